This design comes from an exercise in tuning for small area, a short achievable clock period and few clock cycles on the open sky130 flow, not from production work. Where RTL was checked, it was by simulation tests only, not by an equivalence proof against the original. Runs are listed by start time; runs that overlapped did not see each other's results, and the first one shown may already differ from the original design. Some runs may be left out. An edit can pass the tests and still lose a function that they never use. The RTL of run 1 was laid out without a check of its function. Power is estimated from default activity; no workload was simulated.

--- design/flow/design.v ---
package oflow_pkg;
	localparam int COORD_W = 8;                 
	localparam int BBOX_W  = 4 * COORD_W;       
	localparam int X_LSB   = 0;                 
	localparam int Y_LSB   = X_LSB + COORD_W;
	localparam int W_LSB   = Y_LSB + COORD_W;
	localparam int H_LSB   = W_LSB + COORD_W;   
	localparam int WEIGHT_W = 4;
	localparam int COST_W   = 14;   
	localparam int ID_W       = 8;
	localparam int MAX_BBOXES = 8;                     
	localparam int IDX_W      = $clog2(MAX_BBOXES);
	localparam int CONF_W     = 8;                     
	localparam int CFG_ADDR_W = 3;
	localparam int CFG_DATA_W = 16;
	localparam logic [CFG_ADDR_W-1:0] CFG_WX  = 3'd0;
	localparam logic [CFG_ADDR_W-1:0] CFG_WY  = 3'd1;
	localparam logic [CFG_ADDR_W-1:0] CFG_WW  = 3'd2;
	localparam logic [CFG_ADDR_W-1:0] CFG_WH  = 3'd3;
	localparam logic [CFG_ADDR_W-1:0] CFG_THR = 3'd4;
	localparam logic [WEIGHT_W-1:0] WEIGHT_RST = 4'd1;    
	localparam logic [COST_W-1:0]   THR_RST    = 14'd64;
endpackage
`timescale 1ns/1ps
import oflow_pkg::*;
module oflow_weight_regs (
	input  logic                  clk,
	input  logic                  rst_i,
	input  logic                  cfg_we_i,
	input  logic [CFG_ADDR_W-1:0] cfg_addr_i,
	input  logic [CFG_DATA_W-1:0] cfg_data_i,
	output logic [WEIGHT_W-1:0]   w_wx,
	output logic [WEIGHT_W-1:0]   w_wy,
	output logic [WEIGHT_W-1:0]   w_ww,
	output logic [WEIGHT_W-1:0]   w_wh,
	output logic [COST_W-1:0]     w_thr
);
	always_ff @(posedge clk) begin
		if (rst_i) begin
			w_wx  <= WEIGHT_RST;
			w_wy  <= WEIGHT_RST;
			w_ww  <= WEIGHT_RST;
			w_wh  <= WEIGHT_RST;
			w_thr <= THR_RST;
		end else if (cfg_we_i) begin
			case (cfg_addr_i)
				CFG_WX:  w_wx  <= cfg_data_i[WEIGHT_W-1:0];
				CFG_WY:  w_wy  <= cfg_data_i[WEIGHT_W-1:0];
				CFG_WW:  w_ww  <= cfg_data_i[WEIGHT_W-1:0];
				CFG_WH:  w_wh  <= cfg_data_i[WEIGHT_W-1:0];
				CFG_THR: w_thr <= cfg_data_i[COST_W-1:0];
				default: begin
				end
			endcase
		end
	end
endmodule
`timescale 1ns/1ps
import oflow_pkg::*;
module oflow_frame_mem (
	input  logic                         clk,
	input  logic                         rst_i,
	input  logic                         wr_i,       
	input  logic [BBOX_W-1:0]            wr_bbox_i,
	input  logic                         swap_i,     
	output logic [MAX_BBOXES-1:0][BBOX_W-1:0] prev_bbox_o,
	output logic [MAX_BBOXES-1:0]        prev_valid_o
);
	logic [MAX_BBOXES-1:0][BBOX_W-1:0] cur_bbox;
	logic [MAX_BBOXES-1:0]             cur_valid;   
	always_ff @(posedge clk) begin
		if (rst_i) begin
			cur_valid    <= '0;
			prev_valid_o <= '0;
		end else if (swap_i) begin
			cur_valid    <= '0;
			prev_valid_o <= cur_valid;
		end else if (wr_i) begin
			cur_valid    <= {cur_valid[MAX_BBOXES-2:0], 1'b1};   
		end
	end
	logic [MAX_BBOXES-1:0] slot;
	assign slot = ~cur_valid & {cur_valid[MAX_BBOXES-2:0], 1'b1};
	always_ff @(posedge clk) begin
		for (int i = 0; i < MAX_BBOXES; i++) begin
			if (wr_i && slot[i])
				cur_bbox[i] <= wr_bbox_i;
		end
	end
	always_ff @(posedge clk) begin
		if (swap_i)
			prev_bbox_o <= cur_bbox;
	end
endmodule
`timescale 1ns/1ps
import oflow_pkg::*;
module oflow_match_pe (
	input  logic [BBOX_W-1:0]   new_bbox_i,
	input  logic [BBOX_W-1:0]   rec_bbox_i,
	input  logic                rec_valid_i,
	input  logic [WEIGHT_W-1:0] w_wx,
	input  logic [WEIGHT_W-1:0] w_wy,
	input  logic [WEIGHT_W-1:0] w_ww,
	input  logic [WEIGHT_W-1:0] w_wh,
	output logic [COST_W-1:0]   cost_o
);
	function automatic logic [COORD_W-1:0] abs_diff(input logic [COORD_W-1:0] a,
	                                                input logic [COORD_W-1:0] b);
		abs_diff = (a > b) ? (a - b) : (b - a);
	endfunction
	logic [COORD_W-1:0] dx, dy, dw, dh;
	logic [COST_W-1:0]  cost;
	assign dx = abs_diff(new_bbox_i[X_LSB +: COORD_W], rec_bbox_i[X_LSB +: COORD_W]);
	assign dy = abs_diff(new_bbox_i[Y_LSB +: COORD_W], rec_bbox_i[Y_LSB +: COORD_W]);
	assign dw = abs_diff(new_bbox_i[W_LSB +: COORD_W], rec_bbox_i[W_LSB +: COORD_W]);
	assign dh = abs_diff(new_bbox_i[H_LSB +: COORD_W], rec_bbox_i[H_LSB +: COORD_W]);
	assign cost = COST_W'(dx) * COST_W'(w_wx)
	            + COST_W'(dy) * COST_W'(w_wy)
	            + COST_W'(dw) * COST_W'(w_ww)
	            + COST_W'(dh) * COST_W'(w_wh);
	assign cost_o = rec_valid_i ? cost : '1;
endmodule
`timescale 1ns/1ps
import oflow_pkg::*;
module oflow_track_ctrl (
	input  logic              clk,
	input  logic              rst_i,
	input  logic              box_i,      
	input  logic              end_i,      
	input  logic [IDX_W-1:0]  best_i,     
	input  logic              hit_i,      
	output logic              id_valid_o,
	output logic [ID_W-1:0]   id_o,
	output logic              frame_done_o,
	output logic [CONF_W-1:0] conflict_cnt_o
);
	logic [MAX_BBOXES-1:0][ID_W-1:0] cur_id;
	logic [MAX_BBOXES-1:0][ID_W-1:0] prev_id;
	logic [MAX_BBOXES-1:0]           cur_used;   
	logic [MAX_BBOXES-1:0]           claim;      
	logic [ID_W-1:0]                 next_id;    
	logic [CONF_W-1:0]               conf_cnt;
	logic                            reuse;
	logic                            conflict;
	logic [ID_W-1:0]                 id;
	logic [MAX_BBOXES-1:0]           slot;
	assign reuse    = box_i && hit_i && !claim[best_i];
	assign conflict = box_i && hit_i && claim[best_i];   
	assign id       = reuse ? prev_id[best_i] : next_id;
	assign slot     = ~cur_used & {cur_used[MAX_BBOXES-2:0], 1'b1};
	always_ff @(posedge clk) begin
		if (rst_i) begin
			id_valid_o     <= 1'b0;
			frame_done_o   <= 1'b0;
			claim          <= '0;
			cur_used       <= '0;
			next_id        <= ID_W'(1);   
			conf_cnt       <= '0;
		end else begin
			id_valid_o   <= box_i;
			frame_done_o <= end_i;
			if (end_i) begin
				claim    <= '0;
				cur_used <= '0;
			end else if (box_i) begin
				if (reuse)
					claim[best_i] <= 1'b1;
				else
					next_id <= (next_id == '1) ? ID_W'(1) : next_id + 1'b1;   
				if (conflict && (conf_cnt != '1))
					conf_cnt <= conf_cnt + 1'b1;   
				cur_used <= {cur_used[MAX_BBOXES-2:0], 1'b1};
			end
		end
	end
	always_ff @(posedge clk) begin
		id_o           <= id;
		conflict_cnt_o <= conf_cnt;
	end
	always_ff @(posedge clk) begin
		for (int i = 0; i < MAX_BBOXES; i++) begin
			if (box_i && slot[i])
				cur_id[i] <= id;
		end
		if (end_i)
			prev_id <= cur_id;
	end
endmodule
`timescale 1ns/1ps
import oflow_pkg::*;
module oflow_core (
	input  logic                  clk,
	input  logic                  rst_i,
	input  logic                  cfg_we_i,
	input  logic [CFG_ADDR_W-1:0] cfg_addr_i,
	input  logic [CFG_DATA_W-1:0] cfg_data_i,
	input  logic                  bbox_valid_i,
	input  logic [BBOX_W-1:0]     bbox_i,
	input  logic                  frame_end_i,
	output logic                  ready_o,
	output logic                  id_valid_o,
	output logic [ID_W-1:0]       id_o,
	output logic                  frame_done_o,
	output logic [CONF_W-1:0]     conflict_cnt_o
);
	logic [WEIGHT_W-1:0] w_wx;
	logic [WEIGHT_W-1:0] w_wy;
	logic [WEIGHT_W-1:0] w_ww;
	logic [WEIGHT_W-1:0] w_wh;
	logic [COST_W-1:0]   w_thr;
	oflow_weight_regs oflow_weight_regs (
		.clk        (clk),
		.rst_i      (rst_i),
		.cfg_we_i   (cfg_we_i),
		.cfg_addr_i (cfg_addr_i),
		.cfg_data_i (cfg_data_i),
		.w_wx       (w_wx),
		.w_wy       (w_wy),
		.w_ww       (w_ww),
		.w_wh       (w_wh),
		.w_thr      (w_thr)
	);
	logic              ready_q;
	logic              s1_box, s1_end;
	logic [BBOX_W-1:0] s1_bbox;
	always_ff @(posedge clk) begin
		if (rst_i) begin
			ready_q <= 1'b0;
			s1_box  <= 1'b0;
			s1_end  <= 1'b0;
		end else begin
			ready_q <= 1'b1;
			s1_box  <= ready_q && bbox_valid_i && !frame_end_i;   
			s1_end  <= ready_q && frame_end_i;
		end
	end
	always_ff @(posedge clk) begin
		s1_bbox <= bbox_i;
	end
	assign ready_o = ready_q;
	logic [MAX_BBOXES-1:0][BBOX_W-1:0] prev_bbox;
	logic [MAX_BBOXES-1:0]             prev_valid;
	oflow_frame_mem oflow_frame_mem (
		.clk          (clk),
		.rst_i        (rst_i),
		.wr_i         (s1_box),
		.wr_bbox_i    (s1_bbox),
		.swap_i       (s1_end),
		.prev_bbox_o  (prev_bbox),
		.prev_valid_o (prev_valid)
	);
	logic [MAX_BBOXES-1:0][COST_W-1:0] cost;
	logic [MAX_BBOXES-1:0][COST_W-1:0] s2_cost;
	logic                              s2_box, s2_end, s2_any;
	for (genvar i = 0; i < MAX_BBOXES; i++) begin : g_pe
		oflow_match_pe oflow_match_pe (
			.new_bbox_i  (s1_bbox),
			.rec_bbox_i  (prev_bbox[i]),
			.rec_valid_i (prev_valid[i]),
			.w_wx        (w_wx),
			.w_wy        (w_wy),
			.w_ww        (w_ww),
			.w_wh        (w_wh),
			.cost_o      (cost[i])
		);
	end
	always_ff @(posedge clk) begin
		if (rst_i) begin
			s2_box <= 1'b0;
			s2_end <= 1'b0;
		end else begin
			s2_box <= s1_box;
			s2_end <= s1_end;
		end
	end
	always_ff @(posedge clk) begin
		s2_cost <= cost;
		s2_any  <= prev_valid[0];   
	end
	logic [3:0][COST_W-1:0] l1_cost;
	logic [3:0][0:0]        l1_idx;
	logic [1:0][COST_W-1:0] l2_cost;
	logic [1:0][1:0]        l2_idx;
	logic [IDX_W-1:0]       best;
	logic                   hit;
	logic [MAX_BBOXES-1:0]  under;
	logic [IDX_W-1:0]       s3_best;
	logic                   s3_hit, s3_box, s3_end;
	for (genvar i = 0; i < 4; i++) begin : g_l1
		assign l1_idx[i]  = (s2_cost[2*i+1] < s2_cost[2*i]);
		assign l1_cost[i] = l1_idx[i] ? s2_cost[2*i+1] : s2_cost[2*i];
	end
	for (genvar i = 0; i < 2; i++) begin : g_l2
		logic right;
		assign right      = (l1_cost[2*i+1] < l1_cost[2*i]);
		assign l2_idx[i]  = right ? {1'b1, l1_idx[2*i+1]} : {1'b0, l1_idx[2*i]};
		assign l2_cost[i] = right ? l1_cost[2*i+1] : l1_cost[2*i];
	end
	assign best = (l2_cost[1] < l2_cost[0]) ? {1'b1, l2_idx[1]} : {1'b0, l2_idx[0]};
	for (genvar i = 0; i < MAX_BBOXES; i++) begin : g_thr
		assign under[i] = (s2_cost[i] <= w_thr);
	end
	assign hit = s2_any && (|under);
	always_ff @(posedge clk) begin
		if (rst_i) begin
			s3_box <= 1'b0;
			s3_end <= 1'b0;
		end else begin
			s3_box <= s2_box;
			s3_end <= s2_end;
		end
	end
	always_ff @(posedge clk) begin
		s3_best <= best;
		s3_hit  <= hit;
	end
	oflow_track_ctrl oflow_track_ctrl (
		.clk            (clk),
		.rst_i          (rst_i),
		.box_i          (s3_box),
		.end_i          (s3_end),
		.best_i         (s3_best),
		.hit_i          (s3_hit),
		.id_valid_o     (id_valid_o),
		.id_o           (id_o),
		.frame_done_o   (frame_done_o),
		.conflict_cnt_o (conflict_cnt_o)
	);
endmodule
--- design/flow/config.mk ---
export PLATFORM = sky130hd
export DESIGN_NAME = oflow_core
export DESIGN_NICKNAME = oflow_core
export VERILOG_FILES = /design/flow/design.v
export SDC_FILE = /design/flow/constraint.sdc
export NUM_CORES = 4
export LEC_CHECK = 0
export CAP_MARGIN = 20
export CORE_MARGIN = 2
export CORE_UTILIZATION = 40
export SLEW_MARGIN = 20
--- design/flow/run.sh ---
#!/bin/bash
# synth_recipe.tcl (not shown) runs the flow's synth.tcl, then flattens the netlist and writes it again
# the make line also repeats each setting of config.mk as NAME=value (left out here)
make -C /OpenROAD-flow-scripts/flow DESIGN_CONFIG=/design/flow/config.mk WORK_HOME=/design/flow/orfs CLKGATE_MAP_FILE= SYNTH_SCRIPT=/design/flow/synth_recipe.tcl finish
--- design/flow/constraint.sdc ---
create_clock -name core_clock -period 11.0 [get_ports {clk}]
set_input_delay 2.2000 -clock core_clock [delete_from_list [all_inputs] [get_ports {clk}]]
set_output_delay 2.2000 -clock core_clock [all_outputs]
set_load 0.01 [all_outputs]
==> results of run 1 <==
[routing by layer]
layer	track usage	share of wire	vias to the layer above	wire length, µm
met4	0.112	0.058	2	14700
li1	-	-	30700	-
met1	0.298	0.45	31300	115000
met3	0.0256	0.049	408	12500
met5	0	0.000043	-	11
met2	0.351	0.44	1467	113000
[synthesized netlist by cell type (11+ instances only)]
| master | n | area share |
|---|---|---|
| a21o_1 | 206 | 0.017 |
| fa_1 | 640 | 0.14 |
| and4_1 | 19 | 0.0019 |
| edfxtp_1 | 640 | 0.21 |
| nand4_1 | 89 | 0.0062 |
| or2_2 | 18 | 0.0013 |
| o21ai_1 | 21 | 0.0012 |
| dfxtp_1 | 252 | 0.056 |
| nand4b_1 | 11 | 0.0011 |
| nor3b_1 | 11 | 0.00092 |
| nor4_1 | 16 | 0.0011 |
| nor2_1 | 236 | 0.0099 |
| a31oi_1 | 30 | 0.0021 |
| o31a_1 | 15 | 0.0015 |
| o221ai_1 | 22 | 0.0021 |
| a211o_1 | 15 | 0.0015 |
| o21a_1 | 59 | 0.0049 |
| o21ai_0 | 247 | 0.014 |
| a211oi_1 | 27 | 0.0023 |
| nor2b_1 | 303 | 0.021 |
| and2_1 | 453 | 0.032 |
| mux2_2 | 58 | 0.0073 |
| xor2_1 | 132 | 0.013 |
| a21boi_0 | 29 | 0.0024 |
| nand2_1 | 553 | 0.023 |
| ha_1 | 1305 | 0.18 |
| mux2_1 | 13 | 0.0016 |
| a21oi_1 | 566 | 0.032 |
| nand2b_1 | 181 | 0.013 |
| xnor2_1 | 370 | 0.036 |
| o31ai_1 | 32 | 0.0027 |
| and3_1 | 25 | 0.0017 |
| nand3b_1 | 13 | 0.0011 |
| buf_2 | 24 | 0.0013 |
| o21bai_1 | 164 | 0.014 |
| nor3_1 | 42 | 0.0023 |
| buf_6 | 13 | 0.0016 |
| mux4_2 | 18 | 0.0045 |
| nand3_1 | 73 | 0.0041 |
| mux2i_1 | 215 | 0.024 |
| clkbuf_1 | 171 | 0.0072 |
| o211ai_1 | 34 | 0.0028 |
| inv_1 | 1670 | 0.070 |
[report_power, final]
part           switching (mW)  internal [mW]  total [mW]
logic                    3.54           2.39        5.93
registers              0.0425           3.62        3.67
clock network            1.57           2.09        3.65
[cells by family after synthesis]
family / after synthesis / share of synthesized area
AO/OA/AOI/OAI: 1572 / 0.112
buffers and inverters: 1887 / 0.0804
adder cells (fa/ha/maj): 1945 / 0.325
flip-flops: 892 / 0.270
XOR/XNOR: 502 / 0.0490
multiplexers: 312 / 0.0387
AND/OR/NAND/NOR: 2094 / 0.125
[registers in the layout, indices dropped and copies added (netlist names), 4 cells and up]
signal,cells
oflow_frame_mem.cur_bbox,256
oflow_frame_mem.prev_bbox_o,256
s2_cost,112
oflow_track_ctrl.cur_id,64
oflow_track_ctrl.prev_id,64
s1_bbox,32
oflow_weight_regs.w_thr,14
oflow_frame_mem.cur_valid,8
oflow_frame_mem.prev_valid_o,8
oflow_track_ctrl.claim,8
oflow_track_ctrl.conf_cnt,8
oflow_track_ctrl.conflict_cnt_o,8
oflow_track_ctrl.cur_used,8
oflow_track_ctrl.id_o,8
oflow_track_ctrl.next_id,8
oflow_weight_regs.w_wh,4
oflow_weight_regs.w_ww,4
oflow_weight_regs.w_wx,4
oflow_weight_regs.w_wy,4
[worst max-delay path: cells and delay by family (launching register included)]
kind | cells | cell delay, ps
buffers and inverters | 5 | 850
AND/OR/NAND/NOR | 4 | 710
XOR/XNOR | 2 | 720
adder cells (fa/ha/maj) | 7 | 3220
AO/OA/AOI/OAI | 11 | 2860
flip-flops | 1 | 310
multiplexers | 1 | 190
[per-stage QoR]
step,instances,utilization,power [mW]
after floorplan,9204,-,8.07
after global placement,12100,0.422,9.55
after detailed placement,12100,0.422,9.60
after CTS,12300,0.439,13.3
after global routing,12300,0.439,14.3
final,12300,0.439,13.2
[layout make-up]
cell class | instances | share of cell area
multi-input combinational | 6425 | 0.597
sequential | 892 | 0.248
clock inverter | 75 | 0.00897
tap | 2975 | 0.0381
inverter | 1673 | 0.0642
clock buffer | 125 | 0.0283
antenna | 8 | 0.000205
timing repair buffer | 173 | 0.0151
[final timing paths]
path | endpoint | depth (start not counted)
setup / recovery | s2_cost[81] | 30
setup reg to reg | s2_cost[81] | 30
hold / removal | oflow_frame_mem.prev_bbox_o[172] | 0
hold reg to reg | oflow_frame_mem.prev_bbox_o[172] | 0
==> results.sh, run 1 <==
export IMPL_pwr_density_cell_mw_per_mm2=136
export IMPL_yosysSeqAreaShare=0.270
export IMPL_slew_headroom=0.215
export IMPL_route_vias_total=63900
export IMPL_status="finished clean"
export IMPL_layout_setup_ws_ps=1900
export IMPL_finalInstanceArea_mm2=0.0978
export IMPL_dr_pass1_iters=9
export IMPL_start_util=0.403
export IMPL_multiInputGateArea_mm2=0.0583
export IMPL_critical_path_required_ps=11610
export IMPL_ctsHoldBuffers=0
export IMPL_die_area_mm2=0.228
export IMPL_drc_errors=0
export IMPL_rows=173
export IMPL_die_w_um=478
export IMPL_leakagePower_nw=46.2
export IMPL_synth_cell_types=93
export IMPL_fmax_mhz=110
export IMPL_grt_usage=0.221
export IMPL_setup_tns_ps=0
export IMPL_wl_per_cell_um=20.6
export IMPL_ir_worst_vdd_mv=0.147
export IMPL_rsz0062_at_grt="no"
export IMPL_hold_ws_ps=371
export IMPL_timing_rr_start="s1_bbox[11]"
export IMPL_grt_pass1_wl_um=385000
export IMPL_mostFrequentLayoutCell="inv_1"
export IMPL_portBuffers=72
export IMPL_place_area_mm2=0.0941
export IMPL_path_clk_slew_ps=60
export IMPL_coreArea_mm2=0.223
export IMPL_cp_start_kind="flip-flop"
export IMPL_synthArstFlopShare=0
export IMPL_cts_root_buffer="clkbuf_16"
export IMPL_crit_start="s1_bbox[11]"
export IMPL_clk_latency_ps=810
export IMPL_yosys_warnings=5
export IMPL_grt_max_degree=69
export IMPL_place_gp_congestion=0.958
export IMPL_layout_common_cells="1670 x inv_1, 1305 x ha_1, 640 x fa_1, 640 x edfxtp_1, 566 x a21oi_1"
export IMPL_synth_edf_count=640
export IMPL_nFillCells=21200
export IMPL_tightest_slew_ps=1140
export IMPL_grt_antenna_before_repair=20
export IMPL_wl_um=255000
export IMPL_synthesis_area_mm2=0.0897
export IMPL_min_period_over_period=0.828
export IMPL_max_stage_delay_ps=770
export IMPL_drtIter0Drc=4016
export IMPL_cts_resized=0
export IMPL_finalHoldViolCount=0
export IMPL_drt_antenna_violating_nets=0
export IMPL_slew_viol_final=0
export IMPL_syn_to_final_growth_pct=8.94
export IMPL_synthCells=9204
export IMPL_min_period_ps=9100
export IMPL_pre_cts_ws_ps=2090
export IMPL_r2r_setup_slack_ps=1900
export IMPL_drive_gt1_frac=0.0498
export IMPL_grt_pass1_vias=64300
export IMPL_crit_type="reg2reg"
export IMPL_h_tree_depth=3
export IMPL_cts_setup_buffers=0
export IMPL_grt_overflow=0
export IMPL_cts_tree="built"
export IMPL_cp_end_kind="flip-flop"
export IMPL_cts_buffers=106
export IMPL_dp_hpwl_um=203000
export IMPL_hold_path_class="reg2reg"
export IMPL_finalSetupViolCount=0
export IMPL_avgSynthCellArea_um2=9.75
export IMPL_maxCapViolCount=0
export IMPL_fin_worst_skew_ps=59.7
export IMPL_hp_start="oflow_frame_mem.cur_bbox[172]"
export IMPL_pin_count=75
export IMPL_die_h_um=478
export IMPL_crit_fanout=17
export IMPL_ys_ff_latch=892
export IMPL_seqCellArea_mm2=0.0243
export IMPL_cpMaxStageDelayCell="o21ai_1"
export IMPL_arrival_ps=9710
export IMPL_numClockSinks=892
export IMPL_viasPerCell=5.18
export IMPL_nets=11300
export IMPL_cts_path_max_buffers=3
export IMPL_synth_ff_type="edfxtp_1"
==> run 2: changes to the inputs <==
--- a/design/flow/design.v
+++ b/design/flow/design.v
@@ -95,30 +95,346 @@
 `timescale 1ns/1ps
 import oflow_pkg::*;
 module oflow_match_pe (
+	input  logic                clk,
 	input  logic [BBOX_W-1:0]   new_bbox_i,
 	input  logic [BBOX_W-1:0]   rec_bbox_i,
-	input  logic                rec_valid_i,
 	input  logic [WEIGHT_W-1:0] w_wx,
 	input  logic [WEIGHT_W-1:0] w_wy,
 	input  logic [WEIGHT_W-1:0] w_ww,
 	input  logic [WEIGHT_W-1:0] w_wh,
-	output logic [COST_W-1:0]   cost_o
+	output logic [COST_W-1:0]   sum_a_o,
+	output logic [COST_W-1:0]   sum_b_o
 );
-	function automatic logic [COORD_W-1:0] abs_diff(input logic [COORD_W-1:0] a,
-	                                                input logic [COORD_W-1:0] b);
-		abs_diff = (a > b) ? (a - b) : (b - a);
-	endfunction
-	logic [COORD_W-1:0] dx, dy, dw, dh;
-	logic [COST_W-1:0]  cost;
-	assign dx = abs_diff(new_bbox_i[X_LSB +: COORD_W], rec_bbox_i[X_LSB +: COORD_W]);
-	assign dy = abs_diff(new_bbox_i[Y_LSB +: COORD_W], rec_bbox_i[Y_LSB +: COORD_W]);
-	assign dw = abs_diff(new_bbox_i[W_LSB +: COORD_W], rec_bbox_i[W_LSB +: COORD_W]);
-	assign dh = abs_diff(new_bbox_i[H_LSB +: COORD_W], rec_bbox_i[H_LSB +: COORD_W]);
-	assign cost = COST_W'(dx) * COST_W'(w_wx)
-	            + COST_W'(dy) * COST_W'(w_wy)
-	            + COST_W'(dw) * COST_W'(w_ww)
-	            + COST_W'(dh) * COST_W'(w_wh);
-	assign cost_o = rec_valid_i ? cost : '1;
+	logic [COORD_W-1:0] a_x, b_x, t_x, e_x, q_x;
+	logic [COORD_W:0]   k_x;   
+	logic               nc_x, qn_x;
+	assign a_x = new_bbox_i[X_LSB +: COORD_W];
+	assign b_x = ~rec_bbox_i[X_LSB +: COORD_W];
+	assign k_x[0] = 1'b1;
+	for (genvar i = 0; i < COORD_W; i++) begin : g_x
+		assign t_x[i]   = a_x[i] ^ b_x[i] ^ k_x[i];
+		assign k_x[i+1] = (a_x[i] & b_x[i]) | (a_x[i] & k_x[i]) | (b_x[i] & k_x[i]);
+	end
+	assign nc_x = ~k_x[COORD_W];   
+	assign e_x  = t_x ^ {COORD_W{nc_x}};
+	logic [COORD_W-1:0] a_y, b_y, t_y, e_y, q_y;
+	logic [COORD_W:0]   k_y;   
+	logic               nc_y, qn_y;
+	assign a_y = new_bbox_i[Y_LSB +: COORD_W];
+	assign b_y = ~rec_bbox_i[Y_LSB +: COORD_W];
+	assign k_y[0] = 1'b1;
+	for (genvar i = 0; i < COORD_W; i++) begin : g_y
+		assign t_y[i]   = a_y[i] ^ b_y[i] ^ k_y[i];
+		assign k_y[i+1] = (a_y[i] & b_y[i]) | (a_y[i] & k_y[i]) | (b_y[i] & k_y[i]);
+	end
+	assign nc_y = ~k_y[COORD_W];   
+	assign e_y  = t_y ^ {COORD_W{nc_y}};
+	logic [COORD_W-1:0] a_w, b_w, t_w, e_w, q_w;
+	logic [COORD_W:0]   k_w;   
+	logic               nc_w, qn_w;
+	assign a_w = new_bbox_i[W_LSB +: COORD_W];
+	assign b_w = ~rec_bbox_i[W_LSB +: COORD_W];
+	assign k_w[0] = 1'b1;
+	for (genvar i = 0; i < COORD_W; i++) begin : g_w
+		assign t_w[i]   = a_w[i] ^ b_w[i] ^ k_w[i];
+		assign k_w[i+1] = (a_w[i] & b_w[i]) | (a_w[i] & k_w[i]) | (b_w[i] & k_w[i]);
+	end
+	assign nc_w = ~k_w[COORD_W];   
+	assign e_w  = t_w ^ {COORD_W{nc_w}};
+	logic [COORD_W-1:0] a_h, b_h, t_h, e_h, q_h;
+	logic [COORD_W:0]   k_h;   
+	logic               nc_h, qn_h;
+	assign a_h = new_bbox_i[H_LSB +: COORD_W];
+	assign b_h = ~rec_bbox_i[H_LSB +: COORD_W];
+	assign k_h[0] = 1'b1;
+	for (genvar i = 0; i < COORD_W; i++) begin : g_h
+		assign t_h[i]   = a_h[i] ^ b_h[i] ^ k_h[i];
+		assign k_h[i+1] = (a_h[i] & b_h[i]) | (a_h[i] & k_h[i]) | (b_h[i] & k_h[i]);
+	end
+	assign nc_h = ~k_h[COORD_W];   
+	assign e_h  = t_h ^ {COORD_W{nc_h}};
+	always_ff @(posedge clk) begin
+		q_x  <= e_x;
+		qn_x <= nc_x;
+		q_y  <= e_y;
+		qn_y <= nc_y;
+		q_w  <= e_w;
+		qn_w <= nc_w;
+		q_h  <= e_h;
+		qn_h <= nc_h;
+	end
+	logic t1, t2, t3, t4, t5, t6, t7, t8, t9, t10, t11, t12, t13, t14, t15, t16, t17, t18, t19, t20, t21, t22, t23, t24, t25, t26, t27, t28, t29, t30, t31, t32, t33, t34, t35, t36, t37, t38, t39, t40, t41, t42, t43, t44, t45, t46, t47, t48, t49, t50, t51, t52, t53, t54, t55, t56, t57, t58, t59, t60, t61, t62, t63, t64, t65, t66, t67, t68, t69, t70, t71, t72, t73, t74, t75, t76, t77, t78, t79, t80, t81, t82, t83, t84, t85, t86, t87, t88, t89, t90, t91, t92, t93, t94, t95, t96, t97, t98, t99, t100, t101, t102, t103, t104, t105, t106, t107, t108, t109, t110, t111, t112, t113, t114, t115, t116, t117, t118, t119, t120, t121, t122, t123, t124, t125, t126, t127, t128, t129, t130, t131, t132, t133, t134, t135, t136, t137, t138, t139, t140, t141, t142, t143, t144, t145, t146, t147, t148, t149, t150, t151, t152, t153, t154, t155, t156, t157, t158, t159, t160, t161, t162, t163, t164, t165, t166, t167, t168, t169, t170, t171, t172, t173, t174, t175, t176, t177, t178, t179, t180, t181, t182, t183, t184, t185, t186, t187, t188, t189, t190, t191, t192, t193, t194, t195, t196, t197, t198, t199, t200, t201, t202, t203, t204, t205, t206, t207, t208, t209, t210, t211, t212, t213, t214, t215, t216, t217, t218, t219, t220, t221, t222, t223, t224, t225, t226, t227, t228, t229, t230, t231, t232, t233, t234, t235, t236, t237, t238, t239, t240, t241, t242, t243, t244, t245, t246, t247, t248, t249, t250, t251, t252, t253, t254, t255, t256, t257, t258, t259, t260, t261, t262, t263, t264;
+	assign t1 = (w_wx[0] & q_x[2]) ^ (w_wx[1] & q_x[1]) ^ (w_wx[2] & q_x[0]);
+	assign t2 = ((w_wx[0] & q_x[2]) & (w_wx[1] & q_x[1])) | ((w_wx[0] & q_x[2]) & (w_wx[2] & q_x[0])) | ((w_wx[1] & q_x[1]) & (w_wx[2] & q_x[0]));
+	assign t3 = (w_wx[2] & qn_x) ^ (w_wx[3] & qn_x) ^ (w_wx[3] & qn_x);
+	assign t4 = ((w_wx[2] & qn_x) & (w_wx[3] & qn_x)) | ((w_wx[2] & qn_x) & (w_wx[3] & qn_x)) | ((w_wx[3] & qn_x) & (w_wx[3] & qn_x));
+	assign t5 = (w_wy[0] & q_y[2]) ^ (w_wy[1] & q_y[1]);
+	assign t6 = (w_wy[0] & q_y[2]) & (w_wy[1] & q_y[1]);
+	assign t7 = (w_wx[0] & q_x[3]) ^ (w_wx[1] & q_x[2]) ^ (w_wx[2] & q_x[1]);
+	assign t8 = ((w_wx[0] & q_x[3]) & (w_wx[1] & q_x[2])) | ((w_wx[0] & q_x[3]) & (w_wx[2] & q_x[1])) | ((w_wx[1] & q_x[2]) & (w_wx[2] & q_x[1]));
+	assign t9 = (w_wx[3] & q_x[0]) ^ (w_wy[0] & q_y[3]) ^ (w_wy[1] & q_y[2]);
+	assign t10 = ((w_wx[3] & q_x[0]) & (w_wy[0] & q_y[3])) | ((w_wx[3] & q_x[0]) & (w_wy[1] & q_y[2])) | ((w_wy[0] & q_y[3]) & (w_wy[1] & q_y[2]));
+	assign t11 = (w_wy[2] & q_y[1]) ^ (w_wy[3] & q_y[0]) ^ (w_wy[3] & qn_y);
+	assign t12 = ((w_wy[2] & q_y[1]) & (w_wy[3] & q_y[0])) | ((w_wy[2] & q_y[1]) & (w_wy[3] & qn_y)) | ((w_wy[3] & q_y[0]) & (w_wy[3] & qn_y));
+	assign t13 = (w_ww[0] & q_w[3]) ^ (w_ww[1] & q_w[2]) ^ (w_ww[2] & q_w[1]);
+	assign t14 = ((w_ww[0] & q_w[3]) & (w_ww[1] & q_w[2])) | ((w_ww[0] & q_w[3]) & (w_ww[2] & q_w[1])) | ((w_ww[1] & q_w[2]) & (w_ww[2] & q_w[1]));
+	assign t15 = (w_ww[3] & q_w[0]) ^ (w_ww[3] & qn_w);
+	assign t16 = (w_ww[3] & q_w[0]) & (w_ww[3] & qn_w);
+	assign t17 = (w_wx[0] & q_x[4]) ^ (w_wx[1] & q_x[3]) ^ (w_wx[2] & q_x[2]);
+	assign t18 = ((w_wx[0] & q_x[4]) & (w_wx[1] & q_x[3])) | ((w_wx[0] & q_x[4]) & (w_wx[2] & q_x[2])) | ((w_wx[1] & q_x[3]) & (w_wx[2] & q_x[2]));
+	assign t19 = (w_wx[3] & q_x[1]) ^ (w_wy[0] & q_y[4]) ^ (w_wy[1] & q_y[3]);
+	assign t20 = ((w_wx[3] & q_x[1]) & (w_wy[0] & q_y[4])) | ((w_wx[3] & q_x[1]) & (w_wy[1] & q_y[3])) | ((w_wy[0] & q_y[4]) & (w_wy[1] & q_y[3]));
+	assign t21 = (w_wy[2] & q_y[2]) ^ (w_wy[3] & q_y[1]) ^ (w_ww[0] & q_w[4]);
+	assign t22 = ((w_wy[2] & q_y[2]) & (w_wy[3] & q_y[1])) | ((w_wy[2] & q_y[2]) & (w_ww[0] & q_w[4])) | ((w_wy[3] & q_y[1]) & (w_ww[0] & q_w[4]));
+	assign t23 = (w_ww[1] & q_w[3]) ^ (w_ww[2] & q_w[2]) ^ (w_ww[3] & q_w[1]);
+	assign t24 = ((w_ww[1] & q_w[3]) & (w_ww[2] & q_w[2])) | ((w_ww[1] & q_w[3]) & (w_ww[3] & q_w[1])) | ((w_ww[2] & q_w[2]) & (w_ww[3] & q_w[1]));
+	assign t25 = (w_wx[0] & q_x[5]) ^ (w_wx[1] & q_x[4]) ^ (w_wx[2] & q_x[3]);
+	assign t26 = ((w_wx[0] & q_x[5]) & (w_wx[1] & q_x[4])) | ((w_wx[0] & q_x[5]) & (w_wx[2] & q_x[3])) | ((w_wx[1] & q_x[4]) & (w_wx[2] & q_x[3]));
+	assign t27 = (w_wx[3] & q_x[2]) ^ (w_wy[0] & q_y[5]) ^ (w_wy[1] & q_y[4]);
+	assign t28 = ((w_wx[3] & q_x[2]) & (w_wy[0] & q_y[5])) | ((w_wx[3] & q_x[2]) & (w_wy[1] & q_y[4])) | ((w_wy[0] & q_y[5]) & (w_wy[1] & q_y[4]));
+	assign t29 = (w_wy[2] & q_y[3]) ^ (w_wy[3] & q_y[2]) ^ (w_ww[0] & q_w[5]);
+	assign t30 = ((w_wy[2] & q_y[3]) & (w_wy[3] & q_y[2])) | ((w_wy[2] & q_y[3]) & (w_ww[0] & q_w[5])) | ((w_wy[3] & q_y[2]) & (w_ww[0] & q_w[5]));
+	assign t31 = (w_ww[1] & q_w[4]) ^ (w_ww[2] & q_w[3]);
+	assign t32 = (w_ww[1] & q_w[4]) & (w_ww[2] & q_w[3]);
+	assign t33 = (w_wx[0] & q_x[6]) ^ (w_wx[1] & q_x[5]) ^ (w_wx[2] & q_x[4]);
+	assign t34 = ((w_wx[0] & q_x[6]) & (w_wx[1] & q_x[5])) | ((w_wx[0] & q_x[6]) & (w_wx[2] & q_x[4])) | ((w_wx[1] & q_x[5]) & (w_wx[2] & q_x[4]));
+	assign t35 = (w_wx[3] & q_x[3]) ^ (w_wy[0] & q_y[6]) ^ (w_wy[1] & q_y[5]);
+	assign t36 = ((w_wx[3] & q_x[3]) & (w_wy[0] & q_y[6])) | ((w_wx[3] & q_x[3]) & (w_wy[1] & q_y[5])) | ((w_wy[0] & q_y[6]) & (w_wy[1] & q_y[5]));
+	assign t37 = (w_wy[2] & q_y[4]) ^ (w_wy[3] & q_y[3]) ^ (w_ww[0] & q_w[6]);
+	assign t38 = ((w_wy[2] & q_y[4]) & (w_wy[3] & q_y[3])) | ((w_wy[2] & q_y[4]) & (w_ww[0] & q_w[6])) | ((w_wy[3] & q_y[3]) & (w_ww[0] & q_w[6]));
+	assign t39 = (w_ww[1] & q_w[5]) ^ (w_ww[2] & q_w[4]);
+	assign t40 = (w_ww[1] & q_w[5]) & (w_ww[2] & q_w[4]);
+	assign t41 = (w_wx[0] & q_x[7]) ^ (w_wx[1] & q_x[6]) ^ (w_wx[2] & q_x[5]);
+	assign t42 = ((w_wx[0] & q_x[7]) & (w_wx[1] & q_x[6])) | ((w_wx[0] & q_x[7]) & (w_wx[2] & q_x[5])) | ((w_wx[1] & q_x[6]) & (w_wx[2] & q_x[5]));
+	assign t43 = (w_wx[3] & q_x[4]) ^ (w_wy[0] & q_y[7]) ^ (w_wy[1] & q_y[6]);
+	assign t44 = ((w_wx[3] & q_x[4]) & (w_wy[0] & q_y[7])) | ((w_wx[3] & q_x[4]) & (w_wy[1] & q_y[6])) | ((w_wy[0] & q_y[7]) & (w_wy[1] & q_y[6]));
+	assign t45 = (w_wy[2] & q_y[5]) ^ (w_wy[3] & q_y[4]) ^ (w_ww[0] & q_w[7]);
+	assign t46 = ((w_wy[2] & q_y[5]) & (w_wy[3] & q_y[4])) | ((w_wy[2] & q_y[5]) & (w_ww[0] & q_w[7])) | ((w_wy[3] & q_y[4]) & (w_ww[0] & q_w[7]));
+	assign t47 = (w_ww[1] & q_w[6]) ^ (w_ww[2] & q_w[5]);
+	assign t48 = (w_ww[1] & q_w[6]) & (w_ww[2] & q_w[5]);
+	assign t49 = (w_wx[1] & q_x[7]) ^ (w_wx[2] & q_x[6]) ^ (w_wx[3] & q_x[5]);
+	assign t50 = ((w_wx[1] & q_x[7]) & (w_wx[2] & q_x[6])) | ((w_wx[1] & q_x[7]) & (w_wx[3] & q_x[5])) | ((w_wx[2] & q_x[6]) & (w_wx[3] & q_x[5]));
+	assign t51 = (w_wy[1] & q_y[7]) ^ (w_wy[2] & q_y[6]);
+	assign t52 = (w_wy[1] & q_y[7]) & (w_wy[2] & q_y[6]);
+	assign t53 = (w_wx[0] & q_x[1]) ^ (w_wx[1] & q_x[0]) ^ (w_wx[1] & qn_x);
+	assign t54 = ((w_wx[0] & q_x[1]) & (w_wx[1] & q_x[0])) | ((w_wx[0] & q_x[1]) & (w_wx[1] & qn_x)) | ((w_wx[1] & q_x[0]) & (w_wx[1] & qn_x));
+	assign t55 = (w_wy[0] & q_y[1]) ^ (w_wy[1] & q_y[0]);
+	assign t56 = (w_wy[0] & q_y[1]) & (w_wy[1] & q_y[0]);
+	assign t57 = t1 ^ t3 ^ t5;
+	assign t58 = (t1 & t3) | (t1 & t5) | (t3 & t5);
+	assign t59 = (w_wy[2] & q_y[0]) ^ (w_wy[2] & qn_y) ^ (w_ww[0] & q_w[2]);
+	assign t60 = ((w_wy[2] & q_y[0]) & (w_wy[2] & qn_y)) | ((w_wy[2] & q_y[0]) & (w_ww[0] & q_w[2])) | ((w_wy[2] & qn_y) & (w_ww[0] & q_w[2]));
+	assign t61 = (w_ww[1] & q_w[1]) ^ (w_ww[2] & q_w[0]) ^ (w_ww[2] & qn_w);
+	assign t62 = ((w_ww[1] & q_w[1]) & (w_ww[2] & q_w[0])) | ((w_ww[1] & q_w[1]) & (w_ww[2] & qn_w)) | ((w_ww[2] & q_w[0]) & (w_ww[2] & qn_w));
+	assign t63 = t2 ^ t4 ^ t6;
+	assign t64 = (t2 & t4) | (t2 & t6) | (t4 & t6);
+	assign t65 = t7 ^ t9 ^ t11;
+	assign t66 = (t7 & t9) | (t7 & t11) | (t9 & t11);
+	assign t67 = t13 ^ t15 ^ (w_wh[0] & q_h[3]);
+	assign t68 = (t13 & t15) | (t13 & (w_wh[0] & q_h[3])) | (t15 & (w_wh[0] & q_h[3]));
+	assign t69 = (w_wh[1] & q_h[2]) ^ (w_wh[2] & q_h[1]);
+	assign t70 = (w_wh[1] & q_h[2]) & (w_wh[2] & q_h[1]);
+	assign t71 = t8 ^ t10 ^ t12;
+	assign t72 = (t8 & t10) | (t8 & t12) | (t10 & t12);
+	assign t73 = t14 ^ t16 ^ t17;
+	assign t74 = (t14 & t16) | (t14 & t17) | (t16 & t17);
+	assign t75 = t19 ^ t21 ^ t23;
+	assign t76 = (t19 & t21) | (t19 & t23) | (t21 & t23);
+	assign t77 = (w_wh[0] & q_h[4]) ^ (w_wh[1] & q_h[3]) ^ (w_wh[2] & q_h[2]);
+	assign t78 = ((w_wh[0] & q_h[4]) & (w_wh[1] & q_h[3])) | ((w_wh[0] & q_h[4]) & (w_wh[2] & q_h[2])) | ((w_wh[1] & q_h[3]) & (w_wh[2] & q_h[2]));
+	assign t79 = t18 ^ t20 ^ t22;
+	assign t80 = (t18 & t20) | (t18 & t22) | (t20 & t22);
+	assign t81 = t24 ^ t25 ^ t27;
+	assign t82 = (t24 & t25) | (t24 & t27) | (t25 & t27);
+	assign t83 = t29 ^ t31 ^ (w_ww[3] & q_w[2]);
+	assign t84 = (t29 & t31) | (t29 & (w_ww[3] & q_w[2])) | (t31 & (w_ww[3] & q_w[2]));
+	assign t85 = (w_wh[0] & q_h[5]) ^ (w_wh[1] & q_h[4]) ^ (w_wh[2] & q_h[3]);
+	assign t86 = ((w_wh[0] & q_h[5]) & (w_wh[1] & q_h[4])) | ((w_wh[0] & q_h[5]) & (w_wh[2] & q_h[3])) | ((w_wh[1] & q_h[4]) & (w_wh[2] & q_h[3]));
+	assign t87 = t26 ^ t28 ^ t30;
+	assign t88 = (t26 & t28) | (t26 & t30) | (t28 & t30);
+	assign t89 = t32 ^ t33 ^ t35;
+	assign t90 = (t32 & t33) | (t32 & t35) | (t33 & t35);
+	assign t91 = t37 ^ t39 ^ (w_ww[3] & q_w[3]);
+	assign t92 = (t37 & t39) | (t37 & (w_ww[3] & q_w[3])) | (t39 & (w_ww[3] & q_w[3]));
+	assign t93 = (w_wh[0] & q_h[6]) ^ (w_wh[1] & q_h[5]) ^ (w_wh[2] & q_h[4]);
+	assign t94 = ((w_wh[0] & q_h[6]) & (w_wh[1] & q_h[5])) | ((w_wh[0] & q_h[6]) & (w_wh[2] & q_h[4])) | ((w_wh[1] & q_h[5]) & (w_wh[2] & q_h[4]));
+	assign t95 = t34 ^ t36 ^ t38;
+	assign t96 = (t34 & t36) | (t34 & t38) | (t36 & t38);
+	assign t97 = t40 ^ t41 ^ t43;
+	assign t98 = (t40 & t41) | (t40 & t43) | (t41 & t43);
+	assign t99 = t45 ^ t47 ^ (w_ww[3] & q_w[4]);
+	assign t100 = (t45 & t47) | (t45 & (w_ww[3] & q_w[4])) | (t47 & (w_ww[3] & q_w[4]));
+	assign t101 = (w_wh[0] & q_h[7]) ^ (w_wh[1] & q_h[6]) ^ (w_wh[2] & q_h[5]);
+	assign t102 = ((w_wh[0] & q_h[7]) & (w_wh[1] & q_h[6])) | ((w_wh[0] & q_h[7]) & (w_wh[2] & q_h[5])) | ((w_wh[1] & q_h[6]) & (w_wh[2] & q_h[5]));
+	assign t103 = t42 ^ t44 ^ t46;
+	assign t104 = (t42 & t44) | (t42 & t46) | (t44 & t46);
+	assign t105 = t48 ^ t49 ^ t51;
+	assign t106 = (t48 & t49) | (t48 & t51) | (t49 & t51);
+	assign t107 = (w_wy[3] & q_y[5]) ^ (w_ww[1] & q_w[7]) ^ (w_ww[2] & q_w[6]);
+	assign t108 = ((w_wy[3] & q_y[5]) & (w_ww[1] & q_w[7])) | ((w_wy[3] & q_y[5]) & (w_ww[2] & q_w[6])) | ((w_ww[1] & q_w[7]) & (w_ww[2] & q_w[6]));
+	assign t109 = (w_ww[3] & q_w[5]) ^ (w_wh[1] & q_h[7]) ^ (w_wh[2] & q_h[6]);
+	assign t110 = ((w_ww[3] & q_w[5]) & (w_wh[1] & q_h[7])) | ((w_ww[3] & q_w[5]) & (w_wh[2] & q_h[6])) | ((w_wh[1] & q_h[7]) & (w_wh[2] & q_h[6]));
+	assign t111 = t50 ^ t52 ^ (w_wx[2] & q_x[7]);
+	assign t112 = (t50 & t52) | (t50 & (w_wx[2] & q_x[7])) | (t52 & (w_wx[2] & q_x[7]));
+	assign t113 = (w_wx[3] & q_x[6]) ^ (w_wy[2] & q_y[7]) ^ (w_wy[3] & q_y[6]);
+	assign t114 = ((w_wx[3] & q_x[6]) & (w_wy[2] & q_y[7])) | ((w_wx[3] & q_x[6]) & (w_wy[3] & q_y[6])) | ((w_wy[2] & q_y[7]) & (w_wy[3] & q_y[6]));
+	assign t115 = (w_ww[2] & q_w[7]) ^ (w_ww[3] & q_w[6]);
+	assign t116 = (w_ww[2] & q_w[7]) & (w_ww[3] & q_w[6]);
+	assign t117 = (w_wx[0] & q_x[0]) ^ (w_wx[0] & qn_x) ^ (w_wy[0] & q_y[0]);
+	assign t118 = ((w_wx[0] & q_x[0]) & (w_wx[0] & qn_x)) | ((w_wx[0] & q_x[0]) & (w_wy[0] & q_y[0])) | ((w_wx[0] & qn_x) & (w_wy[0] & q_y[0]));
+	assign t119 = t53 ^ t55 ^ (w_wy[1] & qn_y);
+	assign t120 = (t53 & t55) | (t53 & (w_wy[1] & qn_y)) | (t55 & (w_wy[1] & qn_y));
+	assign t121 = (w_ww[0] & q_w[1]) ^ (w_ww[1] & q_w[0]) ^ (w_ww[1] & qn_w);
+	assign t122 = ((w_ww[0] & q_w[1]) & (w_ww[1] & q_w[0])) | ((w_ww[0] & q_w[1]) & (w_ww[1] & qn_w)) | ((w_ww[1] & q_w[0]) & (w_ww[1] & qn_w));
+	assign t123 = t54 ^ t56 ^ t57;
+	assign t124 = (t54 & t56) | (t54 & t57) | (t56 & t57);
+	assign t125 = t59 ^ t61 ^ (w_wh[0] & q_h[2]);
+	assign t126 = (t59 & t61) | (t59 & (w_wh[0] & q_h[2])) | (t61 & (w_wh[0] & q_h[2]));
+	assign t127 = (w_wh[1] & q_h[1]) ^ (w_wh[2] & q_h[0]);
+	assign t128 = (w_wh[1] & q_h[1]) & (w_wh[2] & q_h[0]);
+	assign t129 = t58 ^ t60 ^ t62;
+	assign t130 = (t58 & t60) | (t58 & t62) | (t60 & t62);
+	assign t131 = t63 ^ t65 ^ t67;
+	assign t132 = (t63 & t65) | (t63 & t67) | (t65 & t67);
+	assign t133 = t69 ^ (w_wh[3] & q_h[0]) ^ (w_wh[3] & qn_h);
+	assign t134 = (t69 & (w_wh[3] & q_h[0])) | (t69 & (w_wh[3] & qn_h)) | ((w_wh[3] & q_h[0]) & (w_wh[3] & qn_h));
+	assign t135 = t64 ^ t66 ^ t68;
+	assign t136 = (t64 & t66) | (t64 & t68) | (t66 & t68);
+	assign t137 = t70 ^ t71 ^ t73;
+	assign t138 = (t70 & t71) | (t70 & t73) | (t71 & t73);
+	assign t139 = t75 ^ t77 ^ (w_wh[3] & q_h[1]);
+	assign t140 = (t75 & t77) | (t75 & (w_wh[3] & q_h[1])) | (t77 & (w_wh[3] & q_h[1]));
+	assign t141 = t72 ^ t74 ^ t76;
+	assign t142 = (t72 & t74) | (t72 & t76) | (t74 & t76);
+	assign t143 = t78 ^ t79 ^ t81;
+	assign t144 = (t78 & t79) | (t78 & t81) | (t79 & t81);
+	assign t145 = t83 ^ t85 ^ (w_wh[3] & q_h[2]);
+	assign t146 = (t83 & t85) | (t83 & (w_wh[3] & q_h[2])) | (t85 & (w_wh[3] & q_h[2]));
+	assign t147 = t80 ^ t82 ^ t84;
+	assign t148 = (t80 & t82) | (t80 & t84) | (t82 & t84);
+	assign t149 = t86 ^ t87 ^ t89;
+	assign t150 = (t86 & t87) | (t86 & t89) | (t87 & t89);
+	assign t151 = t91 ^ t93 ^ (w_wh[3] & q_h[3]);
+	assign t152 = (t91 & t93) | (t91 & (w_wh[3] & q_h[3])) | (t93 & (w_wh[3] & q_h[3]));
+	assign t153 = t88 ^ t90 ^ t92;
+	assign t154 = (t88 & t90) | (t88 & t92) | (t90 & t92);
+	assign t155 = t94 ^ t95 ^ t97;
+	assign t156 = (t94 & t95) | (t94 & t97) | (t95 & t97);
+	assign t157 = t99 ^ t101 ^ (w_wh[3] & q_h[4]);
+	assign t158 = (t99 & t101) | (t99 & (w_wh[3] & q_h[4])) | (t101 & (w_wh[3] & q_h[4]));
+	assign t159 = t96 ^ t98 ^ t100;
+	assign t160 = (t96 & t98) | (t96 & t100) | (t98 & t100);
+	assign t161 = t102 ^ t103 ^ t105;
+	assign t162 = (t102 & t103) | (t102 & t105) | (t103 & t105);
+	assign t163 = t107 ^ t109 ^ (w_wh[3] & q_h[5]);
+	assign t164 = (t107 & t109) | (t107 & (w_wh[3] & q_h[5])) | (t109 & (w_wh[3] & q_h[5]));
+	assign t165 = t104 ^ t106 ^ t108;
+	assign t166 = (t104 & t106) | (t104 & t108) | (t106 & t108);
+	assign t167 = t110 ^ t111 ^ t113;
+	assign t168 = (t110 & t111) | (t110 & t113) | (t111 & t113);
+	assign t169 = t115 ^ (w_wh[2] & q_h[7]) ^ (w_wh[3] & q_h[6]);
+	assign t170 = (t115 & (w_wh[2] & q_h[7])) | (t115 & (w_wh[3] & q_h[6])) | ((w_wh[2] & q_h[7]) & (w_wh[3] & q_h[6]));
+	assign t171 = t112 ^ t114 ^ t116;
+	assign t172 = (t112 & t114) | (t112 & t116) | (t114 & t116);
+	assign t173 = (w_wx[3] & q_x[7]) ^ (w_wy[3] & q_y[7]) ^ (w_ww[3] & q_w[7]);
+	assign t174 = ((w_wx[3] & q_x[7]) & (w_wy[3] & q_y[7])) | ((w_wx[3] & q_x[7]) & (w_ww[3] & q_w[7])) | ((w_wy[3] & q_y[7]) & (w_ww[3] & q_w[7]));
+	assign t175 = t117 ^ (w_wy[0] & qn_y) ^ (w_ww[0] & q_w[0]);
+	assign t176 = (t117 & (w_wy[0] & qn_y)) | (t117 & (w_ww[0] & q_w[0])) | ((w_wy[0] & qn_y) & (w_ww[0] & q_w[0]));
+	assign t177 = t118 ^ t119 ^ t121;
+	assign t178 = (t118 & t119) | (t118 & t121) | (t119 & t121);
+	assign t179 = (w_wh[0] & q_h[1]) ^ (w_wh[1] & q_h[0]);
+	assign t180 = (w_wh[0] & q_h[1]) & (w_wh[1] & q_h[0]);
+	assign t181 = t120 ^ t122 ^ t123;
+	assign t182 = (t120 & t122) | (t120 & t123) | (t122 & t123);
+	assign t183 = t125 ^ t127 ^ (w_wh[2] & qn_h);
+	assign t184 = (t125 & t127) | (t125 & (w_wh[2] & qn_h)) | (t127 & (w_wh[2] & qn_h));
+	assign t185 = t124 ^ t126 ^ t128;
+	assign t186 = (t124 & t126) | (t124 & t128) | (t126 & t128);
+	assign t187 = t129 ^ t131 ^ t133;
+	assign t188 = (t129 & t131) | (t129 & t133) | (t131 & t133);
+	assign t189 = t130 ^ t132 ^ t134;
+	assign t190 = (t130 & t132) | (t130 & t134) | (t132 & t134);
+	assign t191 = t135 ^ t137 ^ t139;
+	assign t192 = (t135 & t137) | (t135 & t139) | (t137 & t139);
+	assign t193 = t136 ^ t138 ^ t140;
+	assign t194 = (t136 & t138) | (t136 & t140) | (t138 & t140);
+	assign t195 = t141 ^ t143 ^ t145;
+	assign t196 = (t141 & t143) | (t141 & t145) | (t143 & t145);
+	assign t197 = t142 ^ t144 ^ t146;
+	assign t198 = (t142 & t144) | (t142 & t146) | (t144 & t146);
+	assign t199 = t147 ^ t149 ^ t151;
+	assign t200 = (t147 & t149) | (t147 & t151) | (t149 & t151);
+	assign t201 = t148 ^ t150 ^ t152;
+	assign t202 = (t148 & t150) | (t148 & t152) | (t150 & t152);
+	assign t203 = t153 ^ t155 ^ t157;
+	assign t204 = (t153 & t155) | (t153 & t157) | (t155 & t157);
+	assign t205 = t154 ^ t156 ^ t158;
+	assign t206 = (t154 & t156) | (t154 & t158) | (t156 & t158);
+	assign t207 = t159 ^ t161 ^ t163;
+	assign t208 = (t159 & t161) | (t159 & t163) | (t161 & t163);
+	assign t209 = t160 ^ t162 ^ t164;
+	assign t210 = (t160 & t162) | (t160 & t164) | (t162 & t164);
+	assign t211 = t165 ^ t167 ^ t169;
+	assign t212 = (t165 & t167) | (t165 & t169) | (t167 & t169);
+	assign t213 = t166 ^ t168 ^ t170;
+	assign t214 = (t166 & t168) | (t166 & t170) | (t168 & t170);
+	assign t215 = t171 ^ t173 ^ (w_wh[3] & q_h[7]);
+	assign t216 = (t171 & t173) | (t171 & (w_wh[3] & q_h[7])) | (t173 & (w_wh[3] & q_h[7]));
+	assign t217 = t175 ^ (w_ww[0] & qn_w);
+	assign t218 = t175 & (w_ww[0] & qn_w);
+	assign t219 = t176 ^ t177 ^ t179;
+	assign t220 = (t176 & t177) | (t176 & t179) | (t177 & t179);
+	assign t221 = t178 ^ t180 ^ t181;
+	assign t222 = (t178 & t180) | (t178 & t181) | (t180 & t181);
+	assign t223 = t182 ^ t184 ^ t185;
+	assign t224 = (t182 & t184) | (t182 & t185) | (t184 & t185);
+	assign t225 = t186 ^ t188 ^ t189;
+	assign t226 = (t186 & t188) | (t186 & t189) | (t188 & t189);
+	assign t227 = t190 ^ t192 ^ t193;
+	assign t228 = (t190 & t192) | (t190 & t193) | (t192 & t193);
+	assign t229 = t194 ^ t196 ^ t197;
+	assign t230 = (t194 & t196) | (t194 & t197) | (t196 & t197);
+	assign t231 = t198 ^ t200 ^ t201;
+	assign t232 = (t198 & t200) | (t198 & t201) | (t200 & t201);
+	assign t233 = t202 ^ t204 ^ t205;
+	assign t234 = (t202 & t204) | (t202 & t205) | (t204 & t205);
+	assign t235 = t206 ^ t208 ^ t209;
+	assign t236 = (t206 & t208) | (t206 & t209) | (t208 & t209);
+	assign t237 = t210 ^ t212 ^ t213;
+	assign t238 = (t210 & t212) | (t210 & t213) | (t212 & t213);
+	assign t239 = t214 ^ t216 ^ t172;
+	assign t240 = (t214 & t216) | (t214 & t172) | (t216 & t172);
+	assign t241 = t217 ^ (w_wh[0] & q_h[0]);
+	assign t242 = t217 & (w_wh[0] & q_h[0]);
+	assign t243 = t218 ^ t219 ^ (w_wh[1] & qn_h);
+	assign t244 = (t218 & t219) | (t218 & (w_wh[1] & qn_h)) | (t219 & (w_wh[1] & qn_h));
+	assign t245 = t220 ^ t221 ^ t183;
+	assign t246 = (t220 & t221) | (t220 & t183) | (t221 & t183);
+	assign t247 = t222 ^ t223 ^ t187;
+	assign t248 = (t222 & t223) | (t222 & t187) | (t223 & t187);
+	assign t249 = t224 ^ t225 ^ t191;
+	assign t250 = (t224 & t225) | (t224 & t191) | (t225 & t191);
+	assign t251 = t226 ^ t227 ^ t195;
+	assign t252 = (t226 & t227) | (t226 & t195) | (t227 & t195);
+	assign t253 = t228 ^ t229 ^ t199;
+	assign t254 = (t228 & t229) | (t228 & t199) | (t229 & t199);
+	assign t255 = t230 ^ t231 ^ t203;
+	assign t256 = (t230 & t231) | (t230 & t203) | (t231 & t203);
+	assign t257 = t232 ^ t233 ^ t207;
+	assign t258 = (t232 & t233) | (t232 & t207) | (t233 & t207);
+	assign t259 = t234 ^ t235 ^ t211;
+	assign t260 = (t234 & t235) | (t234 & t211) | (t235 & t211);
+	assign t261 = t236 ^ t237 ^ t215;
+	assign t262 = (t236 & t237) | (t236 & t215) | (t237 & t215);
+	assign t263 = t238 ^ t239 ^ t174;
+	assign t264 = (t238 & t239) | (t238 & t174) | (t239 & t174);
+	logic [COST_W-1:0] row_a, row_b;
+	assign row_a = {1'b0, t264, t262, t260, t258, t256, t254, t252, t250, t248, t246, t244, t242, t241};
+	assign row_b = {1'b0, t240, t263, t261, t259, t257, t255, t253, t251, t249, t247, t245, t243, (w_wh[0] & qn_h)};
+	always_ff @(posedge clk) begin
+		sum_a_o <= row_a;
+		sum_b_o <= row_b;
+	end
 endmodule
 `timescale 1ns/1ps
 import oflow_pkg::*;
@@ -220,18 +536,20 @@
 		.w_wh       (w_wh),
 		.w_thr      (w_thr)
 	);
+	logic [6:1] st_box, st_end;
 	logic              ready_q;
-	logic              s1_box, s1_end;
 	logic [BBOX_W-1:0] s1_bbox;
 	always_ff @(posedge clk) begin
 		if (rst_i) begin
 			ready_q <= 1'b0;
-			s1_box  <= 1'b0;
-			s1_end  <= 1'b0;
+			st_box  <= '0;
+			st_end  <= '0;
 		end else begin
-			ready_q <= 1'b1;
-			s1_box  <= ready_q && bbox_valid_i && !frame_end_i;   
-			s1_end  <= ready_q && frame_end_i;
+			ready_q   <= 1'b1;
+			st_box[1] <= ready_q && bbox_valid_i && !frame_end_i;   
+			st_end[1] <= ready_q && frame_end_i;
+			st_box[6:2] <= st_box[5:1];
+			st_end[6:2] <= st_end[5:1];
 		end
 	end
 	always_ff @(posedge clk) begin
@@ -243,84 +561,72 @@
 	oflow_frame_mem oflow_frame_mem (
 		.clk          (clk),
 		.rst_i        (rst_i),
-		.wr_i         (s1_box),
+		.wr_i         (st_box[1]),
 		.wr_bbox_i    (s1_bbox),
-		.swap_i       (s1_end),
+		.swap_i       (st_end[1]),
 		.prev_bbox_o  (prev_bbox),
 		.prev_valid_o (prev_valid)
 	);
-	logic [MAX_BBOXES-1:0][COST_W-1:0] cost;
-	logic [MAX_BBOXES-1:0][COST_W-1:0] s2_cost;
-	logic                              s2_box, s2_end, s2_any;
+	logic [MAX_BBOXES-1:0][COST_W-1:0] s3_sum_a, s3_sum_b;
+	logic [MAX_BBOXES-1:0]             s2_valid, s3_valid;
 	for (genvar i = 0; i < MAX_BBOXES; i++) begin : g_pe
 		oflow_match_pe oflow_match_pe (
-			.new_bbox_i  (s1_bbox),
-			.rec_bbox_i  (prev_bbox[i]),
-			.rec_valid_i (prev_valid[i]),
-			.w_wx        (w_wx),
-			.w_wy        (w_wy),
-			.w_ww        (w_ww),
-			.w_wh        (w_wh),
-			.cost_o      (cost[i])
+			.clk        (clk),
+			.new_bbox_i (s1_bbox),
+			.rec_bbox_i (prev_bbox[i]),
+			.w_wx       (w_wx),
+			.w_wy       (w_wy),
+			.w_ww       (w_ww),
+			.w_wh       (w_wh),
+			.sum_a_o    (s3_sum_a[i]),
+			.sum_b_o    (s3_sum_b[i])
 		);
 	end
 	always_ff @(posedge clk) begin
-		if (rst_i) begin
-			s2_box <= 1'b0;
-			s2_end <= 1'b0;
-		end else begin
-			s2_box <= s1_box;
-			s2_end <= s1_end;
-		end
+		s2_valid <= prev_valid;
+		s3_valid <= s2_valid;
+	end
+	logic [MAX_BBOXES-1:0][COST_W-1:0] cost;
+	logic [3:0][COST_W-1:0]            s4_cost;
+	logic [3:0]                        s4_idx;
+	logic                              s4_any;
+	for (genvar i = 0; i < MAX_BBOXES; i++) begin : g_cost
+		assign cost[i] = s3_valid[i] ? (s3_sum_a[i] + s3_sum_b[i]) : '1;
 	end
 	always_ff @(posedge clk) begin
-		s2_cost <= cost;
-		s2_any  <= prev_valid[0];   
+		for (int i = 0; i < 4; i++) begin
+			s4_idx[i]  <= (cost[2*i+1] < cost[2*i]);
+			s4_cost[i] <= (cost[2*i+1] < cost[2*i]) ? cost[2*i+1] : cost[2*i];
+		end
+		s4_any <= s3_valid[0];   
 	end
-	logic [3:0][COST_W-1:0] l1_cost;
-	logic [3:0][0:0]        l1_idx;
 	logic [1:0][COST_W-1:0] l2_cost;
 	logic [1:0][1:0]        l2_idx;
 	logic [IDX_W-1:0]       best;
-	logic                   hit;
-	logic [MAX_BBOXES-1:0]  under;
-	logic [IDX_W-1:0]       s3_best;
-	logic                   s3_hit, s3_box, s3_end;
-	for (genvar i = 0; i < 4; i++) begin : g_l1
-		assign l1_idx[i]  = (s2_cost[2*i+1] < s2_cost[2*i]);
-		assign l1_cost[i] = l1_idx[i] ? s2_cost[2*i+1] : s2_cost[2*i];
-	end
+	logic [3:0]             under;
+	logic [IDX_W-1:0]       s5_best;
+	logic                   s5_hit;
 	for (genvar i = 0; i < 2; i++) begin : g_l2
 		logic right;
-		assign right      = (l1_cost[2*i+1] < l1_cost[2*i]);
-		assign l2_idx[i]  = right ? {1'b1, l1_idx[2*i+1]} : {1'b0, l1_idx[2*i]};
-		assign l2_cost[i] = right ? l1_cost[2*i+1] : l1_cost[2*i];
+		assign right      = (s4_cost[2*i+1] < s4_cost[2*i]);
+		assign l2_idx[i]  = right ? {1'b1, s4_idx[2*i+1]} : {1'b0, s4_idx[2*i]};
+		assign l2_cost[i] = right ? s4_cost[2*i+1] : s4_cost[2*i];
 	end
 	assign best = (l2_cost[1] < l2_cost[0]) ? {1'b1, l2_idx[1]} : {1'b0, l2_idx[0]};
-	for (genvar i = 0; i < MAX_BBOXES; i++) begin : g_thr
-		assign under[i] = (s2_cost[i] <= w_thr);
-	end
-	assign hit = s2_any && (|under);
-	always_ff @(posedge clk) begin
-		if (rst_i) begin
-			s3_box <= 1'b0;
-			s3_end <= 1'b0;
-		end else begin
-			s3_box <= s2_box;
-			s3_end <= s2_end;
-		end
+	for (genvar i = 0; i < 4; i++) begin : g_thr
+		assign under[i] = (s4_cost[i] <= w_thr);
 	end
 	always_ff @(posedge clk) begin
-		s3_best <= best;
-		s3_hit  <= hit;
+		s5_best <= best;
+		s5_hit  <= s4_any && (|under);
 	end
 	oflow_track_ctrl oflow_track_ctrl (
 		.clk            (clk),
 		.rst_i          (rst_i),
-		.box_i          (s3_box),
-		.end_i          (s3_end),
-		.best_i         (s3_best),
-		.hit_i          (s3_hit),
+		.box_i          (st_box[5]),
+		.end_i          (st_end[5]),
+		.best_i         (s5_best),
+		.hit_i          (s5_hit),
 		.id_valid_o     (id_valid_o),
 		.id_o           (id_o),
 		.frame_done_o   (frame_done_o),
==> run 2 against run 1 <==
Against the previous run:
- utilization up 0.86 points
- sequential power up 71%
- setup slack better by 3900 ps
- register-to-register slack better by 3900 ps
- via count down 25%
- combinational power down 14%
- fmax up 76%
- count of clock-buffer cells in the layout up 90
- critical path type unchanged
- critical endpoint is now g_pe[4].oflow_match_pe.sum_b_o[4]
==> results.sh, run 2 <==
export IMPL_pre_cts_ws_ps=5760
export IMPL_syn_to_final_growth_pct=11.3
export IMPL_drive_gt1_frac=0.0584
export IMPL_cts_setup_buffers=0
export IMPL_wl_um=212000
export IMPL_viasPerCell=4.82
export IMPL_rsz0062_at_grt="no"
export IMPL_hp_start="s2_valid[5]"
export IMPL_post_route_util=0.448
export IMPL_ir_worst_vdd_mv=0.169
export IMPL_layout_common_cells="1281 x inv_1, 1176 x fa_1, 729 x and2_1"
export IMPL_cts_root_buffer="clkbuf_16"
export IMPL_layout_setup_ws_ps=5810
export IMPL_ctsHoldBuffers=0
export IMPL_slew_headroom=0.205
export IMPL_use_met3=0.0340
export IMPL_synthArstFlopShare=0
export IMPL_largestRegisters="oflow_frame_mem.cur_bbox: 256 flops, oflow_frame_mem.prev_bbox_o: 256 flops"
export IMPL_r2r_setup_slack_ps=5810
export IMPL_wl_per_cell_um=21.2
export IMPL_place_area_mm2=0.0872
export IMPL_yosysTopAreaCellShare=0.283
export IMPL_yosys_top_cells_area="fa_1 28%, edfxtp_1 23%, dfxtp_1 17%"
export IMPL_hold_depth=0
export IMPL_leakagePower_nw=38.8
export IMPL_avgSynthCellArea_um2=11.9
export IMPL_holdPathEnd="s3_valid[5]"
export IMPL_min_period_over_period=0.471
export IMPL_met2_usage=0.339
export IMPL_synthesis_area_mm2=0.0832
export IMPL_place_gp_congestion=0.873
export IMPL_pin_count=75
export IMPL_drt_antenna_violating_nets=0
export IMPL_p_sw_frac=0.334
export IMPL_min_period_ps=5190
export IMPL_finalHoldViolCount=0
export IMPL_die_area_mm2=0.212
export IMPL_cts_tree="built"
export IMPL_dp_hpwl_um=152000
export IMPL_nets=8683
export IMPL_arrival_ps=5860
export IMPL_grt_pass1_vias=51200
export IMPL_route_vias_total=48200
export IMPL_met1_usage=0.272
export IMPL_critical_path_required_ps=11670
export IMPL_reg2reg_depth=11
export IMPL_grt_antenna_before_repair=25
export IMPL_yosysSeqAreaShare=0.403
export IMPL_grt_max_degree=161
export IMPL_cp_start_kind="flip-flop"
export IMPL_timing_rr_start="oflow_weight_regs.w_wx[0]"
export IMPL_p_comb_frac=0.305
export IMPL_rows=167
export IMPL_dp_cells=9688
export IMPL_grt_overflow=0
export IMPL_synth_edf_count=640
export IMPL_cp_end_kind="flip-flop"
export IMPL_crit_fanout=38
export IMPL_status="finished clean"
export IMPL_clk_latency_ps=800
export IMPL_crit_type="reg2reg"
export IMPL_yosysMostFrequentCell="inv_1"
export IMPL_path_clk_slew_ps=60
export IMPL_slew_viol_final=0
export IMPL_power_frac_seq=0.374
export IMPL_instances_no_fill=9997
export IMPL_netSwitchingPower_mw=5.59
export IMPL_die_h_um=460
export IMPL_synth_ff_type="dfxtp_1"
export IMPL_finalInstanceArea_mm2=0.0927
export IMPL_synthCells=6967
export IMPL_hold_path_class="reg2reg"
export IMPL_cts_path_max_buffers=3
export IMPL_yosys_warnings=5
export IMPL_die_w_um=460
export IMPL_maxCapViolCount=0
export IMPL_synth_cell_types=75
export IMPL_drtIter0Drc=3765
export IMPL_fin_worst_skew_ps=34.4
export IMPL_grt_pass1_wl_um=321000
export IMPL_p_int_mw=11.1
export IMPL_clockPowerShare=0.321
export IMPL_r2r_end="g_pe[4].oflow_match_pe.sum_b_o[4]"
export IMPL_numClockSinks=1356
export IMPL_drc_errors=0
export IMPL_cts_buffers=156
export IMPL_pwr_density_cell_mw_per_mm2=180
export IMPL_coreArea_mm2=0.207
export IMPL_h_tree_depth=4
export IMPL_synthTopCellsByCount="1287 x inv_1, 1176 x fa_1, 729 x and2_1"
export IMPL_grt_most_used_layer="met2"
export IMPL_finalSetupViolCount=0
export IMPL_portBuffers=72
export IMPL_setup_tns_ps=0
export IMPL_ys_ff_latch=1356
export IMPL_mostFrequentLayoutCell="inv_1"
export IMPL_start_util=0.402
export IMPL_fmax_mhz=193
export IMPL_tightest_slew_ps=1190
export IMPL_grt_usage=0.205
export IMPL_synth_top_area_cell="fa_1"
export IMPL_cts_resized=0
export IMPL_dr_pass1_iters=6
[run 2: per-stage QoR]
| stage | hold slack [ps] | power (mW) |
|---|---|---|
| after floorplan | 310 | 9.93 |
| after global placement | 314 | 11.4 |
| after detailed placement | 314 | 11.5 |
| after CTS | 326 | 16.9 |
| after global routing | 337 | 17.9 |
| final | 324 | 16.7 |
[run 2: per-layer routing]
layer / up-vias / wire [µm] / part of all wire
li1: 21700 / - / -
met1: 24600 / 91700 / 0.43
met2: 1453 / 101000 / 0.47
met3: 329 / 13000 / 0.061
met4: 4 / 6950 / 0.033
met5: - / 27 / 0.00013
[run 2: cell families after synthesis]
group / Yosys count / synth area share
AO/OA/AOI/OAI: 406 / 0.0308
multiplexers: 87 / 0.0135
buffers and inverters: 1497 / 0.0677
flip-flops: 1356 / 0.403
XOR/XNOR: 346 / 0.0364
AND/OR/NAND/NOR: 1707 / 0.107
adder cells (fa/ha/maj): 1568 / 0.342
[run 2: critical path: stages, from the launching register on]
cell	delay (ps)
dfxtp_2	1050
buf_4	670
nand2_1	190
fa_1	570
inv_1	50
fa_1	460
fa_1	550
inv_1	60
fa_1	440
fa_1	510
inv_1	50
fa_1	440
[run 2: how the worst max path moves through the flow]
stage	startpoint	endpoint	slack, ps	depth (start not counted)
2_1_floorplan	st_end[0]	oflow_frame_mem.cur_valid[1]	3840	4
3_3_place_gp	oflow_weight_regs.w_wx[0]	g_pe[3].oflow_match_pe.sum_b_o[4]	5820	11
3_5_place_dp	g_pe[3].oflow_match_pe.sum_b_o[0]	s4_cost[27]	5760	17
4_1_cts	g_pe[3].oflow_match_pe.sum_b_o[0]	s4_cost[27]	5690	17
5_1_grt	g_pe[3].oflow_match_pe.sum_b_o[0]	s4_cost[27]	5300	19
6_report	oflow_weight_regs.w_wx[0]	g_pe[4].oflow_match_pe.sum_b_o[4]	5810	11
[run 2: layout make-up]
cell class              count  area [µm²]
well taps                2788        3490
clock buffers             215        4490
flip-flops and latches   1356       33600
inverters                1288        4830
multi-input cells        4114       44100
repair buffers            143        1260
diodes                     17        42.5
clock inverters            76         881
fillers                 18900      114000
[run 2: power by group through the flow]
stage | Clock, mW | Combinational, mW | Sequential, mW
finish | 5.36 | 5.10 | 6.26
global route | 5.69 | 5.93 | 6.31
CTS | 5.49 | 5.19 | 6.26
detailed placement | 0 | 5.17 | 6.36
global placement | 0 | 5.07 | 6.36
floorplan | 0 | 3.74 | 6.19
Testbench counts for the RTL of run 2, summed over its fixed seeds: cycles 3,851.
==> run 3: changes to the inputs <==
==> design/flow/flow/run.sh (new file) <==
#!/bin/bash
set -euo pipefail
cd "$(dirname "$0")/.."
MARGIN=$(cat flow/margin.txt)
bash standard.sh SETUP_SLACK_MARGIN="$MARGIN" finish > flow_make.log 2>&1
==> design/flow/flow/margin.txt (new file) <==
7.5
==> design/flow/standard.sh (new file) <==
#!/bin/bash
# synth_recipe.tcl (not shown) runs the flow's synth.tcl, then flattens the netlist and writes it again
# the make line also repeats each setting of config.mk as NAME=value (left out here)
make -C /OpenROAD-flow-scripts/flow DESIGN_CONFIG=/design/flow/config.mk WORK_HOME=/design/flow/orfs CLKGATE_MAP_FILE= SYNTH_SCRIPT=/design/flow/synth_recipe.tcl "${@:-finish}"
removed: design/flow/run.sh
==> run 3 against run 2 <==
Against the previous run:
- still clean on timing, DRC and antenna
- cell count is 5.6% higher
- flip-flop and latch count stayed put
- clock power is 1% lower
- area after synthesis stayed put
- first-iteration DRC count is 38% higher
- critical path depth is 3 higher
- utilization is 7.1 points higher
- largest cell class unchanged
==> results.sh, run 3 <==
export IMPL_status="finished clean"
export IMPL_grt_overflow=0
export IMPL_setup_tns_ps=0
export IMPL_cpMaxStageDelayCell="fa_2"
export IMPL_cts_buffers=151
export IMPL_yosysMostFrequentCell="inv_1"
export IMPL_dp_hpwl_um=157000
export IMPL_yosys_warnings=5
export IMPL_drive_gt1_frac=0.338
export IMPL_layout_common_cells="943 x inv_1, 648 x fa_2, 646 x dfxtp_1"
export IMPL_mostFrequentLayoutCell="inv_1"
export IMPL_synth_edf_count=640
export IMPL_fmax_mhz=242
export IMPL_min_period_over_period=0.376
export IMPL_path_common_cell="fa_2"
export IMPL_drc_errors=0
export IMPL_yosysSeqAreaShare=0.403
export IMPL_cp_end_kind="flip-flop"
export IMPL_path_buf_inv=7
export IMPL_numClockSinks=1356
export IMPL_yosysTopAreaCellShare=0.283
export IMPL_grt_most_used_layer="met2"
export IMPL_avgSynthCellArea_um2=11.9
export IMPL_max_stage_delay_ps=550
export IMPL_maxCapViolCount=0
export IMPL_synthArstFlopShare=0
export IMPL_grt_antenna_before_repair=33
export IMPL_rows=167
export IMPL_coreArea_mm2=0.207
export IMPL_synth_cell_types=75
export IMPL_die_w_um=460
export IMPL_fin_worst_skew_ps=77.0
export IMPL_hold_path_class="reg2reg"
export IMPL_ir_worst_vdd_mv=0.187
export IMPL_cts_path_max_buffers=3
export IMPL_hp_start="s2_valid[3]"
export IMPL_met1_usage=0.331
export IMPL_wl_per_cell_um=25.7
export IMPL_h_tree_depth=4
export IMPL_drtIter0Drc=5208
export IMPL_ys_ff_latch=1356
export IMPL_path_cells="buf_12, buf_16, buf_8, buf_12, nand2_4, fa_2, inv_2, fa_1, fa_2, inv_2, fa_2, fa_1, inv_2, fa_2"
export IMPL_syn_to_final_growth_pct=28.9
export IMPL_yosys_top_cells_area="fa_1 28%, edfxtp_1 23%, dfxtp_1 17%"
export IMPL_cts_tree="built"
export IMPL_hold_depth=0
export IMPL_wl_um=272000
export IMPL_finalSetupViolCount=0
export IMPL_nets=9251
export IMPL_synthTopCellsByCount="1287 x inv_1, 1176 x fa_1, 729 x and2_1"
export IMPL_path_clk_slew_ps=60
export IMPL_slew_headroom=0.229
export IMPL_die_h_um=460
export IMPL_slew_viol_final=0
export IMPL_cts_root_buffer="clkbuf_16"
export IMPL_reg2reg_depth=14
export IMPL_place_gp_congestion=0.856
export IMPL_min_period_ps=4140
export IMPL_pin_count=75
export IMPL_grt_pass1_wl_um=385000
export IMPL_met2_usage=0.408
export IMPL_holdPathEnd="s3_valid[3]"
export IMPL_post_route_util=0.518
export IMPL_ctsHoldBuffers=0
export IMPL_synth_ff_type="dfxtp_1"
export IMPL_largestRegisters="oflow_frame_mem.cur_bbox: 256 flops, oflow_frame_mem.prev_bbox_o: 256 flops"
export IMPL_route_vias_total=53800
export IMPL_r2r_setup_slack_ps=6860
export IMPL_arrival_ps=4910
export IMPL_timing_rr_start="oflow_weight_regs.w_wx[3]"
export IMPL_critical_path_required_ps=11770
export IMPL_critPathTopFamily="adder cells"
export IMPL_portBuffers=72
export IMPL_use_met3=0.0528
export IMPL_pwr_density_cell_mw_per_mm2=172
export IMPL_clk_latency_ps=860
export IMPL_die_area_mm2=0.212
export IMPL_cp_depth=14
export IMPL_r2r_end="g_pe[5].oflow_match_pe.sum_b_o[9]"
export IMPL_grt_max_degree=161
export IMPL_grt_usage=0.256
export IMPL_cp_start_kind="flip-flop"
export IMPL_synthesis_area_mm2=0.0832
export IMPL_grt_pass1_vias=56300
export IMPL_crit_fanout=7
export IMPL_synth_top_area_cell="fa_1"
export IMPL_finalHoldViolCount=0
export IMPL_dr_pass1_iters=6
export IMPL_rsz0062_at_grt="yes"
export IMPL_tightest_slew_ps=1160
export IMPL_drt_antenna_violating_nets=0
export IMPL_synthCells=6967
export IMPL_viasPerCell=5.09
export IMPL_start_util=0.402
export IMPL_leakagePower_nw=44.1
export IMPL_crit_type="reg2reg"
[run 3: cell counts after synthesis]
No cell type changed its count.
[run 3: worst max-delay path by stage]
stage | startpoint | to | slack, ps
after floorplan | oflow_weight_regs.w_wx[3] | g_pe[3].oflow_match_pe.sum_b_o[5] | 7070
after global placement | oflow_weight_regs.w_wx[2] | g_pe[0].oflow_match_pe.sum_b_o[9] | 5900
after detailed placement | oflow_weight_regs.w_wx[2] | g_pe[0].oflow_match_pe.sum_b_o[9] | 5830
after CTS | oflow_weight_regs.w_wx[3] | g_pe[3].oflow_match_pe.sum_b_o[5] | 6880
after global routing | oflow_weight_regs.w_ww[0] | g_pe[7].oflow_match_pe.sum_b_o[4] | 6800
final | oflow_weight_regs.w_wx[3] | g_pe[5].oflow_match_pe.sum_b_o[9] | 6860
[run 3: repair_timing]
item	CTS	global route
resized for setup	1435	521
setup buffers	377	99
pin swaps	529	367
gates cloned	78	8
setup endpoints to repair	568	532
[run 3: report_power, final]
| group | switching, mW | internal (mW) |
|---|---|---|
| Sequential | 0.485 | 5.85 |
| Combinational | 3.82 | 2.95 |
| Clock | 2.27 | 3.03 |
[run 3: routing by layer]
layer	wire [µm]	up-vias
met5	48	-
met4	15100	6
met3	24100	613
met2	125000	2395
met1	107000	27800
li1	-	22900
[run 3: per-stage QoR]
| stage | area [µm²] | std cells | power, mW | hold WS [ps] | worst slack [ps] |
|---|---|---|---|---|---|
| detailed placement | 88500 | 9700 | 12.0 | 312 | 5830 |
| finish | 107000 | 10600 | 18.4 | 326 | 6860 |
| global route | 107000 | 10500 | 19.5 | 332 | 6800 |
| floorplan | 85400 | 6967 | 10.1 | 310 | 7070 |
| global placement | 88500 | 9698 | 11.9 | 313 | 5900 |
| CTS | 104000 | 10400 | 18.1 | 326 | 6880 |
[run 3: worst register-to-register path, delay by kind of cell, from the launching register on]
family | cells | cell delay [ps]
adders and majority gates | 6 | 2910
buffers and inverters | 7 | 750
DFF | 1 | 380
and+or+nand+nor | 1 | 40
[run 3: kinds of logic after synthesis]
family | Yosys count | share of synthesized area
buffers and inverters | 1497 | 0.0677
flip-flops | 1356 | 0.403
AND/OR/NAND/NOR | 1707 | 0.107
adder cells (fa/ha/maj) | 1568 | 0.342
AO/OA/AOI/OAI | 406 | 0.0308
XOR/XNOR | 346 | 0.0364
multiplexers | 87 | 0.0135
[run 3: cell type report]
type / count / area, µm²
antenna: 16 / 40.0
clock buffer: 210 / 4280
clock inverter: 73 / 967
sequential: 1356 / 33700
multi-input combinational: 4114 / 49700
fill: 17100 / 99800
tap: 2788 / 3490
inverter: 1288 / 4880
timing repair buffer: 716 / 10200
==> run 4: changes to the inputs <==
==> design/flow/design.v (replaced) <==
package oflow_pkg;
	localparam int COORD_W = 8;                 
	localparam int BBOX_W  = 4 * COORD_W;       
	localparam int X_LSB   = 0;                 
	localparam int Y_LSB   = X_LSB + COORD_W;
	localparam int W_LSB   = Y_LSB + COORD_W;
	localparam int H_LSB   = W_LSB + COORD_W;   
	localparam int WEIGHT_W = 4;
	localparam int COST_W   = 14;   
	localparam int ID_W       = 8;
	localparam int MAX_BBOXES = 8;                     
	localparam int IDX_W      = $clog2(MAX_BBOXES);
	localparam int CONF_W     = 8;                     
	localparam int CFG_ADDR_W = 3;
	localparam int CFG_DATA_W = 16;
	localparam logic [CFG_ADDR_W-1:0] CFG_WX  = 3'd0;
	localparam logic [CFG_ADDR_W-1:0] CFG_WY  = 3'd1;
	localparam logic [CFG_ADDR_W-1:0] CFG_WW  = 3'd2;
	localparam logic [CFG_ADDR_W-1:0] CFG_WH  = 3'd3;
	localparam logic [CFG_ADDR_W-1:0] CFG_THR = 3'd4;
	localparam logic [WEIGHT_W-1:0] WEIGHT_RST = 4'd1;    
	localparam logic [COST_W-1:0]   THR_RST    = 14'd64;
endpackage
`timescale 1ns/1ps
import oflow_pkg::*;
module oflow_weight_regs (
	input  logic                  clk,
	input  logic                  rst_i,
	input  logic                  cfg_we_i,
	input  logic [CFG_ADDR_W-1:0] cfg_addr_i,
	input  logic [CFG_DATA_W-1:0] cfg_data_i,
	output logic [WEIGHT_W-1:0]   w_wx,
	output logic [WEIGHT_W-1:0]   w_wy,
	output logic [WEIGHT_W-1:0]   w_ww,
	output logic [WEIGHT_W-1:0]   w_wh,
	output logic [COST_W-1:0]     w_thr
);
	always_ff @(posedge clk) begin
		if (rst_i) begin
			w_wx  <= WEIGHT_RST;
			w_wy  <= WEIGHT_RST;
			w_ww  <= WEIGHT_RST;
			w_wh  <= WEIGHT_RST;
			w_thr <= THR_RST;
		end else if (cfg_we_i) begin
			case (cfg_addr_i)
				CFG_WX:  w_wx  <= cfg_data_i[WEIGHT_W-1:0];
				CFG_WY:  w_wy  <= cfg_data_i[WEIGHT_W-1:0];
				CFG_WW:  w_ww  <= cfg_data_i[WEIGHT_W-1:0];
				CFG_WH:  w_wh  <= cfg_data_i[WEIGHT_W-1:0];
				CFG_THR: w_thr <= cfg_data_i[COST_W-1:0];
				default: begin
				end
			endcase
		end
	end
endmodule
`timescale 1ns/1ps
import oflow_pkg::*;
module oflow_frame_mem (
	input  logic                         clk,
	input  logic                         rst_i,
	input  logic                         wr_i,       
	input  logic [BBOX_W-1:0]            wr_bbox_i,
	input  logic                         swap_i,     
	output logic [MAX_BBOXES-1:0][BBOX_W-1:0] prev_bbox_o,
	output logic [MAX_BBOXES-1:0]        prev_valid_o
);
	logic [MAX_BBOXES-1:0][BBOX_W-1:0] cur_bbox;
	logic [MAX_BBOXES-1:0]             cur_valid;   
	always_ff @(posedge clk) begin
		if (rst_i) begin
			cur_valid    <= '0;
			prev_valid_o <= '0;
		end else if (swap_i) begin
			cur_valid    <= '0;
			prev_valid_o <= cur_valid;
		end else if (wr_i) begin
			cur_valid    <= {cur_valid[MAX_BBOXES-2:0], 1'b1};   
		end
	end
	logic [MAX_BBOXES-1:0] slot;
	assign slot = ~cur_valid & {cur_valid[MAX_BBOXES-2:0], 1'b1};
	always_ff @(posedge clk) begin
		for (int i = 0; i < MAX_BBOXES; i++) begin
			if (wr_i && slot[i])
				cur_bbox[i] <= wr_bbox_i;
		end
	end
	always_ff @(posedge clk) begin
		if (swap_i)
			prev_bbox_o <= cur_bbox;
	end
endmodule
`timescale 1ns/1ps
import oflow_pkg::*;
module oflow_match_pe (
	input  logic                clk,
	input  logic [BBOX_W-1:0]   new_bbox_i,
	input  logic [BBOX_W-1:0]   rec_bbox_n_i,   
	input  logic [WEIGHT_W-1:0] wn_x_i,   
	input  logic [WEIGHT_W-1:0] wn_y_i,   
	input  logic [WEIGHT_W-1:0] wn_w_i,   
	input  logic [WEIGHT_W-1:0] wn_h_i,   
	output logic [COST_W-1:0]   sum_a_o,
	output logic [COST_W-1:0]   sum_b_o
);
	logic [COORD_W-1:0] a_x, b_x, t_x, e_x, qb_x, wn_x;
	logic [COORD_W:1]   k_x;   
	logic               nc_x, qc_x;
	assign a_x = new_bbox_i[X_LSB +: COORD_W];
	assign b_x = rec_bbox_n_i[X_LSB +: COORD_W];
	assign t_x[0]   = ~(a_x[0] ^ b_x[0]);
	assign k_x[1]   = a_x[0] | b_x[0];
	oflow_fa u_x1 (.a_i(a_x[1]), .b_i(b_x[1]), .c_i(k_x[1]), .s_o(t_x[1]), .c_o(k_x[2]));
	oflow_fa u_x2 (.a_i(a_x[2]), .b_i(b_x[2]), .c_i(k_x[2]), .s_o(t_x[2]), .c_o(k_x[3]));
	oflow_fa u_x3 (.a_i(a_x[3]), .b_i(b_x[3]), .c_i(k_x[3]), .s_o(t_x[3]), .c_o(k_x[4]));
	oflow_fa u_x4 (.a_i(a_x[4]), .b_i(b_x[4]), .c_i(k_x[4]), .s_o(t_x[4]), .c_o(k_x[5]));
	oflow_fa u_x5 (.a_i(a_x[5]), .b_i(b_x[5]), .c_i(k_x[5]), .s_o(t_x[5]), .c_o(k_x[6]));
	oflow_fa u_x6 (.a_i(a_x[6]), .b_i(b_x[6]), .c_i(k_x[6]), .s_o(t_x[6]), .c_o(k_x[7]));
	oflow_fa u_x7 (.a_i(a_x[7]), .b_i(b_x[7]), .c_i(k_x[7]), .s_o(t_x[7]), .c_o(k_x[8]));
	assign nc_x = ~k_x[COORD_W];   
	assign e_x  = t_x ^ {COORD_W{nc_x}};
	logic [COORD_W-1:0] a_y, b_y, t_y, e_y, qb_y, wn_y;
	logic [COORD_W:1]   k_y;   
	logic               nc_y, qc_y;
	assign a_y = new_bbox_i[Y_LSB +: COORD_W];
	assign b_y = rec_bbox_n_i[Y_LSB +: COORD_W];
	assign t_y[0]   = ~(a_y[0] ^ b_y[0]);
	assign k_y[1]   = a_y[0] | b_y[0];
	oflow_fa u_y1 (.a_i(a_y[1]), .b_i(b_y[1]), .c_i(k_y[1]), .s_o(t_y[1]), .c_o(k_y[2]));
	oflow_fa u_y2 (.a_i(a_y[2]), .b_i(b_y[2]), .c_i(k_y[2]), .s_o(t_y[2]), .c_o(k_y[3]));
	oflow_fa u_y3 (.a_i(a_y[3]), .b_i(b_y[3]), .c_i(k_y[3]), .s_o(t_y[3]), .c_o(k_y[4]));
	oflow_fa u_y4 (.a_i(a_y[4]), .b_i(b_y[4]), .c_i(k_y[4]), .s_o(t_y[4]), .c_o(k_y[5]));
	oflow_fa u_y5 (.a_i(a_y[5]), .b_i(b_y[5]), .c_i(k_y[5]), .s_o(t_y[5]), .c_o(k_y[6]));
	oflow_fa u_y6 (.a_i(a_y[6]), .b_i(b_y[6]), .c_i(k_y[6]), .s_o(t_y[6]), .c_o(k_y[7]));
	oflow_fa u_y7 (.a_i(a_y[7]), .b_i(b_y[7]), .c_i(k_y[7]), .s_o(t_y[7]), .c_o(k_y[8]));
	assign nc_y = ~k_y[COORD_W];   
	assign e_y  = t_y ^ {COORD_W{nc_y}};
	logic [COORD_W-1:0] a_w, b_w, t_w, e_w, qb_w, wn_w;
	logic [COORD_W:1]   k_w;   
	logic               nc_w, qc_w;
	assign a_w = new_bbox_i[W_LSB +: COORD_W];
	assign b_w = rec_bbox_n_i[W_LSB +: COORD_W];
	assign t_w[0]   = ~(a_w[0] ^ b_w[0]);
	assign k_w[1]   = a_w[0] | b_w[0];
	oflow_fa u_w1 (.a_i(a_w[1]), .b_i(b_w[1]), .c_i(k_w[1]), .s_o(t_w[1]), .c_o(k_w[2]));
	oflow_fa u_w2 (.a_i(a_w[2]), .b_i(b_w[2]), .c_i(k_w[2]), .s_o(t_w[2]), .c_o(k_w[3]));
	oflow_fa u_w3 (.a_i(a_w[3]), .b_i(b_w[3]), .c_i(k_w[3]), .s_o(t_w[3]), .c_o(k_w[4]));
	oflow_fa u_w4 (.a_i(a_w[4]), .b_i(b_w[4]), .c_i(k_w[4]), .s_o(t_w[4]), .c_o(k_w[5]));
	oflow_fa u_w5 (.a_i(a_w[5]), .b_i(b_w[5]), .c_i(k_w[5]), .s_o(t_w[5]), .c_o(k_w[6]));
	oflow_fa u_w6 (.a_i(a_w[6]), .b_i(b_w[6]), .c_i(k_w[6]), .s_o(t_w[6]), .c_o(k_w[7]));
	oflow_fa u_w7 (.a_i(a_w[7]), .b_i(b_w[7]), .c_i(k_w[7]), .s_o(t_w[7]), .c_o(k_w[8]));
	assign nc_w = ~k_w[COORD_W];   
	assign e_w  = t_w ^ {COORD_W{nc_w}};
	logic [COORD_W-1:0] a_h, b_h, t_h, e_h, qb_h, wn_h;
	logic [COORD_W:1]   k_h;   
	logic               nc_h, qc_h;
	assign a_h = new_bbox_i[H_LSB +: COORD_W];
	assign b_h = rec_bbox_n_i[H_LSB +: COORD_W];
	assign t_h[0]   = ~(a_h[0] ^ b_h[0]);
	assign k_h[1]   = a_h[0] | b_h[0];
	oflow_fa u_h1 (.a_i(a_h[1]), .b_i(b_h[1]), .c_i(k_h[1]), .s_o(t_h[1]), .c_o(k_h[2]));
	oflow_fa u_h2 (.a_i(a_h[2]), .b_i(b_h[2]), .c_i(k_h[2]), .s_o(t_h[2]), .c_o(k_h[3]));
	oflow_fa u_h3 (.a_i(a_h[3]), .b_i(b_h[3]), .c_i(k_h[3]), .s_o(t_h[3]), .c_o(k_h[4]));
	oflow_fa u_h4 (.a_i(a_h[4]), .b_i(b_h[4]), .c_i(k_h[4]), .s_o(t_h[4]), .c_o(k_h[5]));
	oflow_fa u_h5 (.a_i(a_h[5]), .b_i(b_h[5]), .c_i(k_h[5]), .s_o(t_h[5]), .c_o(k_h[6]));
	oflow_fa u_h6 (.a_i(a_h[6]), .b_i(b_h[6]), .c_i(k_h[6]), .s_o(t_h[6]), .c_o(k_h[7]));
	oflow_fa u_h7 (.a_i(a_h[7]), .b_i(b_h[7]), .c_i(k_h[7]), .s_o(t_h[7]), .c_o(k_h[8]));
	assign nc_h = ~k_h[COORD_W];   
	assign e_h  = t_h ^ {COORD_W{nc_h}};
	always_ff @(posedge clk) begin
		qb_x <= ~e_x;
		qc_x <= ~nc_x;
		qb_y <= ~e_y;
		qc_y <= ~nc_y;
		qb_w <= ~e_w;
		qc_w <= ~nc_w;
		qb_h <= ~e_h;
		qc_h <= ~nc_h;
	end
	assign wn_x = wn_x_i;
	assign wn_y = wn_y_i;
	assign wn_w = wn_w_i;
	assign wn_h = wn_h_i;
	logic t1, t2, t3, t4, t5, t6, t7, t8, t9, t10, t11, t12, t13, t14, t15, t16, t17, t18, t19, t20, t21, t22, t23, t24, t25, t26, t27, t28, t29, t30, t31, t32, t33, t34, t35, t36, t37, t38, t39, t40, t41, t42, t43, t44, t45, t46, t47, t48, t49, t50, t51, t52, t53, t54, t55, t56, t57, t58, t59, t60, t61, t62, t63, t64, t65, t66, t67, t68, t69, t70, t71, t72, t73, t74, t75, t76, t77, t78, t79, t80, t81, t82, t83, t84, t85, t86, t87, t88, t89, t90, t91, t92, t93, t94, t95, t96, t97, t98, t99, t100, t101, t102, t103, t104, t105, t106, t107, t108, t109, t110, t111, t112, t113, t114, t115, t116, t117, t118, t119, t120, t121, t122, t123, t124, t125, t126, t127, t128, t129, t130, t131, t132, t133, t134, t135, t136, t137, t138, t139, t140, t141, t142, t143, t144, t145, t146, t147, t148, t149, t150, t151, t152, t153, t154, t155, t156, t157, t158, t159, t160, t161, t162, t163, t164, t165, t166, t167, t168, t169, t170, t171, t172, t173, t174, t175, t176, t177, t178, t179, t180, t181, t182, t183, t184, t185, t186, t187, t188, t189, t190, t191, t192, t193, t194, t195, t196, t197, t198, t199, t200, t201, t202, t203, t204, t205, t206, t207, t208, t209, t210, t211, t212, t213, t214, t215, t216, t217, t218, t219, t220, t221, t222, t223, t224, t225, t226, t227, t228, t229, t230, t231, t232, t233, t234, t235, t236, t237, t238, t239, t240, t241, t242, t243, t244, t245, t246, t247, t248, t249, t250, t251, t252, t253, t254, t255, t256, t257, t258, t259, t260, t261, t262, t263, t264;
	oflow_fa u_t1 (.a_i(~(wn_x[0] | qb_x[2])), .b_i(~(wn_x[1] | qb_x[1])), .c_i(~(wn_x[2] | qb_x[0])), .s_o(t1), .c_o(t2));
	oflow_fa u_t3 (.a_i(~(wn_x[2] | qc_x)), .b_i(~(wn_x[3] | qc_x)), .c_i(~(wn_x[3] | qc_x)), .s_o(t3), .c_o(t4));
	oflow_ha u_t5 (.a_i(~(wn_y[0] | qb_y[2])), .b_i(~(wn_y[1] | qb_y[1])), .s_o(t5), .c_o(t6));
	oflow_fa u_t7 (.a_i(~(wn_x[0] | qb_x[3])), .b_i(~(wn_x[1] | qb_x[2])), .c_i(~(wn_x[2] | qb_x[1])), .s_o(t7), .c_o(t8));
	oflow_fa u_t9 (.a_i(~(wn_x[3] | qb_x[0])), .b_i(~(wn_y[0] | qb_y[3])), .c_i(~(wn_y[1] | qb_y[2])), .s_o(t9), .c_o(t10));
	oflow_fa u_t11 (.a_i(~(wn_y[2] | qb_y[1])), .b_i(~(wn_y[3] | qb_y[0])), .c_i(~(wn_y[3] | qc_y)), .s_o(t11), .c_o(t12));
	oflow_fa u_t13 (.a_i(~(wn_w[0] | qb_w[3])), .b_i(~(wn_w[1] | qb_w[2])), .c_i(~(wn_w[2] | qb_w[1])), .s_o(t13), .c_o(t14));
	oflow_ha u_t15 (.a_i(~(wn_w[3] | qb_w[0])), .b_i(~(wn_w[3] | qc_w)), .s_o(t15), .c_o(t16));
	oflow_fa u_t17 (.a_i(~(wn_x[0] | qb_x[4])), .b_i(~(wn_x[1] | qb_x[3])), .c_i(~(wn_x[2] | qb_x[2])), .s_o(t17), .c_o(t18));
	oflow_fa u_t19 (.a_i(~(wn_x[3] | qb_x[1])), .b_i(~(wn_y[0] | qb_y[4])), .c_i(~(wn_y[1] | qb_y[3])), .s_o(t19), .c_o(t20));
	oflow_fa u_t21 (.a_i(~(wn_y[2] | qb_y[2])), .b_i(~(wn_y[3] | qb_y[1])), .c_i(~(wn_w[0] | qb_w[4])), .s_o(t21), .c_o(t22));
	oflow_fa u_t23 (.a_i(~(wn_w[1] | qb_w[3])), .b_i(~(wn_w[2] | qb_w[2])), .c_i(~(wn_w[3] | qb_w[1])), .s_o(t23), .c_o(t24));
	oflow_fa u_t25 (.a_i(~(wn_x[0] | qb_x[5])), .b_i(~(wn_x[1] | qb_x[4])), .c_i(~(wn_x[2] | qb_x[3])), .s_o(t25), .c_o(t26));
	oflow_fa u_t27 (.a_i(~(wn_x[3] | qb_x[2])), .b_i(~(wn_y[0] | qb_y[5])), .c_i(~(wn_y[1] | qb_y[4])), .s_o(t27), .c_o(t28));
	oflow_fa u_t29 (.a_i(~(wn_y[2] | qb_y[3])), .b_i(~(wn_y[3] | qb_y[2])), .c_i(~(wn_w[0] | qb_w[5])), .s_o(t29), .c_o(t30));
	oflow_ha u_t31 (.a_i(~(wn_w[1] | qb_w[4])), .b_i(~(wn_w[2] | qb_w[3])), .s_o(t31), .c_o(t32));
	oflow_fa u_t33 (.a_i(~(wn_x[0] | qb_x[6])), .b_i(~(wn_x[1] | qb_x[5])), .c_i(~(wn_x[2] | qb_x[4])), .s_o(t33), .c_o(t34));
	oflow_fa u_t35 (.a_i(~(wn_x[3] | qb_x[3])), .b_i(~(wn_y[0] | qb_y[6])), .c_i(~(wn_y[1] | qb_y[5])), .s_o(t35), .c_o(t36));
	oflow_fa u_t37 (.a_i(~(wn_y[2] | qb_y[4])), .b_i(~(wn_y[3] | qb_y[3])), .c_i(~(wn_w[0] | qb_w[6])), .s_o(t37), .c_o(t38));
	oflow_ha u_t39 (.a_i(~(wn_w[1] | qb_w[5])), .b_i(~(wn_w[2] | qb_w[4])), .s_o(t39), .c_o(t40));
	oflow_fa u_t41 (.a_i(~(wn_x[0] | qb_x[7])), .b_i(~(wn_x[1] | qb_x[6])), .c_i(~(wn_x[2] | qb_x[5])), .s_o(t41), .c_o(t42));
	oflow_fa u_t43 (.a_i(~(wn_x[3] | qb_x[4])), .b_i(~(wn_y[0] | qb_y[7])), .c_i(~(wn_y[1] | qb_y[6])), .s_o(t43), .c_o(t44));
	oflow_fa u_t45 (.a_i(~(wn_y[2] | qb_y[5])), .b_i(~(wn_y[3] | qb_y[4])), .c_i(~(wn_w[0] | qb_w[7])), .s_o(t45), .c_o(t46));
	oflow_ha u_t47 (.a_i(~(wn_w[1] | qb_w[6])), .b_i(~(wn_w[2] | qb_w[5])), .s_o(t47), .c_o(t48));
	oflow_fa u_t49 (.a_i(~(wn_x[1] | qb_x[7])), .b_i(~(wn_x[2] | qb_x[6])), .c_i(~(wn_x[3] | qb_x[5])), .s_o(t49), .c_o(t50));
	oflow_ha u_t51 (.a_i(~(wn_y[1] | qb_y[7])), .b_i(~(wn_y[2] | qb_y[6])), .s_o(t51), .c_o(t52));
	oflow_fa u_t53 (.a_i(~(wn_x[0] | qb_x[1])), .b_i(~(wn_x[1] | qb_x[0])), .c_i(~(wn_x[1] | qc_x)), .s_o(t53), .c_o(t54));
	oflow_ha u_t55 (.a_i(~(wn_y[0] | qb_y[1])), .b_i(~(wn_y[1] | qb_y[0])), .s_o(t55), .c_o(t56));
	oflow_fa u_t57 (.a_i(t1), .b_i(t3), .c_i(t5), .s_o(t57), .c_o(t58));
	oflow_fa u_t59 (.a_i(~(wn_y[2] | qb_y[0])), .b_i(~(wn_y[2] | qc_y)), .c_i(~(wn_w[0] | qb_w[2])), .s_o(t59), .c_o(t60));
	oflow_fa u_t61 (.a_i(~(wn_w[1] | qb_w[1])), .b_i(~(wn_w[2] | qb_w[0])), .c_i(~(wn_w[2] | qc_w)), .s_o(t61), .c_o(t62));
	oflow_fa u_t63 (.a_i(t2), .b_i(t4), .c_i(t6), .s_o(t63), .c_o(t64));
	oflow_fa u_t65 (.a_i(t7), .b_i(t9), .c_i(t11), .s_o(t65), .c_o(t66));
	oflow_fa u_t67 (.a_i(t13), .b_i(t15), .c_i(~(wn_h[0] | qb_h[3])), .s_o(t67), .c_o(t68));
	oflow_ha u_t69 (.a_i(~(wn_h[1] | qb_h[2])), .b_i(~(wn_h[2] | qb_h[1])), .s_o(t69), .c_o(t70));
	oflow_fa u_t71 (.a_i(t8), .b_i(t10), .c_i(t12), .s_o(t71), .c_o(t72));
	oflow_fa u_t73 (.a_i(t14), .b_i(t16), .c_i(t17), .s_o(t73), .c_o(t74));
	oflow_fa u_t75 (.a_i(t19), .b_i(t21), .c_i(t23), .s_o(t75), .c_o(t76));
	oflow_fa u_t77 (.a_i(~(wn_h[0] | qb_h[4])), .b_i(~(wn_h[1] | qb_h[3])), .c_i(~(wn_h[2] | qb_h[2])), .s_o(t77), .c_o(t78));
	oflow_fa u_t79 (.a_i(t18), .b_i(t20), .c_i(t22), .s_o(t79), .c_o(t80));
	oflow_fa u_t81 (.a_i(t24), .b_i(t25), .c_i(t27), .s_o(t81), .c_o(t82));
	oflow_fa u_t83 (.a_i(t29), .b_i(t31), .c_i(~(wn_w[3] | qb_w[2])), .s_o(t83), .c_o(t84));
	oflow_fa u_t85 (.a_i(~(wn_h[0] | qb_h[5])), .b_i(~(wn_h[1] | qb_h[4])), .c_i(~(wn_h[2] | qb_h[3])), .s_o(t85), .c_o(t86));
	oflow_fa u_t87 (.a_i(t26), .b_i(t28), .c_i(t30), .s_o(t87), .c_o(t88));
	oflow_fa u_t89 (.a_i(t32), .b_i(t33), .c_i(t35), .s_o(t89), .c_o(t90));
	oflow_fa u_t91 (.a_i(t37), .b_i(t39), .c_i(~(wn_w[3] | qb_w[3])), .s_o(t91), .c_o(t92));
	oflow_fa u_t93 (.a_i(~(wn_h[0] | qb_h[6])), .b_i(~(wn_h[1] | qb_h[5])), .c_i(~(wn_h[2] | qb_h[4])), .s_o(t93), .c_o(t94));
	oflow_fa u_t95 (.a_i(t34), .b_i(t36), .c_i(t38), .s_o(t95), .c_o(t96));
	oflow_fa u_t97 (.a_i(t40), .b_i(t41), .c_i(t43), .s_o(t97), .c_o(t98));
	oflow_fa u_t99 (.a_i(t45), .b_i(t47), .c_i(~(wn_w[3] | qb_w[4])), .s_o(t99), .c_o(t100));
	oflow_fa u_t101 (.a_i(~(wn_h[0] | qb_h[7])), .b_i(~(wn_h[1] | qb_h[6])), .c_i(~(wn_h[2] | qb_h[5])), .s_o(t101), .c_o(t102));
	oflow_fa u_t103 (.a_i(t42), .b_i(t44), .c_i(t46), .s_o(t103), .c_o(t104));
	oflow_fa u_t105 (.a_i(t48), .b_i(t49), .c_i(t51), .s_o(t105), .c_o(t106));
	oflow_fa u_t107 (.a_i(~(wn_y[3] | qb_y[5])), .b_i(~(wn_w[1] | qb_w[7])), .c_i(~(wn_w[2] | qb_w[6])), .s_o(t107), .c_o(t108));
	oflow_fa u_t109 (.a_i(~(wn_w[3] | qb_w[5])), .b_i(~(wn_h[1] | qb_h[7])), .c_i(~(wn_h[2] | qb_h[6])), .s_o(t109), .c_o(t110));
	oflow_fa u_t111 (.a_i(t50), .b_i(t52), .c_i(~(wn_x[2] | qb_x[7])), .s_o(t111), .c_o(t112));
	oflow_fa u_t113 (.a_i(~(wn_x[3] | qb_x[6])), .b_i(~(wn_y[2] | qb_y[7])), .c_i(~(wn_y[3] | qb_y[6])), .s_o(t113), .c_o(t114));
	oflow_ha u_t115 (.a_i(~(wn_w[2] | qb_w[7])), .b_i(~(wn_w[3] | qb_w[6])), .s_o(t115), .c_o(t116));
	oflow_fa u_t117 (.a_i(~(wn_x[0] | qb_x[0])), .b_i(~(wn_x[0] | qc_x)), .c_i(~(wn_y[0] | qb_y[0])), .s_o(t117), .c_o(t118));
	oflow_fa u_t119 (.a_i(t53), .b_i(t55), .c_i(~(wn_y[1] | qc_y)), .s_o(t119), .c_o(t120));
	oflow_fa u_t121 (.a_i(~(wn_w[0] | qb_w[1])), .b_i(~(wn_w[1] | qb_w[0])), .c_i(~(wn_w[1] | qc_w)), .s_o(t121), .c_o(t122));
	oflow_fa u_t123 (.a_i(t54), .b_i(t56), .c_i(t57), .s_o(t123), .c_o(t124));
	oflow_fa u_t125 (.a_i(t59), .b_i(t61), .c_i(~(wn_h[0] | qb_h[2])), .s_o(t125), .c_o(t126));
	oflow_ha u_t127 (.a_i(~(wn_h[1] | qb_h[1])), .b_i(~(wn_h[2] | qb_h[0])), .s_o(t127), .c_o(t128));
	oflow_fa u_t129 (.a_i(t58), .b_i(t60), .c_i(t62), .s_o(t129), .c_o(t130));
	oflow_fa u_t131 (.a_i(t63), .b_i(t65), .c_i(t67), .s_o(t131), .c_o(t132));
	oflow_fa u_t133 (.a_i(t69), .b_i(~(wn_h[3] | qb_h[0])), .c_i(~(wn_h[3] | qc_h)), .s_o(t133), .c_o(t134));
	oflow_fa u_t135 (.a_i(t64), .b_i(t66), .c_i(t68), .s_o(t135), .c_o(t136));
	oflow_fa u_t137 (.a_i(t70), .b_i(t71), .c_i(t73), .s_o(t137), .c_o(t138));
	oflow_fa u_t139 (.a_i(t75), .b_i(t77), .c_i(~(wn_h[3] | qb_h[1])), .s_o(t139), .c_o(t140));
	oflow_fa u_t141 (.a_i(t72), .b_i(t74), .c_i(t76), .s_o(t141), .c_o(t142));
	oflow_fa u_t143 (.a_i(t78), .b_i(t79), .c_i(t81), .s_o(t143), .c_o(t144));
	oflow_fa u_t145 (.a_i(t83), .b_i(t85), .c_i(~(wn_h[3] | qb_h[2])), .s_o(t145), .c_o(t146));
	oflow_fa u_t147 (.a_i(t80), .b_i(t82), .c_i(t84), .s_o(t147), .c_o(t148));
	oflow_fa u_t149 (.a_i(t86), .b_i(t87), .c_i(t89), .s_o(t149), .c_o(t150));
	oflow_fa u_t151 (.a_i(t91), .b_i(t93), .c_i(~(wn_h[3] | qb_h[3])), .s_o(t151), .c_o(t152));
	oflow_fa u_t153 (.a_i(t88), .b_i(t90), .c_i(t92), .s_o(t153), .c_o(t154));
	oflow_fa u_t155 (.a_i(t94), .b_i(t95), .c_i(t97), .s_o(t155), .c_o(t156));
	oflow_fa u_t157 (.a_i(t99), .b_i(t101), .c_i(~(wn_h[3] | qb_h[4])), .s_o(t157), .c_o(t158));
	oflow_fa u_t159 (.a_i(t96), .b_i(t98), .c_i(t100), .s_o(t159), .c_o(t160));
	oflow_fa u_t161 (.a_i(t102), .b_i(t103), .c_i(t105), .s_o(t161), .c_o(t162));
	oflow_fa u_t163 (.a_i(t107), .b_i(t109), .c_i(~(wn_h[3] | qb_h[5])), .s_o(t163), .c_o(t164));
	oflow_fa u_t165 (.a_i(t104), .b_i(t106), .c_i(t108), .s_o(t165), .c_o(t166));
	oflow_fa u_t167 (.a_i(t110), .b_i(t111), .c_i(t113), .s_o(t167), .c_o(t168));
	oflow_fa u_t169 (.a_i(t115), .b_i(~(wn_h[2] | qb_h[7])), .c_i(~(wn_h[3] | qb_h[6])), .s_o(t169), .c_o(t170));
	oflow_fa u_t171 (.a_i(t112), .b_i(t114), .c_i(t116), .s_o(t171), .c_o(t172));
	oflow_fa u_t173 (.a_i(~(wn_x[3] | qb_x[7])), .b_i(~(wn_y[3] | qb_y[7])), .c_i(~(wn_w[3] | qb_w[7])), .s_o(t173), .c_o(t174));
	oflow_fa u_t175 (.a_i(t117), .b_i(~(wn_y[0] | qc_y)), .c_i(~(wn_w[0] | qb_w[0])), .s_o(t175), .c_o(t176));
	oflow_fa u_t177 (.a_i(t118), .b_i(t119), .c_i(t121), .s_o(t177), .c_o(t178));
	oflow_ha u_t179 (.a_i(~(wn_h[0] | qb_h[1])), .b_i(~(wn_h[1] | qb_h[0])), .s_o(t179), .c_o(t180));
	oflow_fa u_t181 (.a_i(t120), .b_i(t122), .c_i(t123), .s_o(t181), .c_o(t182));
	oflow_fa u_t183 (.a_i(t125), .b_i(t127), .c_i(~(wn_h[2] | qc_h)), .s_o(t183), .c_o(t184));
	oflow_fa u_t185 (.a_i(t124), .b_i(t126), .c_i(t128), .s_o(t185), .c_o(t186));
	oflow_fa u_t187 (.a_i(t129), .b_i(t131), .c_i(t133), .s_o(t187), .c_o(t188));
	oflow_fa u_t189 (.a_i(t130), .b_i(t132), .c_i(t134), .s_o(t189), .c_o(t190));
	oflow_fa u_t191 (.a_i(t135), .b_i(t137), .c_i(t139), .s_o(t191), .c_o(t192));
	oflow_fa u_t193 (.a_i(t136), .b_i(t138), .c_i(t140), .s_o(t193), .c_o(t194));
	oflow_fa u_t195 (.a_i(t141), .b_i(t143), .c_i(t145), .s_o(t195), .c_o(t196));
	oflow_fa u_t197 (.a_i(t142), .b_i(t144), .c_i(t146), .s_o(t197), .c_o(t198));
	oflow_fa u_t199 (.a_i(t147), .b_i(t149), .c_i(t151), .s_o(t199), .c_o(t200));
	oflow_fa u_t201 (.a_i(t148), .b_i(t150), .c_i(t152), .s_o(t201), .c_o(t202));
	oflow_fa u_t203 (.a_i(t153), .b_i(t155), .c_i(t157), .s_o(t203), .c_o(t204));
	oflow_fa u_t205 (.a_i(t154), .b_i(t156), .c_i(t158), .s_o(t205), .c_o(t206));
	oflow_fa u_t207 (.a_i(t159), .b_i(t161), .c_i(t163), .s_o(t207), .c_o(t208));
	oflow_fa u_t209 (.a_i(t160), .b_i(t162), .c_i(t164), .s_o(t209), .c_o(t210));
	oflow_fa u_t211 (.a_i(t165), .b_i(t167), .c_i(t169), .s_o(t211), .c_o(t212));
	oflow_fa u_t213 (.a_i(t166), .b_i(t168), .c_i(t170), .s_o(t213), .c_o(t214));
	oflow_fa u_t215 (.a_i(t171), .b_i(t173), .c_i(~(wn_h[3] | qb_h[7])), .s_o(t215), .c_o(t216));
	oflow_ha u_t217 (.a_i(t175), .b_i(~(wn_w[0] | qc_w)), .s_o(t217), .c_o(t218));
	oflow_fa u_t219 (.a_i(t176), .b_i(t177), .c_i(t179), .s_o(t219), .c_o(t220));
	oflow_fa u_t221 (.a_i(t178), .b_i(t180), .c_i(t181), .s_o(t221), .c_o(t222));
	oflow_fa u_t223 (.a_i(t182), .b_i(t184), .c_i(t185), .s_o(t223), .c_o(t224));
	oflow_fa u_t225 (.a_i(t186), .b_i(t188), .c_i(t189), .s_o(t225), .c_o(t226));
	oflow_fa u_t227 (.a_i(t190), .b_i(t192), .c_i(t193), .s_o(t227), .c_o(t228));
	oflow_fa u_t229 (.a_i(t194), .b_i(t196), .c_i(t197), .s_o(t229), .c_o(t230));
	oflow_fa u_t231 (.a_i(t198), .b_i(t200), .c_i(t201), .s_o(t231), .c_o(t232));
	oflow_fa u_t233 (.a_i(t202), .b_i(t204), .c_i(t205), .s_o(t233), .c_o(t234));
	oflow_fa u_t235 (.a_i(t206), .b_i(t208), .c_i(t209), .s_o(t235), .c_o(t236));
	oflow_fa u_t237 (.a_i(t210), .b_i(t212), .c_i(t213), .s_o(t237), .c_o(t238));
	oflow_fa u_t239 (.a_i(t214), .b_i(t216), .c_i(t172), .s_o(t239), .c_o(t240));
	oflow_ha u_t241 (.a_i(t217), .b_i(~(wn_h[0] | qb_h[0])), .s_o(t241), .c_o(t242));
	oflow_fa u_t243 (.a_i(t218), .b_i(t219), .c_i(~(wn_h[1] | qc_h)), .s_o(t243), .c_o(t244));
	oflow_fa u_t245 (.a_i(t220), .b_i(t221), .c_i(t183), .s_o(t245), .c_o(t246));
	oflow_fa u_t247 (.a_i(t222), .b_i(t223), .c_i(t187), .s_o(t247), .c_o(t248));
	oflow_fa u_t249 (.a_i(t224), .b_i(t225), .c_i(t191), .s_o(t249), .c_o(t250));
	oflow_fa u_t251 (.a_i(t226), .b_i(t227), .c_i(t195), .s_o(t251), .c_o(t252));
	oflow_fa u_t253 (.a_i(t228), .b_i(t229), .c_i(t199), .s_o(t253), .c_o(t254));
	oflow_fa u_t255 (.a_i(t230), .b_i(t231), .c_i(t203), .s_o(t255), .c_o(t256));
	oflow_fa u_t257 (.a_i(t232), .b_i(t233), .c_i(t207), .s_o(t257), .c_o(t258));
	oflow_fa u_t259 (.a_i(t234), .b_i(t235), .c_i(t211), .s_o(t259), .c_o(t260));
	oflow_fa u_t261 (.a_i(t236), .b_i(t237), .c_i(t215), .s_o(t261), .c_o(t262));
	oflow_fa u_t263 (.a_i(t238), .b_i(t239), .c_i(t174), .s_o(t263), .c_o(t264));
	logic [COST_W-1:0] row_a, row_b;
	assign row_a = {1'b0, t264, t262, t260, t258, t256, t254, t252, t250, t248, t246, t244, t242, t241};
	assign row_b = {1'b0, t240, t263, t261, t259, t257, t255, t253, t251, t249, t247, t245, t243, ~(wn_h[0] | qc_h)};
	always_ff @(posedge clk) begin
		sum_a_o <= row_a;
		sum_b_o <= row_b;
	end
endmodule
module oflow_fa (
	input  logic a_i,
	input  logic b_i,
	input  logic c_i,
	output logic s_o,
	output logic c_o
);
	assign s_o = a_i ^ b_i ^ c_i;
	assign c_o = (a_i & b_i) | (a_i & c_i) | (b_i & c_i);
endmodule
module oflow_ha (
	input  logic a_i,
	input  logic b_i,
	output logic s_o,
	output logic c_o
);
	assign s_o = a_i ^ b_i;
	assign c_o = a_i & b_i;
endmodule
`timescale 1ns/1ps
import oflow_pkg::*;
module oflow_track_ctrl (
	input  logic              clk,
	input  logic              rst_i,
	input  logic              box_i,      
	input  logic              end_i,      
	input  logic [IDX_W-1:0]  best_i,     
	input  logic              hit_i,      
	output logic              id_valid_o,
	output logic [ID_W-1:0]   id_o,
	output logic              frame_done_o,
	output logic [CONF_W-1:0] conflict_cnt_o
);
	logic [MAX_BBOXES-1:0][ID_W-1:0] cur_id;
	logic [MAX_BBOXES-1:0][ID_W-1:0] prev_id;
	logic [MAX_BBOXES-1:0]           cur_used;   
	logic [MAX_BBOXES-1:0]           claim;      
	logic [ID_W-1:0]                 next_id;    
	logic [CONF_W-1:0]               conf_cnt;
	logic                            reuse;
	logic                            conflict;
	logic [ID_W-1:0]                 id;
	logic [MAX_BBOXES-1:0]           slot;
	assign reuse    = box_i && hit_i && !claim[best_i];
	assign conflict = box_i && hit_i && claim[best_i];   
	assign id       = reuse ? prev_id[best_i] : next_id;
	assign slot     = ~cur_used & {cur_used[MAX_BBOXES-2:0], 1'b1};
	always_ff @(posedge clk) begin
		if (rst_i) begin
			id_valid_o     <= 1'b0;
			frame_done_o   <= 1'b0;
			claim          <= '0;
			cur_used       <= '0;
			next_id        <= ID_W'(1);   
			conf_cnt       <= '0;
		end else begin
			id_valid_o   <= box_i;
			frame_done_o <= end_i;
			if (end_i) begin
				claim    <= '0;
				cur_used <= '0;
			end else if (box_i) begin
				if (reuse)
					claim[best_i] <= 1'b1;
				else
					next_id <= (next_id == '1) ? ID_W'(1) : next_id + 1'b1;   
				if (conflict && (conf_cnt != '1))
					conf_cnt <= conf_cnt + 1'b1;   
				cur_used <= {cur_used[MAX_BBOXES-2:0], 1'b1};
			end
		end
	end
	always_ff @(posedge clk) begin
		id_o           <= id;
		conflict_cnt_o <= conf_cnt;
	end
	always_ff @(posedge clk) begin
		for (int i = 0; i < MAX_BBOXES; i++) begin
			if (box_i && slot[i])
				cur_id[i] <= id;
		end
		if (end_i)
			prev_id <= cur_id;
	end
endmodule
`timescale 1ns/1ps
import oflow_pkg::*;
module oflow_core (
	input  logic                  clk,
	input  logic                  rst_i,
	input  logic                  cfg_we_i,
	input  logic [CFG_ADDR_W-1:0] cfg_addr_i,
	input  logic [CFG_DATA_W-1:0] cfg_data_i,
	input  logic                  bbox_valid_i,
	input  logic [BBOX_W-1:0]     bbox_i,
	input  logic                  frame_end_i,
	output logic                  ready_o,
	output logic                  id_valid_o,
	output logic [ID_W-1:0]       id_o,
	output logic                  frame_done_o,
	output logic [CONF_W-1:0]     conflict_cnt_o
);
	logic [WEIGHT_W-1:0] w_wx;
	logic [WEIGHT_W-1:0] w_wy;
	logic [WEIGHT_W-1:0] w_ww;
	logic [WEIGHT_W-1:0] w_wh;
	logic [COST_W-1:0]   w_thr;
	oflow_weight_regs oflow_weight_regs (
		.clk        (clk),
		.rst_i      (rst_i),
		.cfg_we_i   (cfg_we_i),
		.cfg_addr_i (cfg_addr_i),
		.cfg_data_i (cfg_data_i),
		.w_wx       (w_wx),
		.w_wy       (w_wy),
		.w_ww       (w_ww),
		.w_wh       (w_wh),
		.w_thr      (w_thr)
	);
	logic [6:1] st_box, st_end;
	logic              ready_q;
	logic [BBOX_W-1:0] s1_bbox;
	always_ff @(posedge clk) begin
		if (rst_i) begin
			ready_q <= 1'b0;
			st_box  <= '0;
			st_end  <= '0;
		end else begin
			ready_q   <= 1'b1;
			st_box[1] <= ready_q && bbox_valid_i && !frame_end_i;   
			st_end[1] <= ready_q && frame_end_i;
			st_box[6:2] <= st_box[5:1];
			st_end[6:2] <= st_end[5:1];
		end
	end
	always_ff @(posedge clk) begin
		s1_bbox <= bbox_i;
	end
	assign ready_o = ready_q;
	logic [MAX_BBOXES-1:0][BBOX_W-1:0] prev_bbox;
	logic [MAX_BBOXES-1:0]             prev_valid;
	oflow_frame_mem oflow_frame_mem (
		.clk          (clk),
		.rst_i        (rst_i),
		.wr_i         (st_box[1]),
		.wr_bbox_i    (~s1_bbox),   
		.swap_i       (st_end[1]),
		.prev_bbox_o  (prev_bbox),
		.prev_valid_o (prev_valid)
	);
	logic [MAX_BBOXES-1:0][COST_W-1:0] s3_sum_a, s3_sum_b;
	logic [MAX_BBOXES-1:0]             s2_valid, s3_valid;
	for (genvar i = 0; i < MAX_BBOXES; i++) begin : g_pe
		oflow_match_pe oflow_match_pe (
			.clk        (clk),
			.new_bbox_i (s1_bbox),
			.rec_bbox_n_i (prev_bbox[i]),
			.wn_x_i     (~w_wx),
			.wn_y_i     (~w_wy),
			.wn_w_i     (~w_ww),
			.wn_h_i     (~w_wh),
			.sum_a_o    (s3_sum_a[i]),
			.sum_b_o    (s3_sum_b[i])
		);
	end
	always_ff @(posedge clk) begin
		s2_valid <= prev_valid;
		s3_valid <= s2_valid;
	end
	logic [MAX_BBOXES-1:0][COST_W-1:0] cost;
	logic [3:0][COST_W-1:0]            s4_cost;
	logic [3:0]                        s4_idx;
	logic                              s4_any;
	for (genvar i = 0; i < MAX_BBOXES; i++) begin : g_cost
		assign cost[i] = s3_valid[i] ? (s3_sum_a[i] + s3_sum_b[i]) : '1;
	end
	always_ff @(posedge clk) begin
		for (int i = 0; i < 4; i++) begin
			s4_idx[i]  <= (cost[2*i+1] < cost[2*i]);
			s4_cost[i] <= (cost[2*i+1] < cost[2*i]) ? cost[2*i+1] : cost[2*i];
		end
		s4_any <= s3_valid[0];   
	end
	logic [1:0][COST_W-1:0] l2_cost;
	logic [1:0][1:0]        l2_idx;
	logic [IDX_W-1:0]       best;
	logic [3:0]             under;
	logic [IDX_W-1:0]       s5_best;
	logic                   s5_hit;
	for (genvar i = 0; i < 2; i++) begin : g_l2
		logic right;
		assign right      = (s4_cost[2*i+1] < s4_cost[2*i]);
		assign l2_idx[i]  = right ? {1'b1, s4_idx[2*i+1]} : {1'b0, s4_idx[2*i]};
		assign l2_cost[i] = right ? s4_cost[2*i+1] : s4_cost[2*i];
	end
	assign best = (l2_cost[1] < l2_cost[0]) ? {1'b1, l2_idx[1]} : {1'b0, l2_idx[0]};
	for (genvar i = 0; i < 4; i++) begin : g_thr
		assign under[i] = (s4_cost[i] <= w_thr);
	end
	always_ff @(posedge clk) begin
		s5_best <= best;
		s5_hit  <= s4_any && (|under);
	end
	oflow_track_ctrl oflow_track_ctrl (
		.clk            (clk),
		.rst_i          (rst_i),
		.box_i          (st_box[5]),
		.end_i          (st_end[5]),
		.best_i         (s5_best),
		.hit_i          (s5_hit),
		.id_valid_o     (id_valid_o),
		.id_o           (id_o),
		.frame_done_o   (frame_done_o),
		.conflict_cnt_o (conflict_cnt_o)
	);
endmodule
--- a/design/flow/config.mk
+++ b/design/flow/config.mk
@@ -9,3 +9,5 @@
 export CORE_MARGIN = 2
 export CORE_UTILIZATION = 40
 export SLEW_MARGIN = 20
+export SYNTH_HIERARCHICAL = 1
+export SYNTH_MINIMUM_KEEP_SIZE = 0
==> run 4 against run 3 <==
Against the previous run:
- highest routed layer unchanged
- still clean
- fmax increased by 2.1%
- setup slack improved by 87 ps
- wire length decreased by 5.1%
- power decreased by 2.0%
- flip-flop and latch count unchanged
- die area decreased by 4.8%
- clock skew decreased by 10 ps
- sequential power increased by 2%
- sequential share of layout area increased by 2.0 points
==> results.sh, run 4 <==
export IMPL_finalHoldViolCount=0
export IMPL_cts_tree="built"
export IMPL_die_h_um=449
export IMPL_synth_edf_count=640
export IMPL_mostFrequentLayoutCell="nor2_1"
export IMPL_hp_start="s2_valid[5]"
export IMPL_fin_worst_skew_ps=66.6
export IMPL_grt_pass1_wl_um=368000
export IMPL_r2r_end="g_pe[7].oflow_match_pe.sum_b_o[9]"
export IMPL_p_sw_frac=0.347
export IMPL_start_util=0.402
export IMPL_setup_tns_ps=0
export IMPL_cp_end_kind="flip-flop"
export IMPL_wl_um=258000
export IMPL_rsz0062_at_grt="yes"
export IMPL_synthesis_area_mm2=0.0792
export IMPL_drt_antenna_violating_nets=0
export IMPL_slew_headroom=0.221
export IMPL_drive_gt1_frac=0.360
export IMPL_netSwitchingPower_mw=6.27
export IMPL_nets=8164
export IMPL_yosys_warnings=11
export IMPL_avgSynthCellArea_um2=13.1
export IMPL_wl_per_cell_um=27.7
export IMPL_clk_latency_ps=830
export IMPL_yosys_top_cells_area="fa_1 30%, edfxtp_1 24%, dfxtp_1 18%"
export IMPL_coreArea_mm2=0.197
export IMPL_largestRegisters="oflow_frame_mem.cur_bbox: 256 flops, oflow_frame_mem.prev_bbox_o: 256 flops"
export IMPL_dr_pass1_iters=6
export IMPL_crit_fanout=5
export IMPL_min_period_over_period=0.368
export IMPL_portBuffers=72
export IMPL_yosysTopAreaCellShare=0.299
export IMPL_drc_errors=0
export IMPL_timing_rr_start="oflow_weight_regs.w_wx[2]"
export IMPL_grt_usage=0.254
export IMPL_p_comb_frac=0.352
export IMPL_clockPowerShare=0.290
export IMPL_syn_to_final_growth_pct=27.4
export IMPL_place_gp_congestion=0.871
export IMPL_slew_viol_final=0
export IMPL_synthArstFlopShare=0
export IMPL_path_clk_slew_ps=60
export IMPL_pin_count=75
export IMPL_cts_path_max_buffers=3
export IMPL_nFillCells=16200
export IMPL_layout_common_cells="969 x nor2_1, 794 x fa_2, 640 x edfxtp_1"
export IMPL_holdPathEnd="s3_valid[5]"
export IMPL_pwr_density_cell_mw_per_mm2=179
export IMPL_rows=163
export IMPL_synth_top_area_cell="fa_1"
export IMPL_yosysMostFrequentCell="nor2_1"
export IMPL_arrival_ps=4760
export IMPL_min_period_ps=4050
export IMPL_ys_ff_latch=1356
export IMPL_dp_cells=8579
export IMPL_p_int_mw=11.8
export IMPL_viasPerCell=5.38
export IMPL_grt_antenna_before_repair=23
export IMPL_numClockSinks=1356
export IMPL_power_frac_seq=0.358
export IMPL_status="finished clean"
export IMPL_ir_worst_vdd_mv=0.157
export IMPL_grt_overflow=0
export IMPL_h_tree_depth=4
export IMPL_grt_pass1_vias=53700
export IMPL_synthTopCellsByCount="1307 x nor2_1, 1184 x fa_1, 716 x dfxtp_1"
export IMPL_cp_start_kind="flip-flop"
export IMPL_instances_no_fill=9311
export IMPL_yosysSeqAreaShare=0.423
export IMPL_synth_ff_type="dfxtp_1"
export IMPL_route_vias_total=50100
export IMPL_maxCapViolCount=0
export IMPL_grt_max_degree=159
export IMPL_ctsHoldBuffers=0
export IMPL_synth_cell_types=87
export IMPL_drtIter0Drc=4766
export IMPL_cts_root_buffer="clkbuf_16"
export IMPL_finalSetupViolCount=0
export IMPL_die_w_um=449
export IMPL_r2r_setup_slack_ps=6950
export IMPL_die_area_mm2=0.202
export IMPL_reg2reg_depth=11
export IMPL_dp_hpwl_um=155000
export IMPL_tightest_slew_ps=1170
export IMPL_leakagePower_nw=39.8
export IMPL_hold_path_class="reg2reg"
export IMPL_critical_path_required_ps=11710
export IMPL_power_mw=18.1
export IMPL_crit_type="reg2reg"
export IMPL_fmax_mhz=247
export IMPL_cts_buffers=149
export IMPL_hold_depth=0
export IMPL_synthCells=6049
[run 4: changes by cell type in the layout (fill, tap and decap cells not counted), sizes merged, moves of 17 or more]
| cell | previous run | this run |
|---|---|---|
| inv | 1290 | 255 |
| buf | 639 | 470 |
| a21oi | 127 | 109 |
| nor2 | 135 | 1310 |
| xor2 | 203 | 264 |
| mux2i | 45 | 88 |
| xnor2 | 143 | 75 |
| nand2 | 591 | 129 |
| and2 | 729 | 18 |
| nand2b | 40 | 66 |
| nand3 | 21 | 38 |
| clkbuf | 226 | 205 |
| nor2b | 75 | 49 |
[run 4: logic make-up after synthesis]
group                      Yosys count  synth area share
and+or+nand+nor                   1730            0.0911
adders and majority gates         1576             0.361
AOI/OAI and AO/OA                  433            0.0373
xor gates and xnor gates           339            0.0375
other                                8          0.000379
DFF                               1356             0.423
buffers and inverters              477            0.0296
muxes                              130            0.0196
[run 4: per-stage QoR]
| step | cell area [µm²] | util | setup WS (ps) | hold slack (ps) |
|---|---|---|---|---|
| after detailed placement | 83300 | 0.423 | 5790 | 315 |
| after global placement | 83300 | 0.423 | 5900 | 313 |
| after CTS | 98700 | 0.501 | 6930 | 325 |
| after floorplan | 80600 | - | 7370 | 310 |
| final | 101000 | 0.512 | 6950 | 325 |
| after global routing | 101000 | 0.512 | 6820 | 328 |
[run 4: how the worst max path moves through the flow]
stage,cells past startpoint,end,start
CTS,20,s4_cost[27],g_pe[3].oflow_match_pe.sum_b_o[0]
global route,16,s4_cost[53],g_pe[6].oflow_match_pe.sum_a_o[0]
global placement,17,s4_cost[22],g_pe[3].oflow_match_pe.sum_a_o[0]
floorplan,17,s4_cost[22],g_pe[3].oflow_match_pe.sum_a_o[0]
detailed placement,17,s4_cost[22],g_pe[3].oflow_match_pe.sum_a_o[0]
finish,11,g_pe[7].oflow_match_pe.sum_b_o[9],oflow_weight_regs.w_wx[2]
[run 4: per-module statistics from Yosys (local to each module, per instance)]
| module | area [µm²] | flops+latches |
|---|---|---|
| oflow_match_pe | 2300 | 62 |
| oflow_fa | 20.0 | 0 |
| oflow_core | 12300 | 124 |
| oflow_ha | 12.5 | 0 |
| oflow_weight_regs | 1290 | 30 |
| oflow_frame_mem | 16000 | 528 |
| oflow_track_ctrl | 6390 | 178 |
[run 4: layout make-up]
type / count / area, µm² / share of cell area
clock buffer: 201 / 4250 / 0.0421
tap: 2640 / 3300 / 0.0327
antenna: 12 / 30.0 / 0.000298
sequential: 1356 / 33700 / 0.334
timing repair inverter: 16 / 284 / 0.00281
clock inverter: 77 / 955 / 0.00946
inverter: 249 / 1370 / 0.0136
timing repair buffer: 532 / 7260 / 0.0720
multi-input combinational: 4228 / 49700 / 0.493
[run 4: repair_timing]
item,CTS,global route
setup buffers,308,52
cloned,74,4
setup endpoints to repair,559,535
resized for setup,1760,364
pin swaps,898,432
[run 4: worst max-delay path: stages, from the launching register on]
cell and delay, ps:
dfxtp_4 390, inv_16 100, buf_12 160, buf_16 190, buf_6 140, nor2_4 40, fa_2 570, fa_2 450
fa_2 360, fa_2 580, fa_2 440, fa_2 540
[run 4: power by group through the flow]
| stage | Sequential (mW) | Clock [mW] | Combinational (mW) |
|---|---|---|---|
| 5_1_grt | 6.51 | 5.53 | 7.06 |
| 6_report | 6.46 | 5.24 | 6.35 |
| 4_1_cts | 6.41 | 5.30 | 6.03 |
| 2_1_floorplan | 6.25 | 0 | 3.73 |
| 3_5_place_dp | 6.48 | 0 | 5.26 |
| 3_3_place_gp | 6.47 | 0 | 5.11 |
[run 4: routing by layer]
layer  vias to the layer above  part of all wire  global-route usage  wire [µm]
li1                      21000                 -                   -          -
met4                         6             0.073               0.151      18900
met5                         -           0.00014                   0         37
met3                       771             0.093              0.0620      23900
met2                      2502              0.45               0.399     117000
met1                     25900              0.38               0.318      98000
Testbench counts for the RTL of run 4, summed over its fixed seeds: cycles 3,851.
==> run 5: changes to the inputs <==
--- a/design/flow/design.v
+++ b/design/flow/design.v
@@ -510,7 +510,6 @@
 	logic [1:0][COST_W-1:0] l2_cost;
 	logic [1:0][1:0]        l2_idx;
 	logic [IDX_W-1:0]       best;
-	logic [3:0]             under;
 	logic [IDX_W-1:0]       s5_best;
 	logic                   s5_hit;
 	for (genvar i = 0; i < 2; i++) begin : g_l2
@@ -520,8 +519,9 @@
 		assign l2_cost[i] = right ? s4_cost[2*i+1] : s4_cost[2*i];
 	end
 	assign best = (l2_cost[1] < l2_cost[0]) ? {1'b1, l2_idx[1]} : {1'b0, l2_idx[0]};
-	for (genvar i = 0; i < 4; i++) begin : g_thr
-		assign under[i] = (s4_cost[i] <= w_thr);
+	logic [1:0] under;
+	for (genvar i = 0; i < 2; i++) begin : g_thr
+		assign under[i] = (l2_cost[i] <= w_thr);
 	end
 	always_ff @(posedge clk) begin
 		s5_best <= best;
==> design/flow/flow/margin.txt (replaced) <==
7.0
==> run 5 against run 4 <==
Against the previous run:
- still clean
- power down 7.8%
- die area down 0.66%
- clock skew down 7.4 ps
- via count down 3.3%
- largest cell class unchanged
- largest power group unchanged
==> results.sh, run 5 <==
export IMPL_yosys_top_cells_area="fa_1 30%, edfxtp_1 24%, dfxtp_1 18%"
export IMPL_path_clk_slew_ps=60
export IMPL_cts_tree="built"
export IMPL_post_route_util=0.476
export IMPL_crit_fanout=7
export IMPL_synth_edf_count=640
export IMPL_leakagePower_nw=38.7
export IMPL_wl_um=243000
export IMPL_largestRegisters="oflow_frame_mem.cur_bbox: 256 flops, oflow_frame_mem.prev_bbox_o: 256 flops"
export IMPL_dr_pass1_iters=5
export IMPL_hold_ws_ps=329
export IMPL_fmax_mhz=250
export IMPL_holdPathEnd="s3_valid[5]"
export IMPL_synthesis_area_mm2=0.0787
export IMPL_pwr_density_cell_mw_per_mm2=179
export IMPL_yosysTopAreaCellShare=0.301
export IMPL_hp_start="s2_valid[5]"
export IMPL_grt_pass1_wl_um=342000
export IMPL_drc_errors=0
export IMPL_maxCapViolCount=0
export IMPL_setup_tns_ps=0
export IMPL_grt_overflow=0
export IMPL_crit_type="reg2reg"
export IMPL_drtIter0Drc=4698
export IMPL_pre_cts_ws_ps=6050
export IMPL_cts_root_buffer="clkbuf_16"
export IMPL_avgSynthCellArea_um2=13.1
export IMPL_rsz0062_at_grt="yes"
export IMPL_layout_common_cells="1167 x nor2_1, 947 x fa_1, 673 x dfxtp_1"
export IMPL_instances_no_fill=9097
export IMPL_ys_ff_latch=1356
export IMPL_nFillCells=16900
export IMPL_cts_buffers=149
export IMPL_synth_ff_type="dfxtp_1"
export IMPL_finalInstanceArea_mm2=0.0929
export IMPL_clk_latency_ps=800
export IMPL_min_period_over_period=0.364
export IMPL_coreArea_mm2=0.195
export IMPL_place_area_mm2=0.0819
export IMPL_finalHoldViolCount=0
export IMPL_slew_headroom=0.188
export IMPL_path_cells="inv_4, buf_12, buf_12, buf_16, nor2_2, fa_1, fa_1, fa_1, fa_2, fa_1, fa_1"
export IMPL_mostFrequentLayoutCell="nor2_1"
export IMPL_synth_compound_area_share=0.0381
export IMPL_cp_end_kind="flip-flop"
export IMPL_yosysMostFrequentCell="nor2_1"
export IMPL_ir_worst_vdd_mv=0.138
export IMPL_synth_xor_area_frac=0.0373
export IMPL_dp_hpwl_um=147000
export IMPL_route_vias_total=48400
export IMPL_slew_viol_final=0
export IMPL_yosys_area_share_simple=0.0920
export IMPL_synthArstFlopShare=0
export IMPL_place_gp_congestion=0.846
export IMPL_tightest_slew_ps=1220
export IMPL_h_tree_depth=4
export IMPL_cpMaxStageDelayCell="fa_1"
export IMPL_pin_count=75
export IMPL_min_period_ps=4000
export IMPL_r2r_setup_slack_ps=7000
export IMPL_hold_path_class="reg2reg"
export IMPL_r2r_end="g_pe[3].oflow_match_pe.sum_b_o[5]"
export IMPL_portBuffers=72
export IMPL_die_h_um=448
export IMPL_status="finished clean"
export IMPL_nets=7940
export IMPL_synth_cell_types=93
export IMPL_synthTopCellsByCount="1307 x nor2_1, 1184 x fa_1, 716 x dfxtp_1"
export IMPL_critPathTopFamily="adder cells"
export IMPL_wl_per_cell_um=26.8
export IMPL_synth_top_area_cell="fa_1"
export IMPL_viasPerCell=5.32
export IMPL_grt_max_degree=164
export IMPL_rows=162
export IMPL_die_area_mm2=0.200
export IMPL_grt_antenna_before_repair=28
export IMPL_critical_path_required_ps=11650
export IMPL_synth_comb_area_leader="adder cells"
export IMPL_layout_setup_ws_ps=7000
export IMPL_path_common_cell="fa_1"
export IMPL_path_buf_inv=4
export IMPL_grt_usage=0.239
export IMPL_start_util=0.403
export IMPL_synthAdderAreaFrac=0.359
export IMPL_synth_mux_area_frac=0.0171
export IMPL_reg2reg_depth=11
export IMPL_synthCells=6027
export IMPL_yosysSeqAreaShare=0.426
export IMPL_timing_rr_start="oflow_weight_regs.w_wy[2]"
export IMPL_cp_start_kind="flip-flop"
export IMPL_arrival_ps=4650
export IMPL_dp_cells=8557
export IMPL_die_w_um=448
export IMPL_yosys_warnings=11
export IMPL_drive_gt1_frac=0.179
export IMPL_grt_pass1_vias=50800
export IMPL_drt_antenna_violating_nets=0
export IMPL_syn_to_final_growth_pct=18.0
export IMPL_fin_worst_skew_ps=59.2
export IMPL_power_mw=16.6
export IMPL_finalSetupViolCount=0
export IMPL_max_stage_delay_ps=570
export IMPL_hold_depth=0
export IMPL_cts_path_max_buffers=3
export IMPL_numClockSinks=1356
==> run 5: cell types whose count changed in the layout (fill, tap and decap cells not counted), moves of 24 or more <==
| cell | change |
|---|---|
| fa_1 | +557 |
| inv_2 | -37 |
| xnor2_1 | +24 |
| ha_1 | +33 |
| ha_4 | -59 |
| buf_12 | -40 |
| nor2_1 | +198 |
| nand2_1 | +25 |
| buf_6 | -120 |
| fa_2 | -557 |
| nor2_4 | -179 |
| inv_1 | +78 |
| dfxtp_1 | +34 |
==> run 5: per-layer routing <==
metal	GRT usage	up-vias	routed length, µm	share of wire
met5	0	-	67	0.00028
met4	0.118	12	14300	0.059
met3	0.0549	577	23000	0.094
met2	0.381	2217	112000	0.46
met1	0.307	25200	93800	0.39
li1	-	20500	-	-
==> run 5: cell type report <==
cell class	instances	area (µm²)	share of cell area
Multi-Input combinational cell	4199	45000	0.484
Tap cell	2624	3280	0.0354
Timing Repair inverter	4	45.0	0.000485
Sequential cell	1356	33600	0.362
Inverter	254	1050	0.0113
Timing Repair Buffer	372	4940	0.0532
Clock buffer	204	4170	0.0449
Clock inverter	71	749	0.00807
Antenna cell	13	32.5	0.000350
==> run 5: what timing repair did <==
action	CTS	global route
cloned	49	20
pin swaps	72	184
setup endpoints to repair	524	410
hold buffers	0	0
gates resized for setup	376	429
setup buffers	104	78
endpoints found under the hold margin	0	0
==> run 5: Yosys stat by module (local to each module, per instance) <==
module / flops+latches / cells inside / area, µm² / times used
oflow_frame_mem: 528 / 580 / 16000 / 1
oflow_core: 124 / 1445 / 11800 / 1
oflow_weight_regs: 30 / 121 / 1290 / 1
oflow_track_ctrl: 178 / 385 / 6390 / 1
oflow_match_pe: 62 / 277 / 2300 / 8
oflow_ha: 0 / 1 / 12.5 / 104
oflow_fa: 0 / 1 / 20.0 / 1176
==> run 5: how the worst max path moves through the flow <==
stage | from | to | slack, ps | cells past startpoint
2_1_floorplan | g_pe[3].oflow_match_pe.sum_a_o[0] | s4_cost[25] | 7010 | 16
3_3_place_gp | g_pe[5].oflow_match_pe.sum_a_o[0] | s4_cost[28] | 6050 | 15
3_5_place_dp | oflow_weight_regs.w_wx[3] | g_pe[5].oflow_match_pe.sum_b_o[5] | 6050 | 9
4_1_cts | oflow_weight_regs.w_wx[0] | g_pe[1].oflow_match_pe.sum_b_o[4] | 6960 | 10
5_1_grt | g_pe[5].oflow_match_pe.sum_b_o[0] | s4_cost[37] | 6860 | 18
6_report | oflow_weight_regs.w_wy[2] | g_pe[3].oflow_match_pe.sum_b_o[5] | 7000 | 11
==> run 5: where the power goes <==
part,switching (mW),internal [mW]
registers,0.540,5.86
clock network,2.19,2.82
logic,2.86,2.38
==> run 5: worst register-to-register path: stages, from the launching register on <==
cell     delay, ps
dfxtp_2        330
inv_4           80
buf_12         200
buf_12         150
buf_16         140
nor2_2          50
fa_1           570
fa_1           460
fa_1           470
fa_2           540
fa_1           430
fa_1           460
==> run 5: cell families (layout without fill, tap and decap cells) <==
kind of cell,after synthesis,count (layout)
AOI/OAI and AO/OA,448,448
other,8,29
DFF,1356,1356
buffers and inverters,483,905
muxes,109,109
and+or+nand+nor,1740,1743
adders and majority gates,1548,1548
xor gates and xnor gates,335,335
Testbench counts for the RTL of run 5, summed over its fixed seeds: cycles 3,851.

separate check: timing with driven ports:
The results above use ideal ports. As a check the final layouts listed here were re-extracted and re-timed, cells and wires unchanged. Step 1 sets driving cells, clkbuf_16 on the clock port and buf_2 on the other inputs (assumed; they add their load-dependent delay and slew). Step 2 adds t to the input delays and takes it off the output delays; t is the mean of the earliest and latest rising clock arrival at the registers after step 1. Input paths then give back, and output paths get back, about the clock's delay inside the block. Three values: ideal ports, drivers, drivers and shift; two values: the first two.
| run | t, ns | setup WS [ns] | worst hold slack (ns) | latest minus earliest clock arrival (ns) | worst register clock-pin slew, ns |
|---|---|---|---|---|---|
| run 1 | 0.869 | 1.895 / 1.895 / 1.895 | 0.371 / 0.371 / 0.371 | 0.062 / 0.061 | 0.08 / 0.08 |
| run 2 | 0.885 | 5.814 / 5.814 / 5.814 | 0.324 / 0.324 / 0.324 | 0.038 / 0.039 | 0.07 / 0.07 |
| run 3 | 0.920 | 6.863 / 6.863 / 6.836 | 0.326 / 0.326 / 0.326 | 0.078 / 0.078 | 0.07 / 0.07 |
| run 4 | 0.887 | 6.950 / 6.950 / 6.931 | 0.325 / 0.325 / 0.325 | 0.071 / 0.071 | 0.07 / 0.07 |
| run 5 | 0.867 | 6.996 / 6.996 / 6.797 | 0.329 / 0.329 / 0.329 | 0.070 / 0.070 | 0.06 / 0.06 |
After both steps setup and hold are still met in every run listed. The setup slack of run 5, which loses most, moves by 0.000 ns with the drivers and by -0.199 ns with both steps.
